This is an optimization exercise on Yosys and OpenROAD, whose aim is small area and a short achievable clock period, not a production implementation. In this exercise RTL edits were held to simulation tests only and were not proved equivalent to the original. Runs are listed by start time; runs that overlapped did not see each other's results, and the first one shown may already differ from the original design. Not every run is shown, and edits may drop behaviour that the tests do not exercise.

`design/flow/design.v`:
```
module data_mem_ctrl #(
    parameter int unsigned LATENCY = 4,
    parameter int unsigned AW      = 8
) (
    input  logic        clk,
    input  logic        rst,
    input  logic        MemRead,
    input  logic        MemWrite,
    input  logic [15:0] addr,
    input  logic [15:0] wdata,
    output logic [15:0] rdata,
    output logic        stall,
    output logic        done,
    output logic        err
);
    localparam int unsigned NR = 64;   
    logic c1, c2, c3;       
    logic op_wr;
    logic [7:0] ridx;
    logic one_req, both_req, idle, accept;
    assign one_req  = MemRead ^ MemWrite;
    assign both_req = MemRead & MemWrite;
    assign idle     = ~(c1 | c2 | c3 | done);
    assign accept   = idle & one_req;
    assign stall    = c1 | c2 | c3 | (~done & one_req);
    always_ff @(posedge clk or posedge rst) begin
        if (rst) begin
            c1   <= 1'b0;
            c2   <= 1'b0;
            c3   <= 1'b0;
            done <= 1'b0;
            err  <= 1'b0;
        end else begin
            c1   <= accept;
            c2   <= c1;
            c3   <= c2;
            done <= c3;
            err  <= idle & both_req;
        end
    end
    always_ff @(posedge clk) begin
        if (accept) begin
            op_wr <= MemWrite;
            ridx  <= addr[8:1];
        end
    end
    logic [1:0] ph;
    always_ff @(posedge clk) ph <= ph + 2'd1;
    logic        pv;        
    logic        doB;       
    logic [7:0]  pidx;
    logic [15:0] pdata;
    logic        commit, hitA;
    assign commit = c3 & op_wr;
    assign hitA   = pv & ((pidx[1:0] + ph) == 2'd3);
    always_ff @(posedge clk) begin
        doB <= hitA;
        if (commit) begin
            pv    <= 1'b1;
            pidx  <= ridx;
            pdata <= wdata;
        end else if (doB) begin
            pv    <= 1'b0;
        end
    end
    logic [15:0] m0 [NR];    
    logic [15:0] m1 [NR];
    logic [15:0] m2 [NR];
    logic [15:0] m3 [NR];
    logic [15:0] wdn;
    assign wdn = ~pdata;
    for (genvar r = 0; r < NR; r++) begin : g_ring
        logic clrA, setB;
        assign clrA = hitA & (pidx[7:2] == 6'(r));
        assign setB = doB  & (pidx[7:2] == 6'(r));
        always_ff @(posedge clk) begin
            m0[r] <= ~(m3[r] | {16{clrA}});
            m1[r] <= ~(({16{setB}} & wdn) | m0[r]);
            m2[r] <= m1[r];
            m3[r] <= m2[r];
        end
    end
    logic       rd_acc, rd_busy, cap;
    logic [7:0] widx;
    logic       fwd;
    assign rd_acc  = accept & MemRead;
    assign rd_busy = (c1 | c2 | c3) & ~op_wr;
    assign widx    = accept ? addr[8:1] : ridx;
    assign cap     = (rd_acc | rd_busy) & ((widx[1:0] + ph) == 2'd2);
    assign fwd     = pv & (pidx == widx);
    always_ff @(posedge clk) begin
        if (cap) rdata <= fwd ? pdata : m2[widx[7:2]];
    end
endmodule
```
`design/flow/config.mk`:
```
export PLATFORM = sky130hd
export DESIGN_NAME = data_mem_ctrl
export DESIGN_NICKNAME = data_mem_ctrl
export VERILOG_FILES = /design/flow/design.v
export SDC_FILE = /design/flow/constraint.sdc
export NUM_CORES = 4
export LEC_CHECK = 0
export CAP_MARGIN = 20
export CORE_MARGIN = 2
export CORE_UTILIZATION = 45
export SLEW_MARGIN = 20
```
`design/flow/run.sh`:
```
#!/bin/bash
# synth_recipe.tcl (not shown) runs the flow's synth.tcl, then flattens the netlist and writes it again
# the make line also repeats each setting of config.mk as NAME=value (left out here)
make -C /OpenROAD-flow-scripts/flow DESIGN_CONFIG=/design/flow/config.mk WORK_HOME=/design/flow/orfs CLKGATE_MAP_FILE= SYNTH_SCRIPT=/design/flow/synth_recipe.tcl finish
```
`design/flow/constraint.sdc`:
```
create_clock -name core_clock -period 4.5 [get_ports {clk}]
set_input_delay 0.9000 -clock core_clock [delete_from_list [all_inputs] [get_ports {clk}]]
set_output_delay 0.9000 -clock core_clock [all_outputs]
set_load 0.01 [all_outputs]
```
==> impl_results.md, run 1 <==
- Die extent in y: 491 um
- Slew Viols, Final: 0
- R2R cell count: 10
- CTS tree: done
- Layout area overhead: 22.9%
- Clock-pin slew on the worst setup and hold paths: 0.06 ns
- Setup WS post-layout: -0.113 ns
- Fin crit period: 4.61 ns
- Root buffer cell: clkbuf_16
- Post-DP HPWL: 317000 um
- H-Tree Depth: 5
- # rows: 178
- Post-CTS Setup Bufs: 0
- GP Congestion: 1.05
- Die Wd: 491 um
- Vias per inst: 5.44
- WS Path Type: in2reg
- Num Clock Sinks: 4154
- Worst setup path end: rdata[7]
- IO Pins: 55
- Drt pass-1 iters: 6
- Max-Slew Margin vs Limit: 21.0%
- Clock Tree Buf Depth: 4
- Crit path required time: 5.18 ns
- Initial antenna violation count: 70
- NumNets Final: 10100
- FF+latch count, synth: 4154
- Critical path's most frequent cell: buf_4
- FFs w/ async S/R, synth: 0.120%
- Synthesized area: 0.107 mm^2
- Reg2reg setup slack: 0.04 ns
- Filler Cells Inserted: 19700
- First-pass GRT wire length: 602000 um
- Most frequent cell after synthesis: dfxtp_1
- Crit. Startpoint: MemRead
- Cells after synthesis: 9115
- Final period utilization: 103%
- WL per Instance: 33.7 um
- Synth area leaders: dfxtp_1, nor2_1, o21ai_0
- Remaining global-route overflow: 0
- Slowest stage cell, crit path: nor4_2
- Initial core utilization: 45.3%
- RSZ-0062 raised after global routing: false
- Share of cells above drive strength 1: 16.0%
- Post-Synthesis Net Count: 9154
- Worst-path cell chain: clkdlybuf4s50_1 > ha_1 > nor2b_4 > buf_12 > buf_4 > a211oi_1 > or2_1 > buf_4 > a22o_1 > a221oi_1 > nand4_1 > nor4_2 > o21ai_1
- Unique masters post-synth: 81
- Synth top cells by count: dfxtp_1, nor2_1, clkbuf_1
- Multi-input gate area: 0.0215 mm^2
- Clock latency (worst-skew pair): 1.00 ns
- R2r startpoint: c3
- DIE AREA: 0.241 mm^2
- Post-route setup TNS: -0.147 ns
- EDFF count, synth: 41
- Status: failed layout checks
- Number of global-route vias before repair: 68900
- Hold crit path type: in2async
- Clock Skew: 0.0781 ns
- Routed vias: 73500
- Critical path launch point type: primary input
- Core footprint: 0.235 mm^2
- FMAX: 0.217 GHz
- Remaining antenna violation count after routing: 0
- GRT Total Usage: 37.0%
- Top FF cell, synth: dfxtp_1
- Avg Cell Area, Syn: 11.7 um^2
- YS warnings: 5
- Fail Reasons: negative setup slack
- Synth area leader: dfxtp_1
- Critical Path AT: 5.29 ns
- Final routed DRC violation total: 0
- Final setup fails: 2
- Worst setup EP type: register
- Largest net degree at the start of global routing: 66
- CTS buffer count: 400
- I/O Buffers: 46
- FF+latch area: 0.0836 mm^2
- CP peak stage delay: 0.59 ns
- Highest fanout seen on the critical path: 10
- Crit Reg-Reg Endpoint: rdata[7]
- Worst-margin pin slew: 1.17 ns
- Final WL: 455000 um
- Top-area cell type share of the netlist area: 77.2%
- Post-synthesis sequential area ratio: 78.5%
- Final hold vios: 0
- 1st-iter DRT viols: 10200
- Total of max-cap violations: 0
==> placed cells by master (no fill, tap or decap), types with 31 or more instances in the layout <==
master	Yosys	routed
a211oi_1	61	59
a221oi_1	74	73
a22o_1	103	103
a22oi_1	160	159
buf_12	0	110
buf_4	22	752
bufinv_16	0	32
clkbuf_1	289	86
clkbuf_16	0	411
clkbuf_8	0	91
clkdlybuf4s50_1	0	46
clkinv_2	0	55
dfxtp_1	4108	4107
edfxtp_1	41	41
nand2_1	121	103
nand3_1	31	31
nand4_1	100	100
nor2_1	3160	3098
nor2_2	0	59
nor4_1	84	76
o21ai_0	251	250
or2_1	32	34
==> flip-flops by register name, summed over array words and instances (netlist names), 2 cells and up <==
register / flops
pidx: 8
ph: 2
ridx: 8
m3: 1024
m0: 1024
pdata: 16
rdata: 16
m1: 1024
m2: 1024
==> worst max-delay path: cells and delay by family <==
kind | cells | cell delay, ns
compound gates | 4 | 1.05
fa+ha+maj | 1 | 0.36
simple gates | 4 | 1.89
buf+inv | 4 | 1.03
==> metrics by stage <==
| stage | area [um^2] | utilization (%) | worst slack [ns] | hold WS, ns | instances |
|---|---|---|---|---|---|
| 3_5_place_dp | 117000 | 49.9 | -1.24 | 0.312 | 12800 |
| 3_3_place_gp | 117000 | 49.9 | -1.25 | 0.310 | 12800 |
| 2_1_floorplan | 107000 | - | 0.581 | 0.310 | 9115 |
| 4_1_cts | 131000 | 55.6 | 0.0377 | 0.115 | 13500 |
| 5_1_grt | 131000 | 55.6 | 0.00695 | 0.176 | 13500 |
| 6_report | 131000 | 55.6 | -0.113 | 0.154 | 13500 |
==> kinds of logic (layout without fill, tap and decap cells) <==
group | count (synthesis) | count (layout) | synth area share (%)
xor gates and xnor gates | 13 | 13 | 0.107
muxes | 9 | 9 | 0.0893
and+or+nand+nor | 3733 | 3733 | 14.4
buffers and inverters | 425 | 1631 | 1.74
other | 0 | 29 | 0
adders and majority gates | 4 | 4 | 0.0446
AOI/OAI and AO/OA | 777 | 777 | 5.13
DFF | 4154 | 4154 | 78.5
==> worst min path at each step <==
stage,from,endpoint,slack (ns),cells past startpoint
after floorplan,m1[0][0],m2[0][0],0.31,0
after global placement,m1[12][14],m2[12][14],0.31,0
after detailed placement,m1[19][8],m2[19][8],0.31,0
after CTS,rst,err,0.12,2
after global routing,rst,c1,0.18,2
final,rst,err,0.15,2
==> metal layers <==
metal,wire length (um),GRT usage [%]
met5,147,0
met4,29100,19.9
met3,50100,10.3
met2,183000,51.7
met1,193000,51.7
==> area by class of cell <==
class | count | share of cell area (%)
Clock inverter | 121 | 1.20
Antenna cell | 29 | 0.0555
Tap cell | 3150 | 3.01
Sequential cell | 4154 | 63.9
Timing Repair Buffer | 908 | 6.35
Multi-Input combinational cell | 4536 | 16.4
Inverter | 14 | 0.0402
Clock buffer | 588 | 9.06
==> repair_timing <==
action                                  CTS  global route
hold buffers                              0             0
pin swaps                                 0             0
endpoints found under the setup margin    7             6
resized for setup                         6             9
Power of run 1 is not shown: the default activity estimate is doubtful for this run.
==> run 2, diff against run 1 <==
==> design/flow/design.v (replaced) <==
module data_mem_ctrl #(
    parameter int unsigned LATENCY = 4,
    parameter int unsigned AW      = 8
) (
    input  logic        clk,
    input  logic        rst,
    input  logic        MemRead,
    input  logic        MemWrite,
    input  logic [15:0] addr,
    input  logic [15:0] wdata,
    output logic [15:0] rdata,
    output logic        stall,
    output logic        done,
    output logic        err
);
    localparam int unsigned NR = 64;   
    logic c1, c2, c3;       
    logic busy;             
    logic one_req, both_req, idle, accept;
    assign one_req  = MemRead ^ MemWrite;
    assign both_req = MemRead & MemWrite;
    assign idle     = ~(busy | done);
    assign accept   = idle & one_req;
    assign stall    = busy | (~done & one_req);
    always_ff @(posedge clk or posedge rst) begin
        if (rst) begin
            c1   <= 1'b0;
            c2   <= 1'b0;
            c3   <= 1'b0;
            busy <= 1'b0;
            done <= 1'b0;
            err  <= 1'b0;
        end else begin
            c1   <= accept;
            c2   <= c1;
            c3   <= c2;
            busy <= accept | c1 | c2;
            done <= c3;
            err  <= idle & both_req;
        end
    end
    logic [1:0] ph;
    always_ff @(posedge clk) ph <= ph + 2'd1;
    logic        pv;        
    logic        wgo;       
    logic [7:0]  pidx;
    logic [15:0] pdata;
    logic [7:0]  ghi;       
    logic [7:0]  plo;       
    logic        commit, go_c, go_p;
    assign commit = c3 & MemWrite;
    assign go_c   = (addr[2:1] + ph) == 2'd2;
    assign go_p   = pv & ~wgo & ((pidx[1:0] + ph) == 2'd2);
    always_ff @(posedge clk) begin
        if (commit) begin
            pv    <= 1'b1;
            pidx  <= addr[8:1];
            pdata <= wdata;
            plo   <= 8'd1 << addr[5:3];
            wgo   <= go_c;
            ghi   <= go_c ? (8'd1 << addr[8:6]) : 8'd0;
        end else begin
            if (wgo) pv <= 1'b0;
            wgo <= go_p;
            ghi <= go_p ? (8'd1 << pidx[7:5]) : 8'd0;
        end
    end
    logic [15:0] m0 [NR];
    logic [15:0] m1 [NR];
    logic [15:0] m2 [NR];
    logic [15:0] m3 [NR];
    for (genvar r = 0; r < NR; r++) begin : g_ring
        logic wr;
        assign wr = ghi[r/8] & plo[r%8];
        always_ff @(posedge clk) begin
            m0[r] <= wr ? pdata : m3[r];
            m1[r] <= m0[r];
            m2[r] <= m1[r];
            m3[r] <= m2[r];
        end
    end
    logic cap, fwd;
    assign cap = ~done & MemRead & ~MemWrite & ((addr[2:1] + ph) == 2'd2);
    assign fwd = pv & (pidx == addr[8:1]);
    always_ff @(posedge clk) begin
        if (cap) rdata <= fwd ? pdata : m2[addr[8:3]];
    end
endmodule
--- a/design/flow/config.mk
+++ b/design/flow/config.mk
@@ -8,4 +8,7 @@
 export CAP_MARGIN = 20
 export CORE_MARGIN = 2
-export CORE_UTILIZATION = 45
+export CORE_UTILIZATION = 55
+export CTS_CLUSTER_DIAMETER = 60
+export CTS_CLUSTER_SIZE = 30
+export SETUP_SLACK_MARGIN = 1.5
 export SLEW_MARGIN = 20
==> run 2 against run 1 <==
Now clean on timing, DRC and antenna. Routed wire length shrank 35%. Via count shrank 30%. Setup slack gained 1.5 ns. Hold slack gained 0.10 ns. Register-to-register slack gained 1.8 ns. Sequential cell count grew 8. Critical path type unchanged.
==> impl_results.md, run 2 <==
- Status: complete, no violations
- Vias per inst: 5.46
- Cts hold-fix bufs: 0
- Largest net degree at the start of global routing: 66
- Final setup fails: 0
- Synthesized area: 0.104 mm^2
- Clock Skew: 0.0537 ns
- Layout area overhead: 11.9%
- Most frequent cell after synthesis: dfxtp_1
- Final period utilization: 69.7%
- NumNets Final: 6828
- GP Congestion: 0.905
- Clock latency (worst-skew pair): 0.91 ns
- Synth area leaders: dfxtp_1, mux2_2, a22oi_1
- Num Clock Sinks: 4162
- Commonest non-fill, non-tap cell in the layout: dfxtp_1
- EDFF count, synth: 48
- Post-synthesis sequential area ratio: 80.8%
- Die extent in y: 438 um
- CTS buffer count: 189
- Cells after synthesis: 6523
- Number of global-route vias before repair: 50200
- Post-Place Setup Slack: -0.173 ns
- Crit path required time: 5.14 ns
- Final routed DRC violation total: 0
- Post-DP HPWL: 191000 um
- WL per Instance: 31.5 um
- Top FF cell, synth: dfxtp_1
- Drt pass-1 iters: 6
- Remaining global-route overflow: 0
- Synth area leader: dfxtp_1
- Unique masters post-synth: 68
- Synth top cells by count: dfxtp_1, mux2_2, a22oi_1
- Final hold vios: 0
- Total of max-cap violations: 0
- Core footprint: 0.188 mm^2
- Initial antenna violation count: 33
- H-Tree Depth: 4
- FMAX: 0.319 GHz
- GRT Total Usage: 30.6%
- Avg Cell Area, Syn: 15.9 um^2
- Root buffer cell: clkbuf_16
- Most frequent cells in the layout: dfxtp_1, mux2_2, buf_4
- Share of cells above drive strength 1: 26.8%
- DIE AREA: 0.192 mm^2
- Post-Synthesis Net Count: 6562
- Slew Viols, Final: 0
- Final WL: 297000 um
- Highest fanout seen on the critical path: 15
- FF+latch count, synth: 4162
- Post-layout util: 61.9%
- IO Pins: 55
- Worst setup EP type: register
- CTS tree: done
- # rows: 159
- RSZ-0062 raised after global routing: true
- Hold crit path type: in2async
- Remaining antenna violation count after routing: 0
- YS warnings: 5
- 1st-iter DRT viols: 5039
- Critical Path AT: 3.78 ns
- Worst-margin pin slew: 1.20 ns
- Routed vias: 51500
- Initial core utilization: 55.3%
- FFs w/ async S/R, synth: 0.144%
- Max-Slew Margin vs Limit: 19.9%
- Setup WS post-layout: 1.36 ns
- Top-area cell type share of the netlist area: 79.2%
- Fin crit period: 3.14 ns
- First-pass GRT wire length: 406000 um
- Die Wd: 438 um
- Clock-pin slew on the worst setup and hold paths: 0.09 ns
- WS Path Type: in2reg
- I/O Buffers: 46
- Clock Tree Buf Depth: 3
- Critical path launch point type: primary input
==> run 2: cell count changes after synthesis, moves of 60 or more <==
cell	before	now
nor4_1	84	20
mux2_2	4	1048
nor2_1	3160	92
a211oi_1	61	1
o21ai_0	251	19
a22oi_1	160	260
==> run 2: repair_timing <==
item	CTS	global route
resized for setup	54	20
setup buffers	7	2
endpoints found under the setup margin	18	9
pin swaps	10	6
gates cloned	1	0
==> run 2: critical path: stages <==
cell	delay (ns)
buf_12	0.16
buf_6	0.17
nand2b_4	0.18
buf_4	0.17
nor2_2	0.08
buf_12	0.18
buf_4	0.19
a22oi_1	0.21
nand4_1	0.62
nor4_2	0.45
a21oi_1	0.13
mux2_2	0.29
==> run 2: area by class of cell <==
class / count / area [um^2]
inverters: 10 / 38.8
multi-input cells: 2053 / 19200
clock inverters: 116 / 1500
flip-flops and latches: 4162 / 83800
diodes: 11 / 27.5
fillers: 14000 / 71400
clock buffers: 211 / 5010
well taps: 2495 / 3120
repair buffers: 373 / 3400
==> run 2: metrics by stage <==
step	std cells	hold slack [ns]	instance area, um^2	setup TNS, ns
after floorplan	6523	0.310	104000	0
after global placement	9083	0.310	109000	-0.240
after detailed placement	9083	0.312	109000	-0.214
after CTS	9418	0.186	116000	0
after global routing	9421	0.251	116000	0
final	9431	0.256	116000	0
==> run 2: routing by layer <==
metal	up-vias	GRT usage [%]	share of wire [%]
li1	22800	-	-
met1	26500	43.8	45
met2	1762	46.6	44
met3	477	5.26	6.7
met4	4	11.8	4.2
met5	-	0	0.0081
==> run 2: final timing paths <==
kind / slack (ns) / from / cells after the start / endpoint
max in group asynchronous: 4.05 / rst / 2 / done
setup reg to reg: 1.80 / pidx[7] / 7 / rdata[14]
setup / recovery: 1.36 / addr[4] / 12 / rdata[11]
min in group core_clock: 0.30 / m1[15][0] / 0 / m2[15][0]
hold / removal: 0.26 / rst / 2 / busy
hold reg to reg: 0.30 / m1[15][0] / 0 / m2[15][0]
==> run 2: logic make-up (layout without fill, tap and decap cells) <==
logic type               count (synthesis)  after routing  synth area share, %
flip-flops                            4162           4162                 80.8
multiplexers                          1088           1088                 11.9
AO/OA/AOI/OAI                          496            496                 3.67
AND/OR/NAND/NOR                        453            453                 2.26
buffers and inverters                  308            710                 1.20
XOR/XNOR                                13             13                0.110
adder cells (fa/ha/maj)                  3              3               0.0362
other                                    0             11                    0
Power of run 2 is not shown: the default activity estimate is doubtful for this run.
==> run 3, diff against run 2 <==
--- a/design/flow/config.mk
+++ b/design/flow/config.mk
@@ -11,4 +11,4 @@
 export CTS_CLUSTER_DIAMETER = 60
 export CTS_CLUSTER_SIZE = 30
-export SETUP_SLACK_MARGIN = 1.5
+export SETUP_SLACK_MARGIN = 2.0
 export SLEW_MARGIN = 20
==> run 3 against run 2 <==
Synthesized cell count is the same. Utilization grew 1.4 points. Final cell count grew 1.5%. Die area is the same. Register-to-register slack gained 0.13 ns. Design area grew 2.3%. Highest routed layer unchanged.
==> impl_results.md, run 3 <==
- Status: complete, no violations
- EDFF count, synth: 48
- Synth area leaders: dfxtp_1, mux2_2, a22oi_1
- Synth top cells by count: dfxtp_1, mux2_2, a22oi_1
- Final hold vios: 0
- Cells after synthesis: 6523
- Core footprint: 0.188 mm^2
- Largest net degree at the start of global routing: 66
- Post-Synthesis Net Count: 6562
- Post-route setup TNS: 0 ns
- Crit path buf inv count: 3
- Die Wd: 438 um
- Drt pass-1 iters: 6
- Fin area: 0.119 mm^2
- GP Congestion: 0.925
- Hold slack: 0.208 ns
- Worst setup EP type: register
- FF+latch count, synth: 4162
- Initial antenna violation count: 18
- CTS buffer count: 186
- GRT Total Usage: 31.1%
- Adder-Cell Fraction of Synth Area: 0.0362%
- Number of global-route vias before repair: 50600
- Simple-gate share of the synthesized area: 2.26%
- Die extent in y: 438 um
- FMAX: 0.364 GHz
- CP top delay family: simple AND/OR/NAND/NOR gates
- Clock Tree Buf Depth: 3
- Multiplexer area fraction after synthesis: 11.9%
- YS warnings: 5
- Worst-path cell chain: buf_16 > buf_6 > or2_4 > nor2_4 > buf_12 > a22oi_1 > nand4_1 > or4_4 > o32a_1 > mux2_4
- Crit path required time: 5.17 ns
- Top FF cell, synth: dfxtp_1
- Hold crit path type: in2async
- Initial core utilization: 55.3%
- Area after DPL: 0.109 mm^2
- Avg Cell Area, Syn: 15.9 um^2
- Cts hold-fix bufs: 0
- Final period utilization: 61.0%
- Critical Path AT: 3.42 ns
- H-Tree Depth: 4
- Fin crit period: 2.75 ns
- Compound-gate portion of the synthesized area: 3.67%
- FFs w/ async S/R, synth: 0.144%
- Clock latency (worst-skew pair): 0.91 ns
- Reg2reg setup slack: 1.93 ns
- Share of cells above drive strength 1: 30.4%
- Highest fanout seen on the critical path: 11
- Most frequent cell after synthesis: dfxtp_1
- Met1 Use GR: 44.7%
- I/O Buffers: 46
- Total of max-cap violations: 0
- Remaining antenna violation count after routing: 0
- Largest family of logic cells by synthesized area: multiplexers
- Root buffer cell: clkbuf_16
- Final setup fails: 0
- CP peak stage delay: 0.64 ns
- Clock Skew: 0.0595 ns
- CTS tree: done
- 1st-iter DRT viols: 5333
- Unique masters post-synth: 68
- Clock-pin slew on the worst setup and hold paths: 0.11 ns
- R2r startpoint: m2[18][15]
- Post-DP HPWL: 193000 um
- Layout area overhead: 14.5%
- Commonest non-fill, non-tap cell in the layout: dfxtp_1
- Multi-input gate area: 0.0205 mm^2
- Slew Viols, Final: 0
- Synthesized area: 0.104 mm^2
- # rows: 159
- WS Path Type: in2reg
- Worst-margin pin slew: 1.26 ns
- Max-Slew Margin vs Limit: 16.0%
- Num Clock Sinks: 4162
- Final WL: 303000 um
- Remaining global-route overflow: 0
- FF+latch area: 0.0838 mm^2
- RSZ-0062 raised after global routing: true
- Synth area leader: dfxtp_1
- DIE AREA: 0.192 mm^2
- Routed vias: 52200
- NumNets Final: 6973
- R2R cell count: 6
- IO Pins: 55
- Most frequent cells in the layout: dfxtp_1, mux2_2, buf_4
- First-pass GRT wire length: 412000 um
- Post-synthesis xor/xnor area fraction: 0.110%
- Met3 usage: 5.38%
- M2 GR Usage: 47.0%
- GRT busiest layer: met2
- Final routed DRC violation total: 0
- Filler Cells Inserted: 13600
- Slowest stage cell, crit path: or4_4
- Critical path launch point type: primary input
- Top-area cell type share of the netlist area: 79.2%
- Crit Reg-Reg Endpoint: rdata[15]
- Vias per inst: 5.45
- WL per Instance: 31.7 um
- Post-synthesis sequential area ratio: 80.8%
run 3: how the worst max path moves through the flow:
| stage | start | endpoint | slack, ns | cells after the start |
|---|---|---|---|---|
| 2_1_floorplan | addr[4] | rdata[15] | 1.55 | 8 |
| 3_3_place_gp | addr[8] | rdata[6] | -0.02 | 10 |
| 3_5_place_dp | addr[8] | rdata[6] | -0.01 | 9 |
| 4_1_cts | addr[8] | rdata[15] | 1.80 | 10 |
| 5_1_grt | addr[5] | rdata[10] | 1.77 | 13 |
| 6_report | addr[5] | rdata[15] | 1.75 | 10 |
run 3: timing repair:
action	in CTS	in global routing
cloned	5	3
resized for setup	316	134
pin swaps	64	78
setup buffers	102	77
setup endpoints to repair	51	30
run 3: final cells by class:
type                    instances  area share, %
well taps                    2495           2.63
diodes                         10         0.0211
inverters                      10         0.0316
repair buffers                520           4.35
flip-flops and latches       4162           70.5
clock inverters               108           1.08
multi-input cells            2054           17.3
clock buffers                 209           4.07
run 3: logic make-up (layout without fill, tap and decap cells):
kind of cell | Yosys count | after routing
other cells | 0 | 10
buf+inv | 308 | 847
mux | 1088 | 1088
fa+ha+maj | 3 | 3
flops | 4162 | 4162
xor+xnor | 13 | 13
compound gates | 496 | 496
simple gates | 453 | 454
run 3: routing by layer:
metal / part of all wire [%] / wire length (um)
met1: 45 / 136000
met2: 43 / 132000
met3: 7.1 / 21400
met4: 4.7 / 14200
met5: 0.015 / 46
run 3: worst register-to-register path: stages, from the launching register on:
cell and delay, ns:
dfxtp_1 0.37, and3_4 0.20, a2111oi_4 0.49, nand3_2 0.17
or4_4 0.58, o32a_1 0.29, mux2_4 0.25
run 3: stage by stage:
stage,util [%],instances,worst slack (ns)
6_report,63.3,9568,1.75
5_1_grt,63.3,9559,1.77
4_1_cts,62.6,9478,1.80
3_5_place_dp,58.2,9054,-0.0135
3_3_place_gp,58.1,9051,-0.0164
2_1_floorplan,-,6523,1.55
Power of run 3 is not shown: the default activity estimate is doubtful for this run.
==> run 4, diff against run 3 <==
--- a/design/flow/config.mk
+++ b/design/flow/config.mk
@@ -8,7 +8,7 @@
 export CAP_MARGIN = 20
 export CORE_MARGIN = 2
-export CORE_UTILIZATION = 55
+export CORE_UTILIZATION = 60
 export CTS_CLUSTER_DIAMETER = 60
 export CTS_CLUSTER_SIZE = 30
-export SETUP_SLACK_MARGIN = 2.0
+export SETUP_SLACK_MARGIN = 2.3
 export SLEW_MARGIN = 20
==> run 4 against run 3 <==
Synthesized cell count stayed put. Fmax is 4.6% lower. Setup slack worse by 0.13 ns. Critical endpoint unchanged. Area after synthesis unchanged.
==> impl_results.md, run 4 <==
- Multi-input gate area: 0.0206 mm^2
- Fin cells: 9387
- Placed Instances: 8885
- Worst setup EP type: register
- Top-area cell type share of the netlist area: 79.2%
- I/O Buffers: 46
- Initial core utilization: 60.4%
- Post-Place Setup Slack: -0.274 ns
- Remaining global-route overflow: 0
- Critical path launch point type: primary input
- Synth area leader: dfxtp_1
- Post-Synthesis Net Count: 6562
- Max-Slew Margin vs Limit: 17.4%
- Crit path buf inv count: 4
- Slew Viols, Final: 0
- FMAX: 0.347 GHz
- CP top delay family: simple AND/OR/NAND/NOR gates
- Worst-margin pin slew: 1.24 ns
- Status: complete, no violations
- Layout area overhead: 14.6%
- Cells after synthesis: 6523
- Drt pass-1 iters: 6
- R2r startpoint: m2[27][11]
- Number of global-route vias before repair: 50600
- Total of max-cap violations: 0
- Setup WS post-layout: 1.62 ns
- Area after DPL: 0.109 mm^2
- Clock-pin slew on the worst setup and hold paths: 0.10 ns
- Critical Path AT: 3.51 ns
- GP Congestion: 0.920
- CTS buffer count: 182
- 1st-iter DRT viols: 5395
- Die extent in y: 420 um
- Cts hold-fix bufs: 0
- Synth area leaders: dfxtp_1, mux2_2, a22oi_1
- Hold crit path type: in2async
- Most frequent cell after synthesis: dfxtp_1
- Most frequent cells in the layout: dfxtp_1, mux2_2, buf_4
- Slowest stage cell, crit path: or4_4
- YS warnings: 5
- Final hold vios: 0
- Share of cells above drive strength 1: 30.8%
- Core footprint: 0.172 mm^2
- Highest fanout seen on the critical path: 7
- Final period utilization: 64.0%
- CTS tree: done
- Routed vias: 52700
- Vias per inst: 5.61
- Initial antenna violation count: 21
- Fin crit period: 2.88 ns
- Top FF cell, synth: dfxtp_1
- Synthesized area: 0.104 mm^2
- # rows: 152
- WL per Instance: 32.2 um
- Num Clock Sinks: 4162
- Post-synthesis sequential area ratio: 80.8%
- Fin area: 0.119 mm^2
- IO Pins: 55
- Largest net degree at the start of global routing: 66
- H-Tree Depth: 4
- Clock Tree Buf Depth: 3
- Filler Cells Inserted: 11800
- CP peak stage delay: 0.65 ns
- Die Wd: 420 um
- Root buffer cell: clkbuf_16
- Crit path required time: 5.13 ns
- Final setup fails: 0
- Remaining antenna violation count after routing: 0
- Final WL: 302000 um
- Post-DP HPWL: 192000 um
- First-pass GRT wire length: 410000 um
- Worst-path cell chain: buf_16 > buf_12 > or2_4 > buf_12 > nor3_4 > buf_4 > a22oi_1 > nand4_1 > or4_4 > o32a_1 > mux2_4
- WS Path Type: in2reg
- GRT Total Usage: 34.0%
- Clock latency (worst-skew pair): 0.88 ns
- Final routed DRC violation total: 0
- Clock Skew: 0.0325 ns
- FF+latch area: 0.0838 mm^2
- Crit. Startpoint: addr[5]
- Synth top cells by count: dfxtp_1, mux2_2, a22oi_1
- DIE AREA: 0.176 mm^2
- Unique masters post-synth: 68
- Avg Cell Area, Syn: 15.9 um^2
- EDFF count, synth: 48
- Reg2reg setup slack: 1.92 ns
- Critical path's most frequent cell: buf_12
- RSZ-0062 raised after global routing: true
- FFs w/ async S/R, synth: 0.144%
- NumNets Final: 6987
- Commonest non-fill, non-tap cell in the layout: dfxtp_1
- FF+latch count, synth: 4162
-- run 4: cell counts after synthesis --
No cell type changed its count.
-- run 4: final timing paths --
path                        endpoint  cells after the start
max                        rdata[15]                     11
min                               c2                      2
max reg2reg                rdata[11]                      8
min reg2reg                m2[0][12]                      0
max in group asynchronous       done                      2
min in group core_clock    m2[0][12]                      0
-- run 4: final cells by class --
class / instances / share of cell area, %
clock inverter: 93 / 0.921
sequential: 4162 / 70.5
timing repair buffer: 538 / 4.61
antenna: 6 / 0.0126
multi-input combinational: 2054 / 17.3
clock buffer: 214 / 4.22
tap: 2310 / 2.43
inverter: 10 / 0.0316
-- run 4: repair_timing --
action                     CTS  global route
resized for setup          360           122
setup buffers              121            58
hold endpoints to repair     0             0
pin swaps                   73            85
cloned                       7             3
setup endpoints to repair   74            66
-- run 4: routing by layer --
layer	global-route usage, %	up-vias	part of all wire, %
li1	-	23100	-
met1	48.6	26900	44
met2	50.5	2041	43
met3	6.84	558	8.0
met4	14.1	12	5.0
met5	0	-	0.041
-- run 4: cell families after synthesis --
kind of cell	Yosys count	synth area share (%)
adder cells (fa/ha/maj)	3	0.0362
XOR/XNOR	13	0.110
flip-flops	4162	80.8
multiplexers	1088	11.9
AO/OA/AOI/OAI	496	3.67
AND/OR/NAND/NOR	453	2.26
buffers and inverters	308	1.20
-- run 4: metrics by stage --
step,utilization (%),hold WS [ns],TNS (ns)
3_3_place_gp,63.5,0.310,-0.452
3_5_place_dp,63.5,0.312,-0.518
6_report,69.3,0.269,0
2_1_floorplan,-,0.310,0
5_1_grt,69.2,0.262,0
4_1_cts,68.5,0.216,0
Power of run 4 is not shown: the default activity estimate is doubtful for this run.
==> run 5, diff against run 4 <==
--- a/design/flow/design.v
+++ b/design/flow/design.v
@@ -40,28 +40,36 @@
         end
     end
-    logic [1:0] ph;
-    always_ff @(posedge clk) ph <= ph + 2'd1;
-    logic        pv;        
-    logic        wgo;       
-    logic [7:0]  pidx;
-    logic [15:0] pdata;
-    logic [7:0]  ghi;       
-    logic [7:0]  plo;       
-    logic        commit, go_c, go_p;
+    logic [2:0] ph;
+    always_ff @(posedge clk) ph <= ph + 3'd1;
+    logic        av, ast, bv;    
+    logic [7:0]  aidx, bidx;
+    logic [15:0] adata, bdata;
+    logic        commit, a_hit, a_clr, a_set, b_set, s_any;
+    logic [7:0]  sidx;
+    logic [15:0] sdata, y;
+    logic [2:0]  s_after;
     assign commit = c3 & MemWrite;
-    assign go_c   = (addr[2:1] + ph) == 2'd2;
-    assign go_p   = pv & ~wgo & ((pidx[1:0] + ph) == 2'd2);
+    assign a_hit  = av & ((aidx[1:0] + ph[1:0]) == 2'd3);
+    assign a_clr  = a_hit & ~ast;
+    assign a_set  = a_hit & ast;
+    assign b_set  = bv & ((bidx[1:0] + ph[1:0]) == 2'd3);
+    assign s_any  = a_set | b_set;
+    assign sidx   = b_set ? bidx : aidx;
+    assign sdata  = b_set ? bdata : adata;
+    assign s_after = {1'b0, sidx[1:0]} + ph + 3'd1;
+    assign y      = ~(sdata ^ {16{s_after[2]}});
     always_ff @(posedge clk) begin
         if (commit) begin
-            pv    <= 1'b1;
-            pidx  <= addr[8:1];
-            pdata <= wdata;
-            plo   <= 8'd1 << addr[5:3];
-            wgo   <= go_c;
-            ghi   <= go_c ? (8'd1 << addr[8:6]) : 8'd0;
+            av    <= 1'b1;
+            ast   <= 1'b0;
+            aidx  <= addr[8:1];
+            adata <= wdata;
+            bv    <= av & ~a_set;
+            bidx  <= aidx;
+            bdata <= adata;
         end else begin
-            if (wgo) pv <= 1'b0;
-            wgo <= go_p;
-            ghi <= go_p ? (8'd1 << pidx[7:5]) : 8'd0;
+            if (a_clr) ast <= 1'b1;
+            if (a_set) av  <= 1'b0;
+            if (b_set) bv  <= 1'b0;
         end
     end
@@ -71,8 +79,9 @@
     logic [15:0] m3 [NR];
     for (genvar r = 0; r < NR; r++) begin : g_ring
-        logic wr;
-        assign wr = ghi[r/8] & plo[r%8];
+        logic clr, set;
+        assign clr = a_clr & (aidx[7:2] == 6'(r));
+        assign set = s_any & (sidx[7:2] == 6'(r));
         always_ff @(posedge clk) begin
-            m0[r] <= wr ? pdata : m3[r];
+            m0[r] <= ~(m3[r] | {16{clr}} | ({16{set}} & y));
             m1[r] <= m0[r];
             m2[r] <= m1[r];
@@ -80,9 +89,12 @@
         end
     end
-    logic cap, fwd;
-    assign cap = ~done & MemRead & ~MemWrite & ((addr[2:1] + ph) == 2'd2);
-    assign fwd = pv & (pidx == addr[8:1]);
+    logic       cap, fwd_a, fwd_b;
+    logic [2:0] k;
+    assign k     = {1'b0, addr[2:1]} + ph;
+    assign cap   = ~done & MemRead & ~MemWrite & (k[1:0] == 2'd2);
+    assign fwd_a = av & (aidx == addr[8:1]);
+    assign fwd_b = bv & (bidx == addr[8:1]);
     always_ff @(posedge clk) begin
-        if (cap) rdata <= fwd ? pdata : m2[addr[8:3]];
+        if (cap) rdata <= fwd_a ? adata : fwd_b ? bdata : (m2[addr[8:3]] ^ {16{k[2]}});
     end
 endmodule
==> run 5 against run 4 <==
Clock skew increased by 0.011 ns. Setup slack got worse by 0.65 ns. Area after synthesis decreased by 2.0%. Sequential cell count increased by 10. Hold slack got worse by 0.075 ns. Via count increased by 24%. Die area decreased by 2.0%. Fmax decreased by 18%. Count of clock-buffer cells in the layout decreased by 8. Global-route usage increased by 14 points. Highest routed layer unchanged. Still clean on timing, DRC and antenna.
==> impl_results.md, run 5 <==
- Total of max-cap violations: 0
- NumNets Final: 7864
- Top-area cell type share of the netlist area: 80.7%
- Layout area overhead: 27.7%
- WL per Instance: 42.2 um
- I/O Buffers: 46
- Critical Path AT: 4.31 ns
- Drt pass-1 iters: 6
- Post-DP HPWL: 256000 um
- Synthesized area: 0.102 mm^2
- First-pass GRT wire length: 553000 um
- Simple-gate share of the synthesized area: 3.17%
- CTS buffer count: 188
- Final routed DRC violation total: 0
- EDFF count, synth: 65
- Max-Slew Margin vs Limit: 30.7%
- Clock Tree Buf Depth: 3
- Multiplexer area fraction after synthesis: 0.484%
- Routed vias: 65500
- Final period utilization: 78.3%
- Post-synthesis xor/xnor area fraction: 0.550%
- Synth top cells by count: dfxtp_1, a211oi_1, a22oi_1
- Core footprint: 0.169 mm^2
- Worst setup EP type: register
- IO Pins: 55
- Crit path required time: 5.29 ns
- Clock Skew: 0.0434 ns
- Compound-gate portion of the synthesized area: 11.5%
- Area after DPL: 0.112 mm^2
- Clock-pin slew on the worst setup and hold paths: 0.10 ns
- Post-route setup TNS: 0 ns
- CTS tree: done
- DIE AREA: 0.173 mm^2
- Number of global-route vias before repair: 61000
- Crit Reg-Reg Endpoint: m0[42][6]
- Synth area leader: dfxtp_1
- GP Congestion: 1.08
- Num Clock Sinks: 4172
- 1st-iter DRT viols: 9719
- Remaining global-route overflow: 0
- Post-synthesis sequential area ratio: 82.8%
- Initial core utilization: 60.2%
- Root buffer cell: clkbuf_16
- FMAX: 0.284 GHz
- Commonest non-fill, non-tap cell in the layout: dfxtp_1
- Die extent in y: 416 um
- # rows: 151
- Share of cells above drive strength 1: 31.5%
- Final WL: 430000 um
- H-Tree Depth: 4
- Fin crit period: 3.52 ns
- Highest fanout seen on the critical path: 7
- Cells after synthesis: 6828
- R2R cell count: 17
- Hold slack: 0.194 ns
- Adder-Cell Fraction of Synth Area: 0.0935%
- Final setup fails: 0
- Slew Viols, Final: 0
- Top FF cell, synth: dfxtp_1
- Vias per inst: 6.43
- Cts hold-fix bufs: 0
- Placed Instances: 9490
- Synth area leaders: dfxtp_1, a211oi_1, a22oi_1
- RSZ-0062 raised after global routing: true
- Die Wd: 416 um
- Status: complete, no violations
- Initial antenna violation count: 31
- Final hold vios: 0
- WS Path Type: reg2reg
- Clock latency (worst-skew pair): 0.93 ns
- Hold crit path type: in2async
- Remaining antenna violation count after routing: 0
- Worst-margin pin slew: 1.04 ns
- GRT Total Usage: 48.3%
- FF+latch count, synth: 4172
- YS warnings: 5
- Avg Cell Area, Syn: 14.9 um^2
- Reg2reg setup slack: 0.98 ns
- Unique masters post-synth: 60
- Fin area: 0.130 mm^2
- Fin cells: 10200
- Largest family of logic cells by synthesized area: compound AO/OA/AOI/OAI gates
- Post-Synthesis Net Count: 6871
- Most frequent cell after synthesis: dfxtp_1
- FFs w/ async S/R, synth: 0.144%
- Most frequent cells in the layout: dfxtp_1, buf_4, a211oi_2
- Critical path launch point type: register
- R2r startpoint: bidx[0]
- Largest net degree at the start of global routing: 55
-- run 5: changes by cell type after synthesis, sizes merged, moves of 18 or more --
cell / delta
a211oi: +1027
nand4: +26
a22oi: +160
nand2: -32
nor2: +135
a22o: -51
or2: +18
buf: +23
mux2: -1039
and3: +23
clkbuf: +29
a221oi: -51
-- run 5: how the worst max path moves through the flow --
stage / from / to / slack (ns) / cells past startpoint
floorplan: bidx[0] / m0[60][4] / 1.06 / 15
global placement: addr[4] / rdata[8] / -0.74 / 15
detailed placement: addr[3] / rdata[8] / -0.63 / 16
CTS: bidx[0] / m0[25][13] / 1.10 / 17
global route: bidx[0] / m0[0][6] / 0.91 / 17
finish: bidx[0] / m0[42][6] / 0.98 / 17
-- run 5: metal layers --
layer	track usage, %	vias up	part of all wire [%]
li1	-	26200	-
met1	61.8	32900	36
met2	65.3	4869	39
met3	18.9	1430	14
met4	37.0	30	9.8
met5	1.94	-	0.20
-- run 5: critical path: stages, from the launching register on --
cell	delay, ns
edfxtp_1	0.43
ha_2	0.21
xnor2_2	0.14
xnor2_2	0.21
and3_4	0.22
nand2_2	0.06
nand2_2	0.08
ha_4	0.17
nor2_2	0.06
nor3_4	0.30
xor2_4	0.28
buf_12	0.20
buf_12	0.12
xor2_4	0.21
buf_12	0.22
buf_12	0.15
clkbuf_16	0.19
a211oi_1	0.08
-- run 5: cell type report --
type	count	area, um^2
clock inverters	116	1470
inverters	10	37.5
clock buffers	206	4940
fillers	10200	39100
repair buffers	1153	14300
flip-flops and latches	4172	84200
well taps	2218	2780
multi-input cells	2296	22000
diodes	19	47.5
-- run 5: cell families after synthesis --
family,Yosys count
adders and majority gates,7
DFF,4172
muxes,48
AOI/OAI and AO/OA,1562
xor gates and xnor gates,40
and+or+nand+nor,639
buffers and inverters,360
-- run 5: per-stage QoR --
step | setup slack [ns] | util (%)
6_report | 0.975 | 76.9
4_1_cts | 1.10 | 74.8
2_1_floorplan | 1.06 | -
5_1_grt | 0.908 | 76.9
3_5_place_dp | -0.635 | 66.1
3_3_place_gp | -0.745 | 66.1
-- run 5: timing repair --
| item | 4_1_cts | 5_1_grt |
|---|---|---|
| cloned | 62 | 19 |
| setup endpoints to repair | 1072 | 1072 |
| endpoints found under the hold margin | 0 | 0 |
| setup buffers | 205 | 73 |
| pin swaps | 164 | 172 |
| gates resized for setup | 1036 | 463 |
Power of run 5 is not shown: the default activity estimate is doubtful for this run.
==> run 6, diff against run 5 <==
==> design/flow/design.v (replaced) <==
module data_mem_ctrl #(
    parameter int unsigned LATENCY = 4,
    parameter int unsigned AW      = 8
) (
    input  logic        clk,
    input  logic        rst,
    input  logic        MemRead,
    input  logic        MemWrite,
    input  logic [15:0] addr,
    input  logic [15:0] wdata,
    output logic [15:0] rdata,
    output logic        stall,
    output logic        done,
    output logic        err
);
    localparam int unsigned NR = 64;   
    logic c1, c2, c3;       
    logic busy;             
    logic one_req, both_req, idle, accept;
    assign one_req  = MemRead ^ MemWrite;
    assign both_req = MemRead & MemWrite;
    assign idle     = ~(busy | done);
    assign accept   = idle & one_req;
    assign stall    = busy | (~done & one_req);
    always_ff @(posedge clk or posedge rst) begin
        if (rst) begin
            c1   <= 1'b0;
            c2   <= 1'b0;
            c3   <= 1'b0;
            busy <= 1'b0;
            done <= 1'b0;
            err  <= 1'b0;
        end else begin
            c1   <= accept;
            c2   <= c1;
            c3   <= c2;
            busy <= accept | c1 | c2;
            done <= c3;
            err  <= idle & both_req;
        end
    end
    logic [1:0] ph;
    always_ff @(posedge clk) ph <= ph + 2'd1;
    logic        pv;        
    logic        wgo;       
    logic [7:0]  pidx;
    logic [15:0] pdata;
    logic [7:0]  ghi;       
    logic [7:0]  plo;       
    logic        commit, go_c, go_p;
    assign commit = c3 & MemWrite;
    assign go_c   = (addr[2:1] + ph) == 2'd2;
    assign go_p   = pv & ~wgo & ((pidx[1:0] + ph) == 2'd2);
    always_ff @(posedge clk) begin
        if (commit) begin
            pv    <= 1'b1;
            pidx  <= addr[8:1];
            pdata <= wdata;
            plo   <= 8'd1 << addr[5:3];
            wgo   <= go_c;
            ghi   <= go_c ? (8'd1 << addr[8:6]) : 8'd0;
        end else begin
            if (wgo) pv <= 1'b0;
            wgo <= go_p;
            ghi <= go_p ? (8'd1 << pidx[7:5]) : 8'd0;
        end
    end
    logic [15:0] m0 [NR];
    logic [15:0] m1 [NR];
    logic [15:0] m2 [NR];
    logic [15:0] m3 [NR];
    for (genvar r = 0; r < NR; r++) begin : g_ring
        logic wr;
        assign wr = ghi[r/8] & plo[r%8];
        always_ff @(posedge clk) begin
            m0[r] <= wr ? pdata : m3[r];
            m1[r] <= m0[r];
            m2[r] <= m1[r];
            m3[r] <= m2[r];
        end
    end
    logic        cap, fwd;
    logic [7:0]  s_hi, s_lo;
    logic [15:0] tapv, nxt, hold;
    assign cap  = ~done & MemRead & ~MemWrite & ((addr[2:1] + ph) == 2'd2);
    assign fwd  = pv & (pidx == addr[8:1]);
    assign s_hi = 8'd1 << addr[8:6];
    assign s_lo = 8'd1 << addr[5:3];
    always_comb begin
        logic [15:0] grp [8];
        tapv = '0;
        for (int g = 0; g < 8; g++) begin
            grp[g] = '0;
            for (int l = 0; l < 8; l++) grp[g] = grp[g] | (m2[8*g+l] & {16{s_lo[l]}});
            tapv = tapv | (grp[g] & {16{s_hi[g]}});
        end
    end
    assign nxt = fwd ? pdata : tapv;
    always_ff @(posedge clk) begin
        if (cap) hold <= nxt;
        rdata <= (c3 & ~cap) ? hold : nxt;
    end
endmodule
--- a/design/flow/config.mk
+++ b/design/flow/config.mk
@@ -8,7 +8,7 @@
 export CAP_MARGIN = 20
 export CORE_MARGIN = 2
-export CORE_UTILIZATION = 60
+export CORE_UTILIZATION = 75
 export CTS_CLUSTER_DIAMETER = 60
 export CTS_CLUSTER_SIZE = 30
-export SETUP_SLACK_MARGIN = 2.3
+export SETUP_SLACK_MARGIN = 2.0
 export SLEW_MARGIN = 20
==> run 6 against run 5 <==
Global-route usage decreased by 14 points. Setup slack better by 0.73 ns. Hold slack better by 0.12 ns. Still clean on timing, DRC and antenna. Non-clock buffer count shrank 794. Sequential cell count grew 6. Highest routed layer unchanged. Die area down 16%. Routed wire length down 41%. Via count shrank 21%. Critical path depth shrank 7. Fmax is 26% higher.
==> impl_results.md, run 6 <==
- Max-Slew Margin vs Limit: 20.4%
- Commonest non-fill, non-tap cell in the layout: dfxtp_1
- CTS tree: done
- Met2 WL post-DR: 111000 um
- Crit path buf inv count: 4
- Root buffer cell: clkbuf_16
- Final setup fails: 0
- Highest fanout seen on the critical path: 5
- Unique masters post-synth: 80
- Status: complete, no violations
- Cells after synthesis: 6674
- Clock Skew: 0.0322 ns
- Synth area leaders: dfxtp_1, mux2_2, edfxtp_1
- Worst-margin pin slew: 1.19 ns
- Post-synthesis sequential area ratio: 79.1%
- Most frequent cells in the layout: dfxtp_1, mux2_2, buf_4
- Share of cells above drive strength 1: 27.3%
- RSZ-0062 raised after global routing: true
- Core footprint: 0.141 mm^2
- Most frequent cell after synthesis: dfxtp_1
- Drt pass-1 iters: 6
- Critical path launch point type: primary input
- FF+latch count, synth: 4178
- Routed vias: 51800
- Layout area overhead: 10.6%
- Worst setup EP type: register
- Num Clock Sinks: 4178
- Slew Viols, Final: 0
- Area after DPL: 0.110 mm^2
- FF+latch area: 0.0842 mm^2
- I/O Buffers: 46
- DIE AREA: 0.145 mm^2
- WL per Instance: 28.5 um
- FMAX: 0.357 GHz
- Final routed DRC violation total: 0
- Avg Cell Area, Syn: 15.9 um^2
- Clock-pin slew on the worst setup and hold paths: 0.11 ns
- Top layer in use: met5
- Met1 WL: 110000 um
- Synth area leader: dfxtp_1
- Initial antenna violation count: 19
- GRT Total Usage: 34.3%
- NumNets Final: 6892
- 1st-iter DRT viols: 4837
- Met3 Wirelength: 20500 um
- Post-Synthesis Net Count: 6713
- Clock latency (worst-skew pair): 0.83 ns
- Post-DP HPWL: 143000 um
- EDFF count, synth: 48
- Final WL: 252000 um
- Top FF cell, synth: dfxtp_1
- CP top delay family: compound AO/OA/AOI/OAI gates
- Vias per inst: 5.86
- Final hold vios: 0
- Crit path required time: 5.09 ns
- Synth top cells by count: dfxtp_1, mux2_2, clkbuf_1
- Largest net degree at the start of global routing: 67
- GP Congestion: 0.868
- FFs w/ async S/R, synth: 0.144%
- Post-route setup TNS: 0 ns
- CTS buffer count: 168
- Synthesized area: 0.106 mm^2
- IO Pins: 55
- CP peak stage delay: 0.89 ns
- Worst-path cell chain: buf_16 > buf_16 > buf_8 > and2_4 > buf_12 > a221o_1 > a222oi_1 > nor2_1 > a2111oi_4 > nor2_1
- Hold crit path type: reg2reg
- Cts hold-fix bufs: 0
- Critical Path AT: 3.38 ns
- Filler Cells Inserted: 7120
- Fin area: 0.118 mm^2
- Initial core utilization: 75.3%
- Top-area cell type share of the netlist area: 77.6%
- Final period utilization: 62.2%
- YS warnings: 6
- Die Wd: 381 um
- WS Path Type: in2reg
- Remaining global-route overflow: 0
- Number of global-route vias before repair: 52300
- # rows: 138
- Clock Tree Buf Depth: 3
- Fin crit period: 2.80 ns
- Multi-input gate area: 0.0215 mm^2
- Slowest stage cell, crit path: a222oi_1
- Remaining antenna violation count after routing: 0
- Die extent in y: 381 um
- First-pass GRT wire length: 361000 um
- Total of max-cap violations: 0
- H-Tree Depth: 4
## run 6: cell count changes after synthesis, sizes merged, moves of 50 or more
cell    before   now
nand4       89     7
a211oi    1028     1
a221o        0    50
nor2       229    50
mux2i       39   140
a221oi       5    91
a22oi      420    72
mux2         9  1096
## run 6: cell families after synthesis
family	synth area share [%]
DFF	79.1
buffers and inverters	1.50
xor gates and xnor gates	0.112
adders and majority gates	0.0353
AOI/OAI and AO/OA	3.57
muxes	13.9
and+or+nand+nor	1.80
## run 6: path summary, 6_finish.rpt
check | from | end | slack, ns | depth (start not counted)
max | addr[4] | hold[6] | 1.70 | 10
min reg2reg | m1[55][3] | m2[55][3] | 0.31 | 0
max reg2reg | plo[0] | m0[16][3] | 1.82 | 3
max in group asynchronous | rst | done | 3.70 | 2
min in group asynchronous | rst | c2 | 0.60 | 2
min | m1[55][3] | m2[55][3] | 0.31 | 0
## run 6: per-layer routing
metal	GRT usage (%)	vias to the layer above
li1	-	23100
met1	49.8	26300
met2	52.5	1942
met3	5.86	496
met4	12.4	8
met5	0	-
## run 6: cell type report
cell class	instances	area share [%]
repair buffers	359	3.57
inverters	11	0.0457
clock buffers	210	3.94
flip-flops and latches	4178	71.6
clock inverters	59	0.611
diodes	3	0.00638
well taps	1890	2.01
multi-input cells	2135	18.3
## run 6: what timing repair did
action | CTS | global route
pin swaps | 46 | 52
cloned | 14 | 4
gates resized for setup | 214 | 81
setup buffers | 61 | 34
setup endpoints to repair | 379 | 108
## run 6: metrics by stage
| step | setup slack, ns | hold WS [ns] | cells | util [%] |
|---|---|---|---|---|
| 2_1_floorplan | 1.65 | 0.310 | 6674 | - |
| 3_3_place_gp | 0.271 | 0.310 | 8453 | 77.6 |
| 3_5_place_dp | 0.276 | 0.312 | 8460 | 77.8 |
| 4_1_cts | 1.75 | 0.318 | 8804 | 82.7 |
| 5_1_grt | 1.73 | 0.320 | 8842 | 83.3 |
| 6_report | 1.70 | 0.313 | 8845 | 83.3 |
Power of run 6 is not shown: the default activity estimate is doubtful for this run.
==> run 7, diff against run 6 <==
--- a/design/flow/design.v
+++ b/design/flow/design.v
@@ -80,24 +80,9 @@
         end
     end
-    logic        cap, fwd;
-    logic [7:0]  s_hi, s_lo;
-    logic [15:0] tapv, nxt, hold;
-    assign cap  = ~done & MemRead & ~MemWrite & ((addr[2:1] + ph) == 2'd2);
-    assign fwd  = pv & (pidx == addr[8:1]);
-    assign s_hi = 8'd1 << addr[8:6];
-    assign s_lo = 8'd1 << addr[5:3];
-    always_comb begin
-        logic [15:0] grp [8];
-        tapv = '0;
-        for (int g = 0; g < 8; g++) begin
-            grp[g] = '0;
-            for (int l = 0; l < 8; l++) grp[g] = grp[g] | (m2[8*g+l] & {16{s_lo[l]}});
-            tapv = tapv | (grp[g] & {16{s_hi[g]}});
-        end
-    end
-    assign nxt = fwd ? pdata : tapv;
+    logic cap, fwd;
+    assign cap = ~done & MemRead & ~MemWrite & ((addr[2:1] + ph) == 2'd2);
+    assign fwd = pv & (pidx == addr[8:1]);
     always_ff @(posedge clk) begin
-        if (cap) hold <= nxt;
-        rdata <= (c3 & ~cap) ? hold : nxt;
+        if (cap) rdata <= fwd ? pdata : m2[addr[8:3]];
     end
 endmodule
==> run 7 against run 6 <==
Still clean. Clock skew grew 0.015 ns. Fmax shrank 6.9%. Area after synthesis shrank 2.4%. Sequential share of layout area grew 0.079 points. Critical path type unchanged. Critical endpoint is now rdata[8]. Highest routed layer unchanged.
==> impl_results.md, run 7 <==
- Hold crit path type: in2async
- FFs w/ async S/R, synth: 0.144%
- WL per Instance: 34.6 um
- Synthesized area: 0.104 mm^2
- Remaining antenna violation count after routing: 0
- Clock Tree Buf Depth: 3
- H-Tree Depth: 4
- CP top delay family: simple AND/OR/NAND/NOR gates
- Worst-path cell chain: buf_16 > buf_12 > or2b_4 > buf_12 > buf_8 > nor3_4 > buf_12 > a2111oi_4 > nand3_1 > or4_4 > nor3_4 > a21oi_2
- Initial core utilization: 75.5%
- Fin crit period: 3.00 ns
- Crit path required time: 5.12 ns
- Final WL: 304000 um
- Crit path buf inv count: 5
- Die extent in y: 376 um
- First-pass GRT wire length: 412000 um
- Root buffer cell: clkbuf_16
- Number of global-route vias before repair: 53600
- RSZ-0062 raised after global routing: true
- Status: complete, no violations
- Core footprint: 0.137 mm^2
- CTS buffer count: 169
- Initial antenna violation count: 19
- Critical path's most frequent cell: buf_12
- 1st-iter DRT viols: 7287
- Fin cells: 8789
- Synth top cells by count: dfxtp_1, mux2_2, a22oi_1
- Critical path launch point type: primary input
- Multi-input gate area: 0.0204 mm^2
- Final hold vios: 0
- Commonest non-fill, non-tap cell in the layout: dfxtp_1
- Final routed DRC violation total: 0
- EDFF count, synth: 48
- Cells after synthesis: 6523
- Total of max-cap violations: 0
- Clock-pin slew on the worst setup and hold paths: 0.11 ns
- Largest net degree at the start of global routing: 66
- Top-area cell type share of the netlist area: 79.2%
- NumNets Final: 6928
- FF+latch area: 0.0838 mm^2
- Placed Instances: 8310
- Hold slack: 0.242 ns
- Adder-Cell Fraction of Synth Area: 0.0362%
- Max-Slew Margin vs Limit: 12.4%
- IO Pins: 55
- Critical Path AT: 3.63 ns
- I/O Buffers: 46
- Filler Cells Inserted: 6387
- Layout area overhead: 12.7%
- YS warnings: 5
- Post-synthesis xor/xnor area fraction: 0.110%
- Final period utilization: 66.8%
- Die Wd: 376 um
- Simple-gate share of the synthesized area: 2.26%
- Unique masters post-synth: 68
- Multiplexer area fraction after synthesis: 11.9%
- Slew Viols, Final: 0
- Remaining global-route overflow: 0
- GRT Total Usage: 42.3%
- Post-synthesis sequential area ratio: 80.8%
- FF+latch count, synth: 4162
- Post-DP HPWL: 179000 um
- Clock latency (worst-skew pair): 0.88 ns
- Largest family of logic cells by synthesized area: multiplexers
- Drt pass-1 iters: 17
- Vias per inst: 6.24
- CP peak stage delay: 0.78 ns
- Compound-gate portion of the synthesized area: 3.67%
- Synth area leader: dfxtp_1
- Share of cells above drive strength 1: 29.4%
- Most frequent cell after synthesis: dfxtp_1
- Final setup fails: 0
- Num Clock Sinks: 4162
- Worst-margin pin slew: 1.31 ns
- # rows: 136
- Top FF cell, synth: dfxtp_1
- Clock Skew: 0.0467 ns
- Routed vias: 54800
- GP Congestion: 0.989
- Most frequent cells in the layout: dfxtp_1, mux2_2, buf_4
- DIE AREA: 0.141 mm^2
- Cts hold-fix bufs: 0
- Slowest stage cell, crit path: a2111oi_4
- Worst setup EP type: register
- CTS tree: done
- Highest fanout seen on the critical path: 10
- Post-Synthesis Net Count: 6562
- FMAX: 0.333 GHz
- Synth area leaders: dfxtp_1, mux2_2, a22oi_1
- Avg Cell Area, Syn: 15.9 um^2
- WS Path Type: in2reg
-- run 7: final timing paths --
path / startpoint / endpoint / slack, ns / cells past startpoint
max reg2reg: m2[54][15] / rdata[15] / 1.77 / 7
max: addr[8] / rdata[8] / 1.50 / 12
min reg2reg: m1[45][4] / m2[45][4] / 0.30 / 0
min: rst / err / 0.24 / 2
min in group core_clock: m1[45][4] / m2[45][4] / 0.30 / 0
max in group asynchronous: rst / c2 / 4.06 / 2
-- run 7: area by class of cell --
cell class	instances	area share (%)
multi-input combinational	2055	17.4
clock inverter	63	0.703
clock buffer	204	3.97
sequential	4162	71.6
timing repair buffer	491	4.32
antenna	10	0.0214
inverter	10	0.0321
tap	1794	1.92
-- run 7: cells by family after synthesis --
| kind of cell | count (synthesis) |
|---|---|
| compound gates | 496 |
| xor+xnor | 13 |
| fa+ha+maj | 3 |
| buf+inv | 308 |
| flops | 4162 |
| mux | 1088 |
| simple gates | 453 |
-- run 7: stage by stage --
step / setup slack (ns) / util [%] / instance area, um^2 / TNS [ns]
after detailed placement: -0.417 / 78.4 / 108000 / -0.536
after global placement: -0.352 / 78.4 / 108000 / -0.458
final: 1.50 / 85.1 / 117000 / 0
after global routing: 1.52 / 85.1 / 117000 / 0
after CTS: 1.67 / 84.4 / 116000 / 0
after floorplan: 1.55 / - / 104000 / 0
-- run 7: repair_timing --
item                       4_1_cts  5_1_grt
pin swaps                      100       73
setup endpoints to repair       35       21
setup buffers                  137       52
hold endpoints to repair         0        0
gates resized for setup        346       92
cloned                          11        2
-- run 7: metal layers --
layer,GRT usage [%],wire [um],vias to the layer above
li1,-,-,22900
met1,57.4,118000,27500
met2,61.5,129000,3369
met3,12.6,36300,1027
met4,22.5,20400,16
met5,1.96,365,-
Power of run 7 is not shown: the default activity estimate is doubtful for this run.
==> run 8, diff against run 7 <==
==> design/flow/flow/run.sh (new file) <==
#!/bin/bash
# Layout flow: the standard layout (standard.sh, whole, from synthesis to
# finish) with two ORFS settings added to the standard flow's config.mk:
#  - sky130_fd_sc_hd__a222oi_1 is not used: it has a single drive strength, so
#    the resizer cannot strengthen it where it drives a long wire;
#  - clock tree synthesis inserts no dummy loads (same clustering otherwise).
# make's output goes to flow_make.log; ORFS keeps each step's log under
# orfs/logs/.
set -euo pipefail
W=$(cd "$(dirname "${BASH_SOURCE[0]}")/.." && pwd)
cd "$W"
cp config.mk own_config.mk
cat >> own_config.mk <<'EOC'
export DONT_USE_CELLS += sky130_fd_sc_hd__a222oi_1
export CTS_ARGS = -sink_clustering_enable -repair_clock_nets -sink_clustering_size 30 -sink_clustering_max_diameter 60 -dont_use_dummy_load
EOC
sed "s#DESIGN_CONFIG=[^ ]*#DESIGN_CONFIG=$W/own_config.mk#" standard.sh > own_standard.sh
bash own_standard.sh > flow_make.log 2>&1
==> design/flow/standard.sh (new file) <==
#!/bin/bash
# synth_recipe.tcl (not shown) runs the flow's synth.tcl, then flattens the netlist and writes it again
# the make line also repeats each setting of config.mk as NAME=value (left out here)
make -C /OpenROAD-flow-scripts/flow DESIGN_CONFIG=/design/flow/config.mk WORK_HOME=/design/flow/orfs CLKGATE_MAP_FILE= SYNTH_SCRIPT=/design/flow/synth_recipe.tcl "${@:-finish}"
--- a/design/flow/config.mk
+++ b/design/flow/config.mk
@@ -8,5 +8,5 @@
 export CAP_MARGIN = 20
 export CORE_MARGIN = 2
-export CORE_UTILIZATION = 75
+export CORE_UTILIZATION = 70
 export CTS_CLUSTER_DIAMETER = 60
 export CTS_CLUSTER_SIZE = 30
removed: design/flow/run.sh
==> run 8 against run 7 <==
Sequential share of layout area up 0.66 points. Setup slack improved by 0.16 ns. Global-route usage down 4.2 points. Utilization decreased by 6.5 points. First-iteration DRC count fell by 25%. Still clean on timing, DRC and antenna. Sequential cell count unchanged. Critical path type unchanged. Die area grew 7.1%. Design area shrank 0.91%. Count of clock-buffer cells in the layout decreased by 32. Critical path depth is 1 higher. Non-clock buffer count decreased by 28.
==> impl_results.md, run 8 <==
- I/O Buffers: 46
- FFs w/ async S/R, synth: 0.144%
- Most frequent cell after synthesis: dfxtp_1
- Num Clock Sinks: 4162
- WL per Instance: 33.3 um
- Top FF cell, synth: dfxtp_1
- Final hold vios: 0
- Post-synthesis sequential area ratio: 80.7%
- Top-area cell type share of the netlist area: 79.2%
- Core footprint: 0.147 mm^2
- # rows: 141
- Root buffer cell: clkbuf_16
- Post-DP HPWL: 182000 um
- DIE AREA: 0.151 mm^2
- Setup WS post-layout: 1.66 ns
- Layout area overhead: 11.6%
- EDFF count, synth: 48
- FMAX: 0.352 GHz
- GP Congestion: 0.950
- Hold crit path type: reg2reg
- Cells after synthesis: 6530
- Worst-margin pin slew: 1.27 ns
- Synthesized area: 0.104 mm^2
- Commonest non-fill, non-tap cell in the layout: dfxtp_1
- Synth area leaders: dfxtp_1, mux2_2, a22oi_1
- Remaining global-route overflow: 0
- Clock latency (worst-skew pair): 0.84 ns
- Post-Synthesis Net Count: 6569
- Vias per inst: 5.98
- CP top delay family: simple AND/OR/NAND/NOR gates
- Total of max-cap violations: 0
- Final period utilization: 63.2%
- Share of cells above drive strength 1: 28.7%
- Remaining antenna violation count after routing: 0
- Post-Place Setup Slack: -0.214 ns
- Die Wd: 389 um
- NumNets Final: 6905
- Crit path required time: 5.06 ns
- Worst setup EP type: register
- YS warnings: 5
- Number of global-route vias before repair: 51200
- Final setup fails: 0
- Avg Cell Area, Syn: 15.9 um^2
- Clock Tree Buf Depth: 3
- Routed vias: 52600
- FF+latch count, synth: 4162
- CTS buffer count: 172
- Crit path buf inv count: 6
- Synth top cells by count: dfxtp_1, mux2_2, a22oi_1
- Clock Skew: 0.0554 ns
- Synth area leader: dfxtp_1
- Final routed DRC violation total: 0
- Critical path launch point type: primary input
- Highest fanout seen on the critical path: 8
- Fin crit period: 2.84 ns
- Slowest stage cell, crit path: a22oi_1
- Drt pass-1 iters: 6
- Critical Path AT: 3.40 ns
- H-Tree Depth: 4
- WS Path Type: in2reg
- RSZ-0062 raised after global routing: true
- Final WL: 293000 um
- Max-Slew Margin vs Limit: 15.3%
- Status: complete, no violations
- 1st-iter DRT viols: 5430
- Slew Viols, Final: 0
- Cts hold-fix bufs: 0
- Clock-pin slew on the worst setup and hold paths: 0.11 ns
- IO Pins: 55
- Initial core utilization: 70.4%
- GRT Total Usage: 38.1%
- Most frequent cells in the layout: dfxtp_1, mux2_2, buf_4
- Initial antenna violation count: 17
- Worst-path cell chain: buf_16 > or2b_1 > buf_12 > buf_8 > nor2_4 > buf_12 > buf_4 > a22oi_1 > and4_1 > nand4_1 > nor3_4 > buf_4 > a21oi_1
- Largest net degree at the start of global routing: 66
- First-pass GRT wire length: 399000 um
- Unique masters post-synth: 70
- CTS tree: done
- Die extent in y: 389 um
- CP peak stage delay: 0.41 ns
[run 8: metrics by stage]
step,cells,area [um^2],util [%],setup TNS [ns],hold slack (ns)
5_1_grt,8797,116000,78.6,0,0.271
3_5_place_dp,8460,108000,73.3,-0.421,0.312
4_1_cts,8749,115000,77.9,0,0.266
2_1_floorplan,6530,104000,-,0,0.310
6_report,8802,116000,78.6,0,0.282
3_3_place_gp,8459,108000,73.3,-0.484,0.310
[run 8: worst paths after layout]
check / start / endpoint / slack, ns / cells after the start
max: addr[8] / rdata[2] / 1.66 / 13
min: m0[30][15] / m1[30][15] / 0.28 / 0
max reg2reg: m2[22][15] / rdata[15] / 1.77 / 8
min reg2reg: m0[30][15] / m1[30][15] / 0.28 / 0
max in group asynchronous: rst / err / 3.99 / 2
min in group asynchronous: rst / c1 / 0.32 / 2
[run 8: timing repair]
item	4_1_cts	5_1_grt
setup buffers	108	40
pin swaps	70	67
resized for setup	352	115
gates cloned	9	5
setup endpoints to repair	36	23
[run 8: layer usage]
layer / global-route usage [%] / share of wire, %
met3: 8.63 / 9.9
met5: 0 / 0.014
met2: 55.9 / 42
met1: 54.0 / 42
met4: 18.5 / 5.9
[run 8: cell type report]
cell class / count / area, um^2
diodes: 8 / 20.0
clock buffers: 172 / 4300
fillers: 8439 / 31500
inverters: 10 / 37.5
multi-input cells: 2057 / 20500
flip-flops and latches: 4162 / 83800
well taps: 1930 / 2410
repair buffers: 463 / 4860
[run 8: cell families after synthesis]
| family | synth area share, % |
|---|---|
| AOI/OAI and AO/OA | 3.69 |
| xor gates and xnor gates | 0.110 |
| adders and majority gates | 0.0361 |
| buffers and inverters | 1.23 |
| DFF | 80.7 |
| muxes | 11.9 |
| and+or+nand+nor | 2.29 |
Power of run 8 is not shown: the default activity estimate is doubtful for this run.
==> run 9, diff against run 8 <==
--- a/design/flow/design.v
+++ b/design/flow/design.v
@@ -17,10 +17,10 @@
     logic c1, c2, c3;       
     logic busy;             
-    logic one_req, both_req, idle, accept;
-    assign one_req  = MemRead ^ MemWrite;
-    assign both_req = MemRead & MemWrite;
+    logic one_req, idle, accept, err_nxt;
+    assign one_req  = MemRead ? ~MemWrite : MemWrite;
     assign idle     = ~(busy | done);
     assign accept   = idle & one_req;
-    assign stall    = busy | (~done & one_req);
+    assign stall    = MemRead ? (busy | (~done & ~MemWrite)) : (busy | (~done & MemWrite));
+    assign err_nxt  = (idle & MemRead) & MemWrite;
     always_ff @(posedge clk or posedge rst) begin
         if (rst) begin
@@ -37,5 +37,5 @@
             busy <= accept | c1 | c2;
             done <= c3;
-            err  <= idle & both_req;
+            err  <= err_nxt;
         end
     end
@@ -57,5 +57,4 @@
             pidx  <= addr[8:1];
             pdata <= wdata;
-            plo   <= 8'd1 << addr[5:3];
             wgo   <= go_c;
             ghi   <= go_c ? (8'd1 << addr[8:6]) : 8'd0;
@@ -65,4 +64,5 @@
             ghi <= go_p ? (8'd1 << pidx[7:5]) : 8'd0;
         end
+        plo <= 8'd1 << (commit ? addr[5:3] : pidx[4:2]);
     end
     logic [15:0] m0 [NR];
@@ -80,9 +80,23 @@
         end
     end
-    logic cap, fwd;
-    assign cap = ~done & MemRead & ~MemWrite & ((addr[2:1] + ph) == 2'd2);
-    assign fwd = pv & (pidx == addr[8:1]);
-    always_ff @(posedge clk) begin
-        if (cap) rdata <= fwd ? pdata : m2[addr[8:3]];
+    logic        cap, fwd, take;
+    logic [7:0]  s_hi, s_lo;
+    logic [15:0] nxt;
+    logic [3:0] rhit;
+    always_ff @(posedge clk) rhit <= 4'd1 << (2'd1 - ph);
+    assign cap  = ~done & MemRead & ~MemWrite & rhit[addr[2:1]];
+    assign fwd  = pv & (pidx == addr[8:1]);
+    assign take = cap & ~fwd;
+    assign s_hi = take ? (8'd1 << addr[8:6]) : 8'd0;
+    assign s_lo = 8'd1 << addr[5:3];
+    always_comb begin
+        logic [15:0] grp;
+        nxt = (pdata & {16{cap & fwd}}) | (rdata & {16{~cap}});
+        for (int g = 0; g < 8; g++) begin
+            grp = '0;
+            for (int l = 0; l < 8; l++) grp = grp | (m2[8*g+l] & {16{s_lo[l]}});
+            nxt = nxt | (grp & {16{s_hi[g]}});
+        end
     end
+    always_ff @(posedge clk) rdata <= nxt;
 endmodule
--- a/design/flow/config.mk
+++ b/design/flow/config.mk
@@ -11,4 +11,4 @@
 export CTS_CLUSTER_DIAMETER = 60
 export CTS_CLUSTER_SIZE = 30
-export SETUP_SLACK_MARGIN = 2.0
+export SETUP_SLACK_MARGIN = 2.4
 export SLEW_MARGIN = 20
==> run 9 against run 8 <==
Design area up 1.4%. Non-clock buffer count down 39. Die area up 1.7%. Still clean on timing, DRC and antenna. Synthesized cell count up 1.4%. Highest routed layer unchanged.
==> impl_results.md, run 9 <==
- Root buffer cell: clkbuf_16
- Synth area leader: dfxtp_1
- Highest fanout seen on the critical path: 3
- H-Tree Depth: 4
- Post-Place Setup Slack: 0.110 ns
- EDFF count, synth: 24
- Hold crit path type: reg2reg
- Avg Cell Area, Syn: 16.0 um^2
- Critical path's most frequent cell: buf_6
- Routed vias: 51100
- Setup WS post-layout: 1.98 ns
- Clock Tree Buf Depth: 3
- Top FF cell, synth: dfxtp_1
- 1st-iter DRT viols: 3998
- Compound-gate portion of the synthesized area: 3.61%
- Final setup fails: 0
- Fin crit period: 2.52 ns
- Final WL: 251000 um
- DIE AREA: 0.154 mm^2
- Crit path required time: 3.60 ns
- IO Pins: 55
- CTS buffer count: 175
- YS warnings: 5
- Hold slack: 0.268 ns
- Post-route setup TNS: 0 ns
- Most frequent cell after synthesis: dfxtp_1
- GP Congestion: 0.885
- WS Path Type: in2out
- Vias per inst: 5.74
- Final hold vios: 0
- Clock latency (worst-skew pair): 0.84 ns
- Simple-gate share of the synthesized area: 1.36%
- Drt pass-1 iters: 6
- I/O Buffers: 46
- # rows: 142
- Clock Skew: 0.0700 ns
- Largest net degree at the start of global routing: 66
- Status: complete, no violations
- R2r startpoint: rhit[3]
- Placed Instances: 8549
- Reg2reg setup slack: 2.00 ns
- Synth area leaders: dfxtp_1, mux2_2, mux4_2
- Share of cells above drive strength 1: 29.1%
- Critical path launch point type: primary input
- Initial core utilization: 70.5%
- Unique masters post-synth: 72
- Number of global-route vias before repair: 51800
- Clock-pin slew on the worst setup and hold paths: 0.10 ns
- Most frequent cells in the layout: dfxtp_1, mux2_2, buf_4
- Num Clock Sinks: 4166
- CTS tree: done
- Core footprint: 0.150 mm^2
- Initial antenna violation count: 15
- Post-synthesis sequential area ratio: 79.2%
- Max-Slew Margin vs Limit: 20.7%
- Post-synthesis xor/xnor area fraction: 0.108%
- Crit Reg-Reg Endpoint: rdata[6]
- Remaining antenna violation count after routing: 0
- Synthesized area: 0.106 mm^2
- Remaining global-route overflow: 0
- Die extent in y: 393 um
- Worst-path cell chain: clkdlybuf4s15_1 > buf_6 > xnor2_4 > o21bai_4 > buf_6
- FF+latch count, synth: 4166
- CP peak stage delay: 0.19 ns
- Final routed DRC violation total: 0
- Fin cells: 8899
- R2R cell count: 10
- Cells after synthesis: 6620
- Total of max-cap violations: 0
- Hold Crit Endpoint: m1[60][6]
- Commonest non-fill, non-tap cell in the layout: dfxtp_1
- First-pass GRT wire length: 359000 um
- Top-area cell type share of the netlist area: 78.4%
- Largest family of logic cells by synthesized area: multiplexers
- Slew Viols, Final: 0
- Layout area overhead: 11.3%
- Critical Path AT: 1.62 ns
- WL per Instance: 28.2 um
- Slowest stage cell, crit path: clkdlybuf4s15_1
- GRT Total Usage: 32.4%
- RSZ-0062 raised after global routing: true
- Worst-margin pin slew: 1.19 ns
- Multiplexer area fraction after synthesis: 14.3%
- FFs w/ async S/R, synth: 0.144%
- Post-DP HPWL: 144000 um
- Synth top cells by count: dfxtp_1, mux2_2, clkbuf_1
- Final period utilization: 56.1%
- Post-Synthesis Net Count: 6658
- NumNets Final: 6915
- FMAX: 0.396 GHz
- WHS Path Cells: 0
- Worst setup EP type: output pin
- Die Wd: 393 um
- Adder-Cell Fraction of Synth Area: 0.0237%
- Hold Path Origin: m0[60][6]
[run 9: cell types whose count changed in the layout (fill, tap and decap cells not counted), moves of 22 or more]
cell | previous run | this run
edfxtp_1 | 48 | 24
buf_6 | 51 | 73
mux4_2 | 16 | 69
a22oi_1 | 217 | 56
mux2_2 | 1045 | 1095
nand2_1 | 72 | 100
mux2i_1 | 18 | 107
a22oi_2 | 44 | 6
a221oi_1 | 21 | 95
nand4_1 | 64 | 3
a22o_1 | 58 | 34
o22ai_1 | 2 | 46
buf_4 | 285 | 244
[run 9: routing by layer]
metal	track usage (%)	vias to the layer above	routed length, um
met5	0	-	119
met4	10.7	18	8800
met3	6.23	464	18300
met2	49.6	1610	112000
met1	46.8	26000	112000
li1	-	23000	-
[run 9: area by class of cell]
cell class | count | area, um^2
Clock buffer | 175 | 4380
Fill cell | 8614 | 32400
Timing Repair Buffer | 424 | 4770
Multi-Input combinational cell | 2100 | 22100
Antenna cell | 8 | 20.0
Inverter | 10 | 75.1
Sequential cell | 4166 | 83700
Tap cell | 2016 | 2520
[run 9: how the worst max path moves through the flow]
stage / startpoint / end / slack, ns / cells past startpoint
after detailed placement: MemRead / rdata[7] / 0.11 / 9
after CTS: done / stall / 1.95 / 3
final: MemWrite / stall / 1.98 / 5
after floorplan: addr[1] / rdata[11] / 1.87 / 8
after global routing: MemWrite / stall / 1.96 / 5
after global placement: MemRead / rdata[7] / 0.11 / 9
[run 9: timing repair]
| item | 4_1_cts | 5_1_grt |
|---|---|---|
| gates resized for setup | 431 | 95 |
| setup buffers | 95 | 50 |
| hold buffers | 0 | 0 |
| cloned | 19 | 2 |
| endpoints found under the setup margin | 572 | 91 |
| pin swaps | 46 | 52 |
[run 9: kinds of logic (layout without fill, tap and decap cells)]
kind of cell             Yosys count  in the layout
flip-flops                      4166           4166
multiplexers                    1286           1286
AO/OA/AOI/OAI                    503            503
buffers and inverters            354            609
AND/OR/NAND/NOR                  296            296
XOR/XNOR                          13             13
adder cells (fa/ha/maj)            2              2
other                              0              8
[run 9: per-stage QoR]
stage,cell area (um^2),util (%)
final,118000,78.4
after floorplan,106000,-
after global routing,118000,78.4
after CTS,117000,77.8
after detailed placement,109000,72.9
after global placement,109000,72.8
[run 9: worst max-delay path: cells and delay by family]
kind | cells | cell delay (ns)
AOI/OAI and AO/OA | 1 | 0.15
buffers and inverters | 3 | 0.44
xor gates and xnor gates | 1 | 0.13
Power of run 9 is not shown: the default activity estimate is doubtful for this run.
==> run 10, diff against run 9 <==
==> design/flow/run.sh (new file) <==
#!/bin/bash
# synth_recipe.tcl (not shown) runs the flow's synth.tcl, then flattens the netlist and writes it again
# the make line also repeats each setting of config.mk as NAME=value (left out here)
make -C /OpenROAD-flow-scripts/flow DESIGN_CONFIG=/design/flow/config.mk WORK_HOME=/design/flow/orfs CLKGATE_MAP_FILE= SYNTH_SCRIPT=/design/flow/synth_recipe.tcl finish
removed: design/flow/flow/run.sh
removed: design/flow/standard.sh
==> run 10 against run 9 <==
Non-clock buffer count increased by 4. Via count down 0.75%. First-iteration DRC count down 4.7%. Setup slack worse by 0.33 ns. Still clean. Highest routed layer unchanged. Final cell count grew 1.0%. Design area is 1.1% higher. Synthesized cell count down 0.21%. Register-to-register slack got worse by 0.16 ns.
==> impl_results.md, run 10 <==
- Filler Cells Inserted: 8360
- Core footprint: 0.150 mm^2
- Synth top cells by count: dfxtp_1, mux2_2, clkbuf_1
- FF+latch count, synth: 4166
- Most frequent cell after synthesis: dfxtp_1
- Max-Slew Margin vs Limit: 22.7%
- Fin crit period: 2.86 ns
- Avg Cell Area, Syn: 16.0 um^2
- Largest net degree at the start of global routing: 66
- Clock Skew: 0.0260 ns
- Share of cells above drive strength 1: 30.2%
- First-pass GRT wire length: 351000 um
- Post-Place Setup Slack: 0.0348 ns
- CP top delay family: compound AO/OA/AOI/OAI gates
- WL per Instance: 27.2 um
- 1st-iter DRT viols: 3811
- CTS buffer count: 175
- Vias per inst: 5.64
- GRT busiest layer: met2
- Status: complete, no violations
- Simple-gate share of the synthesized area: 1.29%
- Critical path's most frequent cell: buf_16
- CTS tree: done
- FMAX: 0.350 GHz
- Final setup fails: 0
- Clock-pin slew on the worst setup and hold paths: 0.10 ns
- Adder-Cell Fraction of Synth Area: 0.0237%
- Worst setup EP type: register
- Num Clock Sinks: 4166
- Post-layout util: 79.3%
- Number of global-route vias before repair: 51300
- Met1 Use GR: 44.7%
- CP peak stage delay: 0.88 ns
- Post-synthesis xor/xnor area fraction: 0.108%
- Slowest stage cell, crit path: a222oi_1
- Largest family of logic cells by synthesized area: multiplexers
- Critical path launch point type: primary input
- Crit path buf inv count: 3
- Final routed DRC violation total: 0
- Hold slack: 0.288 ns
- Most frequent cells in the layout: dfxtp_1, mux2_2, buf_4
- Root buffer cell: clkbuf_16
- Compound-gate portion of the synthesized area: 3.64%
- Unique masters post-synth: 70
- Synthesized area: 0.106 mm^2
- GP Congestion: 0.936
- # rows: 142
- Post-DP HPWL: 141000 um
- Cts hold-fix bufs: 0
- DIE AREA: 0.154 mm^2
- Drt pass-1 iters: 9
- Met3 usage: 5.53%
- NumNets Final: 6908
- Final WL: 245000 um
- Post-route setup TNS: 0 ns
- M2 GR Usage: 49.8%
- Top FF cell, synth: dfxtp_1
- Multiplexer area fraction after synthesis: 14.3%
- WS Path Type: in2reg
- Slew Viols, Final: 0
- FF+latch area: 0.0837 mm^2
- Multi-input gate area: 0.0221 mm^2
- Commonest non-fill, non-tap cell in the layout: dfxtp_1
- Post-Synthesis Net Count: 6644
- Routed vias: 50700
- Crit path required time: 5.21 ns
- I/O Buffers: 46
- Clock Tree Buf Depth: 3
- Worst-margin pin slew: 1.16 ns
- Layout area overhead: 12.5%
- Cells after synthesis: 6606
- YS warnings: 5
- Total of max-cap violations: 0
- Worst-path cell chain: buf_16 > buf_16 > buf_12 > mux2_4 > a221o_1 > a222oi_1 > o22ai_1 > nor4_1 > o21ai_1
- Clock latency (worst-skew pair): 0.83 ns
- Remaining global-route overflow: 0
- Setup WS post-layout: 1.64 ns
- Final hold vios: 0
- IO Pins: 55
- Final period utilization: 63.5%
- Highest fanout seen on the critical path: 4
- Initial antenna violation count: 16
- Synth area leader: dfxtp_1
- Post-synthesis sequential area ratio: 79.2%
- EDFF count, synth: 24
- GRT Total Usage: 31.5%
- H-Tree Depth: 4
- Synth area leaders: dfxtp_1, mux2_2, mux4_2
- Die Wd: 392 um
- Initial core utilization: 70.5%
- Top-area cell type share of the netlist area: 78.4%
- FFs w/ async S/R, synth: 0.144%
- Die extent in y: 392 um
- Remaining antenna violation count after routing: 0
- RSZ-0062 raised after global routing: true
- Critical Path AT: 3.57 ns
- Hold crit path type: in2async
[run 10: cell count changes in the layout (fill, tap and decap cells not counted), moves of 8 or more]
cell,delta
clkinvlp_4,+15
inv_6,+18
clkbuf_16,+8
buf_6,-11
bufinv_16,+11
clkbuf_8,+8
a222oi_1,+8
buf_12,+12
inv_8,+14
clkbuf_1,+11
[run 10: area by class of cell]
cell class	count	share of cell area, %
Clock inverter	81	0.871
Inverter	10	0.0463
Antenna cell	3	0.00632
Tap cell	2016	2.12
Multi-Input combinational cell	2089	18.6
Timing Repair Buffer	428	3.98
Clock buffer	199	3.92
Sequential cell	4166	70.5
[run 10: kinds of logic (layout without fill, tap and decap cells)]
family          count (synthesis)  after routing
buf+inv                       352            718
compound gates                501            501
flops                        4166           4166
mux                          1284           1284
xor+xnor                       13             13
simple gates                  288            289
fa+ha+maj                       2              2
other cells                     0              3
[run 10: per-stage QoR]
stage          cells  instance area, um^2
2_1_floorplan   6606               106000
3_3_place_gp    8533               109000
3_5_place_dp    8535               109000
4_1_cts         8916               117000
5_1_grt         8990               119000
6_report        8992               119000
[run 10: what timing repair did]
action | in CTS | in global routing
gates cloned | 11 | 5
endpoints found under the setup margin | 565 | 39
pin swaps | 55 | 67
setup buffers | 90 | 68
gates resized for setup | 347 | 203
[run 10: final timing paths]
path	end	cells after the start	startpoint	slack (ns)
worst max-delay path	rdata[8]	9	addr[4]	1.64
worst min-delay path	c1	2	rst	0.29
worst max register to register	rdata[8]	6	m2[32][8]	1.84
worst min register to register	m1[12][13]	0	m0[12][13]	0.32
max in group asynchronous	done	2	rst	4.01
min in group core_clock	m1[12][13]	0	m0[12][13]	0.32
[run 10: per-layer routing]
layer  vias to the layer above  wire length [um]
li1                      23100                 -
met1                     25800            110000
met2                      1398            112000
met3                       370             15400
met4                        12              7960
met5                         -                74
Power of run 10 is not shown: the default activity estimate is doubtful for this run.
==> run 11, diff against run 10 <==
--- a/design/flow/design.v
+++ b/design/flow/design.v
@@ -44,24 +44,28 @@
     logic        pv;        
     logic        wgo;       
+    logic        wgo2;      
     logic [7:0]  pidx;
-    logic [15:0] pdata;
+    logic [15:0] pdn;       
     logic [7:0]  ghi;       
+    logic [7:0]  ghi2;      
     logic [7:0]  plo;       
     logic        commit, go_c, go_p;
     assign commit = c3 & MemWrite;
     assign go_c   = (addr[2:1] + ph) == 2'd2;
-    assign go_p   = pv & ~wgo & ((pidx[1:0] + ph) == 2'd2);
+    assign go_p   = pv & ~wgo & ~wgo2 & ((pidx[1:0] + ph) == 2'd2);
     always_ff @(posedge clk) begin
         if (commit) begin
             pv    <= 1'b1;
             pidx  <= addr[8:1];
-            pdata <= wdata;
+            pdn   <= ~wdata;
             wgo   <= go_c;
             ghi   <= go_c ? (8'd1 << addr[8:6]) : 8'd0;
         end else begin
-            if (wgo) pv <= 1'b0;
+            if (wgo2) pv <= 1'b0;
             wgo <= go_p;
             ghi <= go_p ? (8'd1 << pidx[7:5]) : 8'd0;
         end
+        wgo2 <= wgo;
+        ghi2 <= ghi;
         plo <= 8'd1 << (commit ? addr[5:3] : pidx[4:2]);
     end
@@ -71,9 +75,10 @@
     logic [15:0] m3 [NR];
     for (genvar r = 0; r < NR; r++) begin : g_ring
-        logic wr;
-        assign wr = ghi[r/8] & plo[r%8];
+        logic clr, set;
+        assign clr = ghi[r/8] & plo[r%8];
+        assign set = ghi2[r/8] & plo[r%8];
         always_ff @(posedge clk) begin
-            m0[r] <= wr ? pdata : m3[r];
-            m1[r] <= m0[r];
+            m0[r] <= ~(m3[r] | {16{clr}});
+            m1[r] <= ~(({16{set}} & pdn) | m0[r]);
             m2[r] <= m1[r];
             m3[r] <= m2[r];
@@ -92,5 +97,5 @@
     always_comb begin
         logic [15:0] grp;
-        nxt = (pdata & {16{cap & fwd}}) | (rdata & {16{~cap}});
+        nxt = (~pdn & {16{cap & fwd}}) | (rdata & {16{~cap}});
         for (int g = 0; g < 8; g++) begin
             grp = '0;
==> design/flow/flow/run.sh (new file) <==
#!/bin/bash
# Layout flow: the standard layout (standard.sh, whole, from synthesis to
# finish) with two ORFS settings added to the standard flow's config.mk:
#  - sky130_fd_sc_hd__a222oi_1 is not used: it has a single drive strength, so
#    the resizer cannot strengthen it where it drives a long wire;
#  - clock tree synthesis inserts no dummy loads (same clustering otherwise).
# make's output goes to flow_make.log; ORFS keeps each step's log under
# orfs/logs/.
set -euo pipefail
W=$(cd "$(dirname "${BASH_SOURCE[0]}")/.." && pwd)
cd "$W"
cp config.mk own_config.mk
cat >> own_config.mk <<'EOC'
export DONT_USE_CELLS += sky130_fd_sc_hd__a222oi_1
export CTS_ARGS = -sink_clustering_enable -repair_clock_nets -sink_clustering_size 30 -sink_clustering_max_diameter 60 -dont_use_dummy_load
EOC
sed "s#DESIGN_CONFIG=[^ ]*#DESIGN_CONFIG=$W/own_config.mk#" standard.sh > own_standard.sh
bash own_standard.sh > flow_make.log 2>&1
==> design/flow/standard.sh (new file) <==
#!/bin/bash
# synth_recipe.tcl (not shown) runs the flow's synth.tcl, then flattens the netlist and writes it again
# the make line also repeats each setting of config.mk as NAME=value (left out here)
make -C /OpenROAD-flow-scripts/flow DESIGN_CONFIG=/design/flow/config.mk WORK_HOME=/design/flow/orfs CLKGATE_MAP_FILE= SYNTH_SCRIPT=/design/flow/synth_recipe.tcl "${@:-finish}"
removed: design/flow/run.sh
==> run 11 against run 10 <==
Still clean on timing, DRC and antenna. Sequential share of layout area rose by 3.2 points. Synthesized cell count up 18%. Design area shrank 4.1%. Die area down 1.0%. Sequential cell count grew 9. Final cell count up 8.3%. Fmax rose by 15%. Count of clock-buffer cells in the layout is 27 lower. Non-clock buffer count down 113. Routed wire length is 6.8% higher.
==> impl_results.md, run 11 <==
- Remaining global-route overflow: 0
- IO Pins: 55
- Root buffer cell: clkbuf_16
- Final setup fails: 0
- Remaining antenna violation count after routing: 0
- GP Congestion: 0.927
- Layout area overhead: 9.00%
- Synth area leader: dfxtp_1
- Most frequent cells in the layout: dfxtp_1, a21oi_1, nor2_1
- Critical path launch point type: register
- Routed vias: 56900
- Top FF cell, synth: dfxtp_1
- Filler Cells Inserted: 9082
- R2r startpoint: done
- CTS tree: done
- Commonest non-fill, non-tap cell in the layout: dfxtp_1
- CTS buffer count: 172
- I/O Buffers: 46
- Largest net degree at the start of global routing: 66
- NumNets Final: 7846
- Initial antenna violation count: 13
- Hold Path Origin: m1[23][8]
- WL per Instance: 26.9 um
- Post-layout util: 77.0%
- Crit. Startpoint: done
- Clock Tree Buf Depth: 3
- Avg Cell Area, Syn: 13.4 um^2
- Final routed DRC violation total: 0
- Unique masters post-synth: 69
- Synth area leaders: dfxtp_1, a21oi_1, nor2_1
- Post-DP HPWL: 156000 um
- FF+latch area: 0.0839 mm^2
- # rows: 141
- Clock Skew: 0.0721 ns
- Fin crit period: 2.49 ns
- Synth top cells by count: dfxtp_1, nor2_1, a21oi_1
- Drt pass-1 iters: 6
- Crit path required time: 5.18 ns
- Highest fanout seen on the critical path: 7
- Initial core utilization: 70.6%
- Clock latency (worst-skew pair): 0.83 ns
- FFs w/ async S/R, synth: 0.144%
- H-Tree Depth: 4
- Post-Synthesis Net Count: 7866
- Most frequent cell after synthesis: dfxtp_1
- Final hold vios: 0
- FMAX: 0.401 GHz
- YS warnings: 5
- Die extent in y: 390 um
- Clock-pin slew on the worst setup and hold paths: 0.09 ns
- Cells after synthesis: 7828
- Hold crit path type: reg2reg
- First-pass GRT wire length: 381000 um
- RSZ-0062 raised after global routing: true
- Critical Path AT: 3.17 ns
- EDFF count, synth: 24
- 1st-iter DRT viols: 4839
- Status: complete, no violations
- Hold slack: 0.276 ns
- Die Wd: 390 um
- Share of cells above drive strength 1: 11.0%
- GRT Total Usage: 34.2%
- Max-Slew Margin vs Limit: 22.5%
- DIE AREA: 0.152 mm^2
- Multi-input gate area: 0.0197 mm^2
- Post-route setup TNS: 0 ns
- Top-area cell type share of the netlist area: 79.4%
- Vias per inst: 5.84
- Number of global-route vias before repair: 57100
- Core footprint: 0.148 mm^2
- WS Path Type: reg2reg
- Synthesized area: 0.105 mm^2
- Final WL: 262000 um
- Post-synthesis sequential area ratio: 80.2%
- Total of max-cap violations: 0
- Worst setup EP type: register
- Worst-margin pin slew: 1.16 ns
- FF+latch count, synth: 4175
- Num Clock Sinks: 4175
- Cts hold-fix bufs: 0
- Slew Viols, Final: 0
- Final period utilization: 55.4%
-- run 11: cell types whose count changed after synthesis, sizes merged, moves of 14 or more --
| cell | change |
|---|---|
| a21oi | +1033 |
| a221oi | -59 |
| a22o | -21 |
| and2 | +124 |
| clkbuf | +155 |
| inv | +14 |
| mux2 | -1046 |
| mux2i | +21 |
| mux4 | +46 |
| nand2 | -76 |
| nor2 | +1034 |
| nor3 | +20 |
| o21ai | +20 |
| o2bb2ai | -19 |
-- run 11: what timing repair did --
action | 4_1_cts | 5_1_grt
pin swaps | 40 | 28
endpoints found under the hold margin | 0 | 0
endpoints found under the setup margin | 297 | 130
gates resized for setup | 419 | 73
cloned | 12 | 0
setup buffers | 77 | 15
-- run 11: path summary, 6_finish.rpt --
check	endpoint	slack, ns	depth (start not counted)
max	rdata[12]	2.01	11
max in group asynchronous	err	3.95	2
min in group asynchronous	busy	0.33	2
max reg2reg	rdata[12]	2.01	11
min reg2reg	m2[23][8]	0.28	0
min	m2[23][8]	0.28	0
-- run 11: kinds of logic after synthesis --
group                      count (synthesis)  share of synthesized area [%]
DFF                                     4175                           80.2
and+or+nand+nor                         1368                           5.42
muxes                                    305                           4.35
adders and majority gates                  2                         0.0239
buffers and inverters                    534                           2.15
AOI/OAI and AO/OA                       1431                           7.73
xor gates and xnor gates                  13                          0.109
-- run 11: final cells by class --
class / instances / share of cell area, %
diodes: 5 / 0.0110
clock buffers: 172 / 3.78
inverters: 24 / 0.0988
multi-input cells: 3120 / 17.3
flip-flops and latches: 4175 / 73.6
well taps: 1930 / 2.12
repair buffers: 315 / 3.08
-- run 11: critical path, cell delays in order, from the launching register on --
cell	delay (ns)
dfrtp_1	0.40
buf_6	0.13
buf_4	0.13
nor3b_2	0.18
buf_6	0.20
nand2_8	0.09
or3_4	0.48
buf_6	0.18
o22ai_2	0.17
nor4b_2	0.08
buf_4	0.16
o21ai_0	0.15
-- run 11: routing by layer --
metal | wire length [um] | GRT usage, %
met3 | 22600 | 7.26
met4 | 10700 | 12.5
met1 | 114000 | 49.0
met2 | 114000 | 51.8
met5 | 35 | 0
-- run 11: per-stage QoR --
stage	cell area, um^2	setup slack, ns	instances
floorplan	105000	1.96	7828
global placement	107000	0.392	9457
detailed placement	107000	0.415	9459
CTS	113000	2.01	9720
global route	114000	1.99	9736
finish	114000	2.01	9741
Power of run 11 is not shown: the default activity estimate is doubtful for this run.
==> run 12, diff against run 11 <==
--- a/design/flow/config.mk
+++ b/design/flow/config.mk
@@ -11,4 +11,4 @@
 export CTS_CLUSTER_DIAMETER = 60
 export CTS_CLUSTER_SIZE = 30
-export SETUP_SLACK_MARGIN = 2.4
+export SETUP_SLACK_MARGIN = 2.8
 export SLEW_MARGIN = 20
==> run 12 against run 11 <==
Routed wire length is 4.9% higher. Critical path depth is 7 lower. Count of clock-buffer cells in the layout is 2 higher. Clock skew is 0.0087 ns lower. Die area stayed put. Sequential share of layout area is 1.1 points lower. Critical path type is now reg2out.
==> impl_results.md, run 12 <==
- Top-area cell type share of the netlist area: 79.4%
- Filler Cells Inserted: 8987
- Vias per inst: 5.91
- Slowest stage cell, crit path: dfrtp_1
- Layout area overhead: 10.6%
- Hold crit path type: reg2reg
- Post-DP HPWL: 157000 um
- CP top delay family: flip-flops
- CTS tree: done
- Remaining global-route overflow: 0
- Clock latency (worst-skew pair): 0.83 ns
- Worst-path cell chain: buf_6 > buf_6 > o21bai_4 > buf_6
- Clock-pin slew on the worst setup and hold paths: 0.10 ns
- Number of global-route vias before repair: 57700
- Routed vias: 58000
- Synth top cells by count: dfxtp_1, nor2_1, a21oi_1
- Crit path required time: 3.60 ns
- First-pass GRT wire length: 395000 um
- Unique masters post-synth: 69
- Num Clock Sinks: 4175
- RSZ-0062 raised after global routing: true
- Worst-margin pin slew: 1.08 ns
- Share of cells above drive strength 1: 13.6%
- Highest fanout seen on the critical path: 3
- Post-layout util: 78.1%
- FMAX: 0.396 GHz
- Crit path buf inv count: 3
- CTS buffer count: 174
- Post-Synthesis Net Count: 7866
- Synth area leaders: dfxtp_1, a21oi_1, nor2_1
- FF+latch count, synth: 4175
- Clock Skew: 0.0635 ns
- YS warnings: 5
- Post-synthesis sequential area ratio: 80.2%
- Remaining antenna violation count after routing: 0
- Initial core utilization: 70.6%
- Hold slack: 0.271 ns
- Initial antenna violation count: 15
- WS Path Type: reg2out
- Largest net degree at the start of global routing: 66
- Core footprint: 0.148 mm^2
- Worst setup EP type: output pin
- Cts hold-fix bufs: 0
- Final hold vios: 0
- # rows: 141
- Most frequent cell after synthesis: dfxtp_1
- Final setup fails: 0
- Synth area leader: dfxtp_1
- Most frequent cells in the layout: dfxtp_1, a21oi_1, nor2_1
- EDFF count, synth: 24
- CP peak stage delay: 0.39 ns
- Commonest non-fill, non-tap cell in the layout: dfxtp_1
- FFs w/ async S/R, synth: 0.144%
- Clock Tree Buf Depth: 3
- Die extent in y: 390 um
- Total of max-cap violations: 0
- NumNets Final: 7912
- Top FF cell, synth: dfxtp_1
- GRT Total Usage: 35.9%
- Final routed DRC violation total: 0
- Final period utilization: 56.1%
- H-Tree Depth: 4
- Fin crit period: 2.53 ns
- Die Wd: 390 um
- Critical path launch point type: register
- Critical Path AT: 1.63 ns
- Drt pass-1 iters: 6
- Max-Slew Margin vs Limit: 28.2%
- Critical path's most frequent cell: buf_6
- IO Pins: 55
- DIE AREA: 0.152 mm^2
- WL per Instance: 28.0 um
- Cells after synthesis: 7828
- 1st-iter DRT viols: 5334
- Slew Viols, Final: 0
- GP Congestion: 0.953
- Avg Cell Area, Syn: 13.4 um^2
- I/O Buffers: 46
- Root buffer cell: clkbuf_16
- Synthesized area: 0.105 mm^2
- Status: complete, no violations
- Final WL: 275000 um
-- run 12: changes by cell type in the layout (fill, tap and decap cells not counted), sizes merged --
cell / before / now
buf: 287 / 346
dlygate4sd2: 3 / 2
nand2: 68 / 67
clkbuf: 172 / 175
bufbuf: 6 / 9
and2: 134 / 135
diode: 5 / 6
clkdlybuf4s15: 2 / 3
inv: 20 / 21
-- run 12: layout make-up --
type / count / area [um^2] / area share, %
timing repair inverter: 1 / 7.51 / 0.00649
clock buffer: 174 / 4350 / 3.76
multi-input combinational: 3120 / 20300 / 17.6
timing repair buffer: 378 / 4510 / 3.90
antenna: 6 / 15.0 / 0.0130
sequential: 4175 / 83900 / 72.6
tap: 1930 / 2410 / 2.09
inverter: 24 / 113 / 0.0974
-- run 12: metal layers --
metal  routed length (um)  global-route usage [%]  share of wire (%)  vias to the layer above
met5                  131                   0.223              0.048                        -
met4                12100                    14.3                4.4                       14
met1               116000                    50.3                 42                    29100
li1                     -                       -                  -                    25800
met2               122000                    54.6                 44                     2443
met3                24700                    8.00                9.0                      558
-- run 12: final timing paths --
check	start	endpoint	slack, ns	cells past startpoint
worst max-delay path	done	stall	1.97	4
worst min-delay path	m1[39][13]	m2[39][13]	0.27	0
worst max register to register	done	rdata[6]	2.05	11
worst min register to register	m1[39][13]	m2[39][13]	0.27	0
max in group asynchronous	rst	done	3.94	2
min in group asynchronous	rst	err	0.34	2
-- run 12: kinds of logic (layout without fill, tap and decap cells) --
kind of cell / count (synthesis) / count (layout) / share of synthesized area (%)
buf+inv: 534 / 577 / 2.15
compound gates: 1431 / 1431 / 7.73
other cells: 0 / 6 / 0
mux: 305 / 305 / 4.35
simple gates: 1368 / 1369 / 5.42
xor+xnor: 13 / 13 / 0.109
fa+ha+maj: 2 / 2 / 0.0239
flops: 4175 / 4175 / 80.2
-- run 12: worst register-to-register path, stage by stage, from the launching register on --
cell	delay, ns
dfrtp_1	0.39
buf_6	0.13
nor3b_2	0.17
buf_4	0.19
nand2_8	0.09
buf_12	0.15
or3_4	0.51
buf_12	0.19
o22ai_4	0.22
nor3_4	0.12
buf_6	0.14
o21ai_2	0.10
-- run 12: repair_timing --
action	in CTS	in global routing
setup buffers	101	24
endpoints found under the setup margin	2019	225
resized for setup	607	96
cloned	27	0
pin swaps	71	46
-- run 12: through the flow --
step / worst slack [ns] / TNS, ns / instance area, um^2 / std cells
2_1_floorplan: 1.96 / 0 / 105000 / 7828
3_3_place_gp: -0.129 / -0.129 / 107000 / 9474
3_5_place_dp: -0.172 / -0.172 / 107000 / 9476
4_1_cts: 1.96 / 0 / 115000 / 9778
5_1_grt: 1.92 / 0 / 116000 / 9802
6_report: 1.97 / 0 / 116000 / 9808
Power of run 12 is not shown: the default activity estimate is doubtful for this run.
==> run 13, diff against run 12 <==
--- a/design/flow/design.v
+++ b/design/flow/design.v
@@ -61,11 +61,13 @@
             wgo   <= go_c;
             ghi   <= go_c ? (8'd1 << addr[8:6]) : 8'd0;
+            wgo2  <= 1'b0;
+            ghi2  <= 8'd0;
         end else begin
             if (wgo2) pv <= 1'b0;
-            wgo <= go_p;
-            ghi <= go_p ? (8'd1 << pidx[7:5]) : 8'd0;
+            wgo  <= go_p;
+            ghi  <= go_p ? (8'd1 << pidx[7:5]) : 8'd0;
+            wgo2 <= wgo;
+            ghi2 <= ghi;
         end
-        wgo2 <= wgo;
-        ghi2 <= ghi;
         plo <= 8'd1 << (commit ? addr[5:3] : pidx[4:2]);
     end
@@ -90,5 +92,5 @@
     logic [3:0] rhit;
     always_ff @(posedge clk) rhit <= 4'd1 << (2'd1 - ph);
-    assign cap  = ~done & MemRead & ~MemWrite & rhit[addr[2:1]];
+    assign cap  = MemRead & ~MemWrite & rhit[addr[2:1]];
     assign fwd  = pv & (pidx == addr[8:1]);
     assign take = cap & ~fwd;
--- a/design/flow/config.mk
+++ b/design/flow/config.mk
@@ -11,4 +11,4 @@
 export CTS_CLUSTER_DIAMETER = 60
 export CTS_CLUSTER_SIZE = 30
-export SETUP_SLACK_MARGIN = 2.8
+export SETUP_SLACK_MARGIN = 2.2
 export SLEW_MARGIN = 20
==> run 13 against run 12 <==
Routed wire length increased by 2.5%. First-iteration DRC count up 13%. Critical path depth increased by 6. Final cell count increased by 1.5%. Count of clock-buffer cells in the layout decreased by 1. Sequential share of layout area is 0.72 points higher. Design area decreased by 1.0%. Synthesized cell count up 1.9%. Setup slack better by 0.077 ns.
==> impl_results.md, run 13 <==
- I/O Buffers: 46
- Die Wd: 391 um
- Layout area overhead: 9.06%
- Final hold vios: 0
- Synth area leaders: dfxtp_1, a21oi_1, nor2_1
- Cells after synthesis: 7979
- Worst-margin pin slew: 1.29 ns
- Clock Skew: 0.0748 ns
- CTS tree: done
- FMAX: 0.408 GHz
- Hold crit path type: in2async
- NumNets Final: 7979
- GRT Total Usage: 36.6%
- DIE AREA: 0.153 mm^2
- Top-area cell type share of the netlist area: 79.0%
- Clock latency (worst-skew pair): 0.84 ns
- Die extent in y: 391 um
- Root buffer cell: clkbuf_16
- YS warnings: 5
- Remaining global-route overflow: 0
- Number of global-route vias before repair: 58200
- Routed vias: 59100
- GP Congestion: 0.931
- Final period utilization: 54.4%
- Initial antenna violation count: 23
- Vias per inst: 5.93
- Area after DPL: 0.107 mm^2
- WL per Instance: 28.3 um
- Post-Synthesis Net Count: 8018
- Drt pass-1 iters: 5
- Synthesized area: 0.105 mm^2
- Max-Slew Margin vs Limit: 13.9%
- 1st-iter DRT viols: 6013
- Final routed DRC violation total: 0
- Post-DP HPWL: 167000 um
- GRT busiest layer: met2
- Clock-pin slew on the worst setup and hold paths: 0.10 ns
- Critical Path AT: 3.17 ns
- IO Pins: 55
- Multi-input gate area: 0.0198 mm^2
- Post-route setup TNS: 0 ns
- First-pass GRT wire length: 403000 um
- Synth top cells by count: dfxtp_1, nor2_1, a21oi_1
- H-Tree Depth: 4
- Most frequent cells in the layout: dfxtp_1, nor2_1, a21oi_1
- Critical path launch point type: primary input
- Core footprint: 0.149 mm^2
- FF+latch area: 0.0839 mm^2
- M2 GR Usage: 55.3%
- Filler Cells Inserted: 9363
- Share of cells above drive strength 1: 10.4%
- Slew Viols, Final: 0
- Final WL: 282000 um
- Met1 Use GR: 52.7%
- FF+latch count, synth: 4175
- Remaining antenna violation count after routing: 0
- Largest net degree at the start of global routing: 66
- CTS buffer count: 173
- Fin crit period: 2.45 ns
- WS Path Type: in2reg
- Unique masters post-synth: 83
- Synth area leader: dfxtp_1
- Top FF cell, synth: dfxtp_1
- FFs w/ async S/R, synth: 0.144%
- Avg Cell Area, Syn: 13.2 um^2
- Highest fanout seen on the critical path: 20
- Fin area: 0.114 mm^2
- Clock Tree Buf Depth: 3
- Most frequent cell after synthesis: dfxtp_1
- Total of max-cap violations: 0
- Initial core utilization: 70.3%
- Final setup fails: 0
- Worst setup EP type: register
- Num Clock Sinks: 4175
- Crit path required time: 5.22 ns
- Post-synthesis sequential area ratio: 79.9%
- Met3 usage: 7.10%
- Status: complete, no violations
- RSZ-0062 raised after global routing: true
- # rows: 142
- Commonest non-fill, non-tap cell in the layout: dfxtp_1
- EDFF count, synth: 24
-- run 13: cell types whose count changed after synthesis, sizes merged, moves of 8 or more --
cell / previous run / this run
a221oi: 76 / 151
mux4: 113 / 60
mux2i: 132 / 85
mux2: 60 / 98
nand2: 67 / 98
and2: 134 / 148
clkbuf: 397 / 411
nor2: 1075 / 1088
o2bb2ai: 5 / 17
nor3: 28 / 17
buf: 113 / 123
o22ai: 56 / 46
a22oi: 53 / 62
a32oi: 0 / 8
-- run 13: worst paths after layout --
kind | to | startpoint | slack (ns) | cells past startpoint
max in group asynchronous | c3 | rst | 3.99 | 2
setup reg to reg | m1[32][0] | plo[0] | 2.15 | 3
min in group core_clock | m2[14][5] | m1[14][5] | 0.28 | 0
hold reg to reg | m2[14][5] | m1[14][5] | 0.28 | 0
hold / removal | c2 | rst | 0.28 | 2
setup / recovery | rdata[0] | addr[5] | 2.05 | 10
-- run 13: cell type report --
class                   count  area share [%]
diodes                      3         0.00656
clock buffers             173            3.78
inverters                  28           0.105
multi-input cells        3242            17.3
flip-flops and latches   4175            73.3
well taps                2016            2.20
repair buffers            320            3.37
-- run 13: layer usage --
metal  vias to the layer above  share of wire [%]
met2                      2452                 44
met3                       543                9.1
met4                        20                4.1
met1                     29900                 43
met5                         -              0.045
li1                      26200                  -
-- run 13: cell families (layout without fill, tap and decap cells) --
| logic type | Yosys count | in the layout | share of synthesized area, % |
|---|---|---|---|
| DFF | 4175 | 4175 | 79.9 |
| xor gates and xnor gates | 12 | 12 | 0.100 |
| and+or+nand+nor | 1430 | 1430 | 5.70 |
| other | 0 | 3 | 0 |
| muxes | 243 | 243 | 3.16 |
| AOI/OAI and AO/OA | 1554 | 1554 | 8.79 |
| buffers and inverters | 562 | 521 | 2.34 |
| adders and majority gates | 3 | 3 | 0.0358 |
-- run 13: worst max-delay path, cell delays in order --
cell	delay [ns]
clkbuf_16	0.15
buf_4	0.16
clkinv_4	0.16
buf_12	0.24
buf_4	0.23
a21oi_1	0.08
a211oi_1	0.53
o31a_1	0.42
nor4b_2	0.10
o21ai_1	0.12
-- run 13: per-stage QoR --
step / setup WS [ns] / util [%] / hold WS, ns / cells
2_1_floorplan: 1.98 / - / 0.310 / 7979
3_3_place_gp: 0.655 / 71.9 / 0.309 / 9675
3_5_place_dp: 0.659 / 71.9 / 0.312 / 9675
4_1_cts: 2.03 / 76.0 / 0.261 / 9918
5_1_grt: 2.02 / 76.6 / 0.290 / 9954
6_report: 2.05 / 76.6 / 0.281 / 9957
-- run 13: timing repair --
| item | CTS | global route |
|---|---|---|
| endpoints found under the setup margin | 121 | 25 |
| hold buffers | 0 | 0 |
| gates cloned | 15 | 7 |
| resized for setup | 285 | 108 |
| setup buffers | 55 | 29 |
| pin swaps | 22 | 41 |
Power of run 13 is not shown: the default activity estimate is doubtful for this run.
==> run 14, diff against run 13 <==
--- a/design/flow/design.v
+++ b/design/flow/design.v
@@ -17,25 +17,28 @@
     logic c1, c2, c3;       
     logic busy;             
+    logic nidle;            
     logic one_req, idle, accept, err_nxt;
     assign one_req  = MemRead ? ~MemWrite : MemWrite;
-    assign idle     = ~(busy | done);
+    assign idle     = ~nidle;
     assign accept   = idle & one_req;
-    assign stall    = MemRead ? (busy | (~done & ~MemWrite)) : (busy | (~done & MemWrite));
+    assign stall    = busy | (~done & one_req);
     assign err_nxt  = (idle & MemRead) & MemWrite;
     always_ff @(posedge clk or posedge rst) begin
         if (rst) begin
-            c1   <= 1'b0;
-            c2   <= 1'b0;
-            c3   <= 1'b0;
-            busy <= 1'b0;
-            done <= 1'b0;
-            err  <= 1'b0;
+            c1    <= 1'b0;
+            c2    <= 1'b0;
+            c3    <= 1'b0;
+            busy  <= 1'b0;
+            nidle <= 1'b0;
+            done  <= 1'b0;
+            err   <= 1'b0;
         end else begin
-            c1   <= accept;
-            c2   <= c1;
-            c3   <= c2;
-            busy <= accept | c1 | c2;
-            done <= c3;
-            err  <= err_nxt;
+            c1    <= accept;
+            c2    <= c1;
+            c3    <= c2;
+            busy  <= accept | c1 | c2;
+            nidle <= accept | c1 | c2 | c3;
+            done  <= c3;
+            err   <= err_nxt;
         end
     end
@@ -92,5 +95,5 @@
     logic [3:0] rhit;
     always_ff @(posedge clk) rhit <= 4'd1 << (2'd1 - ph);
-    assign cap  = MemRead & ~MemWrite & rhit[addr[2:1]];
+    assign cap  = MemRead & (~MemWrite & rhit[addr[2:1]]);
     assign fwd  = pv & (pidx == addr[8:1]);
     assign take = cap & ~fwd;
--- a/design/flow/config.mk
+++ b/design/flow/config.mk
@@ -11,4 +11,4 @@
 export CTS_CLUSTER_DIAMETER = 60
 export CTS_CLUSTER_SIZE = 30
-export SETUP_SLACK_MARGIN = 2.2
+export SETUP_SLACK_MARGIN = 2.4
 export SLEW_MARGIN = 20
==> run 14 against run 13 <==
Setup slack worse by 0.029 ns. Die area down 0.30%. Design area up 0.84%. Register-to-register slack worse by 0.07 ns. Utilization up 1.4 points. Sequential cell count up 1. Clock skew down 0.011 ns. Non-clock buffer count up 47. Highest routed layer unchanged.
==> impl_results.md, run 14 <==
- Status: complete, no violations
- DIE AREA: 0.153 mm^2
- Fin crit period: 2.48 ns
- RSZ-0062 raised after global routing: true
- YS warnings: 5
- Final setup fails: 0
- Remaining global-route overflow: 0
- H-Tree Depth: 4
- Synth area leader: dfxtp_1
- CTS tree: done
- Top FF cell, synth: dfxtp_1
- Met2 WL post-DR: 124000 um
- Crit path required time: 5.16 ns
- Met1 WL: 118000 um
- Post-DP HPWL: 161000 um
- Critical path launch point type: primary input
- Share of cells above drive strength 1: 12.7%
- Synthesized area: 0.105 mm^2
- Highest fanout seen on the critical path: 10
- Clock latency (worst-skew pair): 0.82 ns
- Cells after synthesis: 7927
- Met3 Wirelength: 23400 um
- Clock Skew: 0.0641 ns
- Max-Slew Margin vs Limit: 18.8%
- GP Congestion: 0.903
- Root buffer cell: clkbuf_16
- CTS buffer count: 173
- Slew Viols, Final: 0
- Final WL: 278000 um
- Core footprint: 0.148 mm^2
- # rows: 141
- Worst setup EP type: register
- Num Clock Sinks: 4176
- WL per Instance: 28.2 um
- Critical Path AT: 3.14 ns
- Synth top cells by count: dfxtp_1, nor2_1, a21oi_1
- Initial core utilization: 70.7%
- Initial antenna violation count: 10
- Routed vias: 58700
- Die Wd: 391 um
- Post-layout util: 78.0%
- Final hold vios: 0
- Avg Cell Area, Syn: 13.2 um^2
- Reg2reg setup slack: 2.08 ns
- EDFF count, synth: 24
- Remaining antenna violation count after routing: 0
- Top layer in use: met5
- Number of global-route vias before repair: 57700
- GRT Total Usage: 36.2%
- Drt pass-1 iters: 6
- Synth area leaders: dfxtp_1, a21oi_1, nor2_1
- Most frequent cells in the layout: dfxtp_1, nor2_1, a21oi_1
- Worst-margin pin slew: 1.22 ns
- Commonest non-fill, non-tap cell in the layout: dfxtp_1
- Post-route setup TNS: 0 ns
- First-pass GRT wire length: 399000 um
- Largest net degree at the start of global routing: 66
- Cts hold-fix bufs: 0
- 1st-iter DRT viols: 5401
- Top-area cell type share of the netlist area: 79.3%
- Vias per inst: 5.95
- NumNets Final: 7967
- Final routed DRC violation total: 0
- I/O Buffers: 46
- Total of max-cap violations: 0
- Final period utilization: 55.0%
- Clock-pin slew on the worst setup and hold paths: 0.10 ns
- Clock Tree Buf Depth: 3
- Most frequent cell after synthesis: dfxtp_1
- Hold crit path type: reg2reg
- FFs w/ async S/R, synth: 0.168%
- FF+latch count, synth: 4176
- Post-Synthesis Net Count: 7965
- Layout area overhead: 10.3%
- FMAX: 0.404 GHz
- IO Pins: 55
- WS Path Type: in2reg
- Post-synthesis sequential area ratio: 80.1%
- Unique masters post-synth: 76
- Die extent in y: 391 um
## run 14: cell count changes in the layout (fill, tap and decap cells not counted), sizes merged, moves of 10 or more
cell	previous run	this run
a221oi	151	192
o21ai	56	29
a221o	23	9
o22a	14	3
a22o	20	9
nor2	1088	1075
mux4	60	77
a22oi	62	86
nand3b	0	14
buf	281	330
nand2	98	87
mux2	98	108
o22ai	46	60
mux2i	85	36
## run 14: per-stage QoR
stage	setup slack (ns)	hold slack, ns	cells	cell area (um^2)
detailed placement	0.302	0.312	9544	107000
floorplan	1.81	0.310	7927	105000
global placement	0.318	0.310	9544	107000
global route	2.08	0.282	9858	115000
finish	2.02	0.285	9858	115000
CTS	2.09	0.288	9833	115000
## run 14: logic make-up (layout without fill, tap and decap cells)
group                    Yosys count  count (layout)  synth area share, %
AO/OA/AOI/OAI                   1538            1538                 8.66
other                              0               1                    0
adder cells (fa/ha/maj)            2               2               0.0239
AND/OR/NAND/NOR                 1414            1414                 5.71
XOR/XNOR                          13              13                0.109
flip-flops                      4176            4176                 80.1
buffers and inverters            563             563                 2.21
multiplexers                     221             221                 3.16
## run 14: timing repair
item / CTS / global route
cloned: 24 / 1
endpoints found under the setup margin: 1175 / 55
pin swaps: 64 / 54
resized for setup: 446 / 105
setup buffers: 92 / 23
## run 14: final timing paths
kind                                 from         to  cells after the start
worst min register to register  m1[4][15]  m2[4][15]                      0
worst min-delay path            m1[4][15]  m2[4][15]                      0
worst max-delay path              addr[5]   rdata[4]                      9
min in group asynchronous             rst       done                      2
worst max register to register    rhit[3]   rdata[4]                      7
max in group asynchronous             rst        err                      2
## run 14: final cells by class
class	instances	area (um^2)
clock buffer	173	4330
antenna	1	2.50
timing repair buffer	367	4380
inverter	23	115
fill	8974	32600
multi-input combinational	3188	20300
sequential	4176	83900
tap	1930	2410
## run 14: routing by layer
metal / vias to the layer above / GRT usage, %
met5: - / 0
met4: 10 / 14.3
met3: 524 / 6.65
met2: 2308 / 55.6
met1: 29700 / 51.3
li1: 26200 / -
## run 14: worst max-delay path: stages
cell	delay, ns
bufbuf_16	0.29
and2_4	0.23
buf_12	0.19
buf_4	0.19
nand3_1	0.13
a31oi_2	0.12
or4_4	0.57
a2111o_1	0.31
a21o_1	0.17
Power of run 14 is not shown: the default activity estimate is doubtful for this run.
==> run 15, diff against run 14 <==
--- a/design/flow/config.mk
+++ b/design/flow/config.mk
@@ -11,4 +11,4 @@
 export CTS_CLUSTER_DIAMETER = 60
 export CTS_CLUSTER_SIZE = 30
-export SETUP_SLACK_MARGIN = 2.4
+export SETUP_SLACK_MARGIN = 2.6
 export SLEW_MARGIN = 20
==> run 15 against run 14 <==
Setup slack lost 0.049 ns. Global-route usage decreased by 0.13 points. Fmax down 1.9%. Synthesized cell count stayed put. Die area unchanged. Count of clock-buffer cells in the layout stayed put. Register-to-register slack got worse by 0.05 ns. Design area down 0.47%. First-iteration DRC count rose by 2.6%. Utilization decreased by 0.37 points. Clock skew rose by 0.0086 ns. Critical path type unchanged. Largest cell class unchanged.
==> impl_results.md, run 15 <==
- R2r startpoint: rhit[3]
- Met1 WL: 117000 um
- R2R cell count: 6
- Crit path required time: 5.19 ns
- Critical Path AT: 3.21 ns
- Die Wd: 391 um
- FFs w/ async S/R, synth: 0.168%
- GRT Total Usage: 36.0%
- Post-Place Setup Slack: 0.366 ns
- Number of global-route vias before repair: 58400
- Initial core utilization: 70.7%
- Synth top cells by count: dfxtp_1, nor2_1, a21oi_1
- Most frequent cells in the layout: dfxtp_1, nor2_1, a21oi_1
- RSZ-0062 raised after global routing: true
- Top layer in use: met5
- I/O Buffers: 46
- Status: complete, no violations
- Met2 WL post-DR: 123000 um
- Final routed DRC violation total: 0
- Post-Synthesis Net Count: 7965
- Top-area cell type share of the netlist area: 79.3%
- WS Path Type: in2reg
- Post-DP HPWL: 164000 um
- Clock latency (worst-skew pair): 0.84 ns
- CTS buffer count: 173
- Worst-margin pin slew: 1.16 ns
- # rows: 141
- DIE AREA: 0.153 mm^2
- Setup WS post-layout: 1.97 ns
- Filler Cells Inserted: 9040
- Layout area overhead: 9.78%
- Largest net degree at the start of global routing: 66
- Post-route setup TNS: 0 ns
- Post-synthesis sequential area ratio: 80.1%
- Max-Slew Margin vs Limit: 22.8%
- Area after DPL: 0.107 mm^2
- WHS Path Cells: 0
- Cts hold-fix bufs: 0
- Core footprint: 0.148 mm^2
- YS warnings: 5
- Final WL: 277000 um
- CTS tree: done
- EDFF count, synth: 24
- Remaining antenna violation count after routing: 0
- First-pass GRT wire length: 398000 um
- Synth area leaders: dfxtp_1, a21oi_1, nor2_1
- Vias per inst: 6.00
- IO Pins: 55
- Highest fanout seen on the critical path: 13
- Final setup fails: 0
- Hold Path Origin: m1[14][2]
- Fin area: 0.115 mm^2
- Final hold vios: 0
- Slew Viols, Final: 0
- Critical path launch point type: primary input
- Most frequent cell after synthesis: dfxtp_1
- Remaining global-route overflow: 0
- Clock Tree Buf Depth: 3
- Avg Cell Area, Syn: 13.2 um^2
- Drt pass-1 iters: 6
- Initial antenna violation count: 14
- 1st-iter DRT viols: 5541
- Unique masters post-synth: 76
- Fin crit period: 2.53 ns
- Commonest non-fill, non-tap cell in the layout: dfxtp_1
- Top FF cell, synth: dfxtp_1
- H-Tree Depth: 4
- FMAX: 0.396 GHz
- Final period utilization: 56.1%
- Clock Skew: 0.0727 ns
- WL per Instance: 28.2 um
- GP Congestion: 0.918
- Clock-pin slew on the worst setup and hold paths: 0.10 ns
- Share of cells above drive strength 1: 12.9%
- Routed vias: 58900
- Die extent in y: 391 um
- Met3 Wirelength: 23900 um
- Synth area leader: dfxtp_1
- Crit Reg-Reg Endpoint: rdata[4]
- FF+latch count, synth: 4176
- Num Clock Sinks: 4176
- Hold Crit Endpoint: m2[14][2]
- Synthesized area: 0.105 mm^2
- Cells after synthesis: 7927
- Reg2reg setup slack: 2.03 ns
- Hold crit path type: reg2reg
- Total of max-cap violations: 0
- Root buffer cell: clkbuf_16
- NumNets Final: 7931
- Worst setup EP type: register
==> run 15: cell counts after synthesis <==
Identical to the previous run, type by type.
==> run 15: final cells by class <==
cell class	count	area, um^2	share of cell area (%)
flip-flops and latches	4176	83900	73.1
multi-input cells	3188	20200	17.6
clock buffers	173	4330	3.77
repair buffers	331	3930	3.42
well taps	1930	2410	2.10
inverters	23	108	0.0936
diodes	3	7.51	0.00653
==> run 15: worst max-delay path by stage <==
stage	startpoint	endpoint	slack, ns	cells past startpoint
after floorplan	addr[1]	rdata[4]	1.81	6
after global placement	MemRead	rdata[8]	0.40	7
after detailed placement	MemRead	rdata[8]	0.37	7
after CTS	rhit[3]	rdata[4]	2.05	6
after global routing	rhit[3]	rdata[4]	2.02	6
final	addr[4]	rdata[4]	1.97	8
==> run 15: logic make-up after synthesis <==
| group | share of synthesized area [%] |
|---|---|
| AOI/OAI and AO/OA | 8.66 |
| xor gates and xnor gates | 0.109 |
| adders and majority gates | 0.0239 |
| buffers and inverters | 2.21 |
| DFF | 80.1 |
| muxes | 3.16 |
| and+or+nand+nor | 5.71 |
==> run 15: critical path, cell delays in order <==
cell       delay (ns)
bufbuf_16        0.29
inv_4            0.22
buf_6            0.28
mux4_2           0.25
a21oi_1          0.16
or4_4            0.58
a2111o_1         0.33
a21o_1           0.16
==> run 15: layer usage <==
metal | track usage (%) | vias to the layer above
met3 | 7.10 | 582
li1 | - | 26100
met5 | 0 | -
met2 | 55.3 | 2412
met4 | 14.4 | 4
met1 | 50.8 | 29800
==> run 15: timing repair <==
action                                   CTS  global route
gates cloned                              17             3
resized for setup                        460           100
pin swaps                                 50            39
setup buffers                             53            50
endpoints found under the setup margin  1839           142
==> run 15: metrics by stage <==
stage               cells  hold WS (ns)  util, %
finish               9824         0.266     77.6
global route         9823         0.274     77.6
CTS                  9768         0.269     77.0
detailed placement   9525         0.312     72.5
global placement     9521         0.310     72.4
floorplan            7927         0.310        -
Power of run 15 is not shown: the default activity estimate is doubtful for this run.
==> run 16, diff against run 15 <==
--- a/design/flow/config.mk
+++ b/design/flow/config.mk
@@ -11,4 +11,4 @@
 export CTS_CLUSTER_DIAMETER = 60
 export CTS_CLUSTER_SIZE = 30
-export SETUP_SLACK_MARGIN = 2.6
+export SETUP_SLACK_MARGIN = 2.2
 export SLEW_MARGIN = 20
==> run 16 against run 15 <==
Still clean. Critical path depth increased by 1. Global-route usage decreased by 0.30 points. Sequential cell count unchanged. Fmax increased by 1.8%. Utilization decreased by 0.76 points. Non-clock buffer count decreased by 14. Clock skew increased by 0.011 ns. Area after synthesis unchanged. Via count decreased by 0.78%. Synthesized cell count unchanged. Design area decreased by 0.97%.
==> impl_results.md, run 16 <==
- Unique masters post-synth: 76
- GRT Total Usage: 35.7%
- Hold crit path type: in2async
- Routed vias: 58500
- Most frequent cell after synthesis: dfxtp_1
- YS warnings: 5
- Critical Path AT: 3.13 ns
- I/O Buffers: 46
- Drt pass-1 iters: 6
- Worst setup EP type: register
- Number of global-route vias before repair: 58300
- Post-synthesis sequential area ratio: 80.1%
- Post-DP HPWL: 163000 um
- Largest net degree at the start of global routing: 66
- Clock Skew: 0.0840 ns
- Core footprint: 0.148 mm^2
- EDFF count, synth: 24
- Fin crit period: 2.48 ns
- Initial core utilization: 70.7%
- Post-route setup TNS: 0 ns
- Initial antenna violation count: 11
- Avg Cell Area, Syn: 13.2 um^2
- Final period utilization: 55.2%
- Final setup fails: 0
- Synth top cells by count: dfxtp_1, nor2_1, a21oi_1
- FF+latch count, synth: 4176
- Synthesized area: 0.105 mm^2
- Placed Instances: 9542
- NumNets Final: 7919
- Cells after synthesis: 7927
- Clock Tree Buf Depth: 3
- Root buffer cell: clkbuf_16
- Num Clock Sinks: 4176
- Fin cells: 9816
- Post-Place Setup Slack: 0.368 ns
- Cts hold-fix bufs: 0
- Max-Slew Margin vs Limit: 21.8%
- Die extent in y: 391 um
- Commonest non-fill, non-tap cell in the layout: dfxtp_1
- DIE AREA: 0.153 mm^2
- RSZ-0062 raised after global routing: true
- Die Wd: 391 um
- WS Path Type: in2reg
- Final WL: 274000 um
- Share of cells above drive strength 1: 10.9%
- Status: complete, no violations
- FMAX: 0.403 GHz
- First-pass GRT wire length: 397000 um
- Highest fanout seen on the critical path: 22
- H-Tree Depth: 4
- Layout area overhead: 8.72%
- WL per Instance: 27.9 um
- Top FF cell, synth: dfxtp_1
- Final hold vios: 0
- Slew Viols, Final: 0
- 1st-iter DRT viols: 5065
- Synth area leaders: dfxtp_1, a21oi_1, nor2_1
- IO Pins: 55
- CTS tree: done
- Most frequent cells in the layout: dfxtp_1, nor2_1, a21oi_1
- Top-area cell type share of the netlist area: 79.3%
- Setup WS post-layout: 2.02 ns
- CTS buffer count: 175
- Synth area leader: dfxtp_1
- Critical path launch point type: primary input
- GP Congestion: 0.956
- Remaining antenna violation count after routing: 0
- Worst-margin pin slew: 1.17 ns
- Total of max-cap violations: 0
- Clock-pin slew on the worst setup and hold paths: 0.10 ns
- Post-Synthesis Net Count: 7965
- # rows: 141
- Remaining global-route overflow: 0
- Vias per inst: 5.96
- FFs w/ async S/R, synth: 0.168%
- Hold slack: 0.287 ns
- Crit path required time: 5.15 ns
- Final routed DRC violation total: 0
- Clock latency (worst-skew pair): 0.84 ns
-- run 16: cell counts after synthesis --
Identical to the previous run, type by type.
-- run 16: per-layer routing --
metal,track usage (%),vias up,share of wire (%)
met5,0,-,0.013
met4,13.7,6,4.3
li1,-,26100,-
met2,54.7,2230,44
met3,6.95,499,8.3
met1,50.8,29600,43
-- run 16: per-stage QoR --
step / util (%) / area, um^2
floorplan: - / 105000
global placement: 72.5 / 107000
global route: 76.9 / 114000
CTS: 76.5 / 113000
detailed placement: 72.5 / 107000
finish: 76.9 / 114000
-- run 16: worst max-delay path: stages --
cell and delay [ns]:
buf_16 0.16, buf_16 0.20, and2_4 0.27, buf_12 0.22
a221oi_1 0.26, nor2_1 0.08, o21ai_0 0.45, a31oi_1 0.15
or3_1 0.38
-- run 16: worst paths after layout --
kind	slack [ns]	endpoint	start	cells after the start
min in group core_clock	0.29	m2[2][1]	m1[2][1]	0
hold / removal	0.29	done	rst	2
setup / recovery	2.02	rdata[1]	addr[4]	9
setup reg to reg	2.06	rdata[1]	rhit[3]	9
max in group asynchronous	3.97	c1	rst	2
hold reg to reg	0.29	m2[2][1]	m1[2][1]	0
-- run 16: area by class of cell --
| cell class | count | area [um^2] |
|---|---|---|
| antenna | 7 | 17.5 |
| sequential | 4176 | 83900 |
| clock buffer | 175 | 4380 |
| inverter | 23 | 106 |
| tap | 1930 | 2410 |
| timing repair buffer | 317 | 3390 |
| multi-input combinational | 3188 | 19500 |
| fill | 9298 | 34200 |
-- run 16: cells by family after synthesis --
| group | Yosys count | share of synthesized area, % |
|---|---|---|
| flip-flops | 4176 | 80.1 |
| AO/OA/AOI/OAI | 1538 | 8.66 |
| AND/OR/NAND/NOR | 1414 | 5.71 |
| buffers and inverters | 563 | 2.21 |
| multiplexers | 221 | 3.16 |
| XOR/XNOR | 13 | 0.109 |
| adder cells (fa/ha/maj) | 2 | 0.0239 |
-- run 16: timing repair --
| action | in CTS | in global routing |
|---|---|---|
| gates resized for setup | 287 | 60 |
| setup buffers | 47 | 29 |
| gates cloned | 12 | 3 |
| pin swaps | 28 | 26 |
| endpoints found under the setup margin | 213 | 34 |
Power of run 16 is not shown: the default activity estimate is doubtful for this run.
==> run 17, diff against run 16 <==
--- a/design/flow/config.mk
+++ b/design/flow/config.mk
@@ -8,5 +8,5 @@
 export CAP_MARGIN = 20
 export CORE_MARGIN = 2
-export CORE_UTILIZATION = 70
+export CORE_UTILIZATION = 66
 export CTS_CLUSTER_DIAMETER = 60
 export CTS_CLUSTER_SIZE = 30
==> run 17 against run 16 <==
Count of clock-buffer cells in the layout up 7. Clock skew shrank 0.016 ns. Non-clock buffer count down 7. First-iteration DRC count is 9.3% higher. Final cell count up 1.5%. Design area increased by 0.58%. Sequential share of layout area decreased by 0.43 points. Critical path depth down 3. Die area up 6.0%. Synthesized cell count is the same. Area after synthesis unchanged. Register-to-register slack lost 0.11 ns. Critical endpoint is now rdata[4].
==> impl_results.md, run 17 <==
- Clock Tree Buf Depth: 3
- WS Path Type: reg2reg
- Hold crit path type: in2async
- Max-Slew Margin vs Limit: 18.1%
- Critical Path AT: 3.25 ns
- Final routed DRC violation total: 0
- Commonest non-fill, non-tap cell in the layout: dfxtp_1
- RSZ-0062 raised after global routing: true
- Initial core utilization: 66.2%
- IO Pins: 55
- Number of global-route vias before repair: 57200
- Num Clock Sinks: 4176
- Final setup fails: 0
- Most frequent cell after synthesis: dfxtp_1
- Filler Cells Inserted: 10700
- Core footprint: 0.158 mm^2
- Root buffer cell: clkbuf_16
- Area after DPL: 0.108 mm^2
- Remaining global-route overflow: 0
- Total of max-cap violations: 0
- FFs w/ async S/R, synth: 0.168%
- YS warnings: 5
- Status: complete, no violations
- Highest fanout seen on the critical path: 6
- Critical path launch point type: register
- Multi-input gate area: 0.0196 mm^2
- Top FF cell, synth: dfxtp_1
- Cts hold-fix bufs: 0
- Vias per inst: 5.86
- Clock-pin slew on the worst setup and hold paths: 0.11 ns
- Drt pass-1 iters: 6
- Worst-path cell chain: mux4_2 > nand4_1 > a31oi_1 > or4_4 > a2111o_1 > a21o_1
- Synth top cells by count: dfxtp_1, nor2_1, a21oi_1
- Share of cells above drive strength 1: 11.1%
- Layout area overhead: 9.35%
- Largest net degree at the start of global routing: 66
- Most frequent cells in the layout: dfxtp_1, nor2_1, a21oi_1
- Crit path buf inv count: 0
- CTS tree: done
- Clock Skew: 0.0681 ns
- Crit path required time: 5.20 ns
- Clock latency (worst-skew pair): 0.87 ns
- Synthesized area: 0.105 mm^2
- DIE AREA: 0.162 mm^2
- FF+latch area: 0.0839 mm^2
- Unique masters post-synth: 76
- Cells after synthesis: 7927
- Post-Synthesis Net Count: 7965
- FMAX: 0.392 GHz
- I/O Buffers: 46
- Die Wd: 402 um
- 1st-iter DRT viols: 5536
- Synth area leader: dfxtp_1
- GRT Total Usage: 33.9%
- Top-area cell type share of the netlist area: 79.3%
- Final WL: 278000 um
- Setup WS post-layout: 1.95 ns
- Post-DP HPWL: 163000 um
- Remaining antenna violation count after routing: 0
- Final period utilization: 56.7%
- Slowest stage cell, crit path: mux4_2
- Avg Cell Area, Syn: 13.2 um^2
- WL per Instance: 27.9 um
- Slew Viols, Final: 0
- Placed Instances: 9680
- Die extent in y: 402 um
- CP peak stage delay: 0.61 ns
- FF+latch count, synth: 4176
- Fin cells: 9960
- Final hold vios: 0
- Worst-margin pin slew: 1.23 ns
- Routed vias: 58400
- Worst setup EP type: register
- # rows: 146
- CP top delay family: simple AND/OR/NAND/NOR gates
- EDFF count, synth: 24
- Post-Place Setup Slack: 0.436 ns
- Post-synthesis sequential area ratio: 80.1%
- Fin crit period: 2.55 ns
- Post-route setup TNS: 0 ns
- Initial antenna violation count: 13
- Synth area leaders: dfxtp_1, a21oi_1, nor2_1
- GP Congestion: 0.952
- First-pass GRT wire length: 398000 um
- CTS buffer count: 182
- H-Tree Depth: 4
- NumNets Final: 7921
- Fin area: 0.114 mm^2
[run 17: changes by cell type in the layout (fill, tap and decap cells not counted), moves of 4 or more]
cell / change
buf_4: -26
a221oi_2: +19
a221oi_1: -12
clkbuf_16: +10
a221oi_4: -7
buf_12: +6
o22ai_2: +6
buf_16: +5
buf_6: +5
o22ai_1: -4
[run 17: area by class of cell]
| cell class | count | area share [%] |
|---|---|---|
| inverter | 23 | 0.102 |
| clock buffer | 182 | 3.98 |
| antenna | 7 | 0.0153 |
| timing repair inverter | 1 | 0.00765 |
| sequential | 4176 | 73.3 |
| timing repair buffer | 310 | 3.18 |
| multi-input combinational | 3189 | 17.1 |
| tap | 2072 | 2.26 |
[run 17: per-layer routing]
layer	wire length [um]	GRT usage (%)	vias up
met5	43	0	-
met4	10700	12.1	6
met3	20700	5.86	479
met2	124000	52.1	2092
met1	123000	48.8	29700
li1	-	-	26100
[run 17: stage by stage]
stage	hold slack (ns)	util [%]
final	0.276	72.4
after CTS	0.269	71.8
after floorplan	0.310	-
after global placement	0.310	68.0
after detailed placement	0.312	68.0
after global routing	0.269	72.4
[run 17: path summary, 6_finish.rpt]
check,from,to,slack (ns),cells after the start
worst min-delay path,rst,busy,0.28,2
worst min register to register,m1[13][12],m2[13][12],0.28,0
min in group core_clock,m1[13][12],m2[13][12],0.28,0
worst max-delay path,rhit[3],rdata[4],1.95,6
max in group asynchronous,rst,nidle,4.00,2
worst max register to register,rhit[3],rdata[4],1.95,6
[run 17: kinds of logic after synthesis]
logic type	count (synthesis)	share of synthesized area [%]
mux	221	3.16
xor+xnor	13	0.109
flops	4176	80.1
buf+inv	563	2.21
fa+ha+maj	2	0.0239
simple gates	1414	5.71
compound gates	1538	8.66
[run 17: timing repair]
item	4_1_cts	5_1_grt
setup buffers	35	33
endpoints found under the setup margin	102	59
pin swaps	18	35
gates resized for setup	261	97
cloned	16	7
[run 17: worst reg2reg max path: stages (launching register included)]
cell	delay, ns
dfxtp_1	0.33
mux4_2	0.61
nand4_1	0.35
a31oi_1	0.10
or4_4	0.59
a2111o_1	0.30
a21o_1	0.15
Power of run 17 is not shown: the default activity estimate is doubtful for this run.

-- what the ideal ports hide --
Ports are ideal in the flow. The routed layouts listed here were re-timed in OpenROAD. Step 1, drivers: a clkbuf_16 drives clk and a buf_2 each remaining input, both assumed. Step 2 times the ports against the registers' clock, not the clock port: input delays grow and output delays shrink by t, the midpoint of the rising clock arrivals with the driver on. a / b / c = ideal ports / drivers / drivers and shift; a / b = the first two.
run	shift t [ns]	setup WS [ns]	clock arrival spread, ns	pins driven straight from the clock port
run 1	1.050	-0.113 / -0.044 / -1.094	0.088 / 0.087	1
run 2	0.959	1.362 / 1.356 / 0.397	0.064 / 0.064	1
run 3	0.972	1.753 / 1.642 / 0.669	0.062 / 0.061	1
run 4	0.953	1.620 / 1.472 / 0.519	0.035 / 0.035	1
run 5	1.003	0.975 / 0.975 / 0.117	0.048 / 0.048	1
run 6	0.909	1.702 / 1.402 / 0.493	0.035 / 0.036	1
run 7	0.934	1.495 / 1.337 / 0.402	0.049 / 0.049	1
run 8	0.887	1.657 / 1.519 / 0.631	0.059 / 0.059	1
run 9	0.885	1.976 / 1.764 / 0.880	0.071 / 0.071	1
run 10	0.909	1.642 / 1.473 / 0.564	0.029 / 0.030	1
run 11	0.885	2.007 / 1.743 / 0.858	0.077 / 0.077	1
run 12	0.880	1.975 / 1.659 / 0.779	0.075 / 0.076	1
run 13	0.891	2.052 / 1.841 / 0.949	0.075 / 0.075	1
run 14	0.881	2.023 / 1.796 / 0.915	0.076 / 0.077	1
run 15	0.895	1.974 / 1.857 / 0.962	0.082 / 0.082	1
run 16	0.877	2.018 / 1.767 / 0.890	0.084 / 0.084	1
run 17	0.932	1.948 / 1.756 / 0.824	0.068 / 0.068	1
The setup slack of run 6, which loses most, moves by -0.300 ns with the drivers and by -1.209 ns with both steps.
